This is an optimization exercise on Yosys and OpenROAD, whose aim is small area, not a production implementation.
Function was checked by simulation only, so behaviour that the tests miss may differ from the original.
Order is by start time. A run may have started before the one above it ended, and the first run may already hold edits.
Not every run is shown, and edits may drop behaviour that the tests do not exercise.
Power figures rest on the tool's default switching activity, not on a simulated workload.

[design/flow/run.sh]
#!/bin/bash
# synth_recipe.tcl (not shown) runs the flow's synth.tcl, then flattens the netlist and writes it again
# the make line also repeats each setting of config.mk as NAME=value (left out here)
make -C /OpenROAD-flow-scripts/flow DESIGN_CONFIG=/design/flow/config.mk WORK_HOME=/design/flow/orfs CLKGATE_MAP_FILE= SYNTH_SCRIPT=/design/flow/synth_recipe.tcl finish
[design/flow/config.mk]
export PLATFORM = sky130hd
export DESIGN_NAME = mem_stage
export DESIGN_NICKNAME = mem_stage
export VERILOG_FILES = /design/flow/design.v
export SDC_FILE = /design/flow/constraint.sdc
export NUM_CORES = 4
export LEC_CHECK = 0
export CAP_MARGIN = 20
export CORE_MARGIN = 2
export CORE_UTILIZATION = 40
export SLEW_MARGIN = 20
[design/flow/constraint.sdc]
create_clock -name core_clock -period 5.0 [get_ports {clk}]
set_input_delay 1.0000 -clock core_clock [delete_from_list [all_inputs] [get_ports {clk}]]
set_output_delay 1.0000 -clock core_clock [all_outputs]
set_load 0.01 [all_outputs]
[design/flow/design.v]
module mem_stage #(
  parameter int ADDR_W = 6
) (
  input  logic        clk,
  input  logic        rst_n,
  input  logic        valid_ex,
  input  logic [31:0] brnch,
  input  logic        zero,
  input  logic [31:0] ALUresult,
  input  logic [31:0] rdData2,
  input  logic [4:0]  writeReg,
  input  logic        Branch,
  input  logic        MemRead,
  input  logic        MemWrite,
  input  logic        RegWrite,
  input  logic        MemtoReg,
  input  logic        stall,
  input  logic        flush,
  output logic        PCSrc,
  output logic [31:0] brTarget,
  output logic        valid_wb,
  output logic [31:0] readData_wb,
  output logic [31:0] ALUresult_wb,
  output logic [4:0]  writeReg_wb,
  output logic        RegWrite_wb,
  output logic        MemtoReg_wb,
  output logic        misalign_err
);
  localparam int DEPTH = 1 << ADDR_W;
  typedef struct packed {
    logic        valid;
    logic [31:0] rdata;
    logic [31:0] alu;
    logic [4:0]  wreg;
    logic        regwr;
    logic        m2r;
  } mem_wb_t;
  logic              live;
  logic              go;
  logic              aligned;
  logic [ADDR_W-1:0] addr;
  logic              ld_en;
  logic              st_en;
  logic [31:0]       rd_word;
  logic [31:0] mem_q [DEPTH];
  mem_wb_t wb_d;
  mem_wb_t wb_q;
  logic    mis_d;
  logic    mis_q;
  logic unused_addr_hi;
  assign unused_addr_hi = ^ALUresult[31:ADDR_W+2];
  assign live    = valid_ex & ~flush;
  assign go      = live & ~stall;
  assign aligned = (ALUresult[1:0] == 2'b00);
  assign addr    = ALUresult[ADDR_W+1:2];
  assign ld_en   = go & MemRead;
  assign st_en   = go & MemWrite & aligned;
  assign rd_word = mem_q[addr];
  assign PCSrc    = live & Branch & zero;
  assign brTarget = brnch;
  always_ff @(posedge clk) begin
    if (rst_n && st_en) begin
      mem_q[addr] <= rdData2;
    end
  end
  always_comb begin
    wb_d = wb_q;
    if (!stall) begin
      wb_d.valid = live;
      wb_d.alu   = ALUresult;
      wb_d.wreg  = writeReg;
      wb_d.m2r   = MemtoReg;
      wb_d.regwr = live & RegWrite & ~(MemRead & ~aligned);
    end
    if (ld_en) begin
      wb_d.rdata = aligned ? rd_word : 32'h0;
    end
    mis_d = go & (MemRead | MemWrite) & ~aligned;
  end
  always_ff @(posedge clk or negedge rst_n) begin
    if (!rst_n) begin
      wb_q  <= '0;
      mis_q <= 1'b0;
    end else begin
      wb_q  <= wb_d;
      mis_q <= mis_d;
    end
  end
  assign valid_wb     = wb_q.valid;
  assign readData_wb  = wb_q.rdata;
  assign ALUresult_wb = wb_q.alu;
  assign writeReg_wb  = wb_q.wreg;
  assign RegWrite_wb  = wb_q.regwr;
  assign MemtoReg_wb  = wb_q.m2r;
  assign misalign_err = mis_q;
endmodule
==> results.toml, run 1 <==
[drt]
dr.pass1.iters = 6
postRouteAntennaNets = 0
drt-vias-per-instance = 5.97
wl_per_cell_um = 31.4
via_count = 43500
detail_route.wirelength_um = 229000
drtIter0Drc = 6417
drc = 0

[timing]
fin_crit_ns = 3.37
layout_setup_ws_ns = 1.63
grt_setup_unrepaired = "false"
hold_viol = 0
timing.final.crit_share_pct = 67.4
finalSetupTns_ns = 0
setup_violations = 0
fmax_mhz = 297
finClkSkew_ns = 0.0377
worstMarginPinSlew_ns = 1.09
relSlewSlack_pct = 27.0
slew_violations = 0

[setup_path]
start_kind = "primary input"
cp_num_buf_inv = 3
path_depth = 8
critPathMaxStageDelay_ns = 0.85
cp-end-kind = "flip-flop"
crit_required_ns = 5.67
reg2regPathDepth = 5
worstSetupPathType = "primary input to flip-flop"
r2r-start = "mem_q[23][0]"
crit_family = "compound AO/OA/AOI/OAI gates"
critPathLaunch = "ALUresult[4]"
path_cells = "buf_8 -> buf_12 -> buf_4 -> mux2i_1 -> o22a_1 -> o21ai_0 -> a222oi_1 -> a32oi_1"
crit_fanout = 72
critical_path.slowest_cell = "a222oi_1"
cp.arrival_ns = 4.04

[global_route]
grt_max_degree = 94
grt_usage_pct = 21.9
grt_pass1_wl_um = 323000
grt_pass1_vias = 42200
grt-ovfl-total = 0
antenna_found_initial = 18

[clocking]
ctsRootBufferMaster = "clkbuf_16"
htree_levels = 4
cts_tree = "done"
cts_sinks = 2121
clock_latency_ns = 0.85
ctsLongestPathBuffers = 3
clk_pin_slew_worst_paths_ns = 0.06
cts_buffers = 206

[layout]
fin_nets = 4575
fin_util_pct = 46.9
drive_above_1_share_pct = 17.5
nFillCells = 16700
syn_to_final_growth_pct = 16.3
register_area_mm2 = 0.0633
stdcell_count = 7295
multiInputGateArea_mm2 = 0.0163

[yosys]
synth_flop_cell = "edfxtp_1"
synth_simple_gate_area_share_pct = 1.47
ys_warn_count = 1
ys_seq_elements = 2121
avgSynthCellArea_um2 = 19.3
synthCells = 4182
synthesis.area_mm2 = 0.0805
synth-compound-area-share_pct = 9.08
async_flop_share_pct = 3.44
synth_comb_area_leader = "compound AO/OA/AOI/OAI gates"
synth_edf_count = 2048
yosysUniqueCellTypes = 57
synth-xor-area-share_pct = 0
seq_area_frac_synth_pct = 78.6
synthMuxAreaShare_pct = 8.97
synth_fa_ha_area_share_pct = 0

[min_path]
holdCritPathClass = "flip-flop to flip-flop"
hold_start = "wb_q[11]"
hold_depth = 2

[outcome]
status = "no timing/DRC/antenna violations"

[pwr]
p_leak_uw = 0.0298
powerDensity_mw_per_mm2 = 392
power_uw = 36700
vdd_drop_max_uv = 438

[floorplan]
die_area_mm2 = 0.205
die_y_um = 453
io_pins = 218
initial_core_util_pct = 40.3
core_area_mm2 = 0.200
fp.dieW_um = 453
num_rows = 164

[placed_design]
dpl.hpwl_um = 136000
routabilityCongestion = 0.863
port_buffers = 153
placedCellCount = 6908
dp_slack_ns = 0.889

[run]
cap_violations = 0
-- final timing paths --
path	slack [ns]	to
setup / recovery	1.63	wb_q[67]
hold / removal	0.50	wb_q[11]
setup reg to reg	2.62	wb_q[39]
hold reg to reg	0.50	wb_q[11]
max in group asynchronous	3.25	wb_q[69]
min in group asynchronous	0.53	wb_q[33]
-- metrics by stage --
step / instance area (um^2) / hold WS [ns]
floorplan: 80500 / 0.519
global placement: 87100 / 0.483
detailed placement: 87100 / 0.487
CTS: 93700 / 0.471
global route: 93700 / 0.513
finish: 93700 / 0.499
-- repair_timing --
action	CTS	global route
endpoints found under the hold margin	4	0
setup buffers	0	0
resized for setup	0	0
hold buffers	1	0
-- cell usage in the layout, fill, tap and decap left out, drive strengths merged, types with 102 or more instances in the layout --
cell           netlist  routed
mux2i              383     383
edfxtp            2048    2048
clkdlybuf4s50        0     116
mux4               131     131
nor2               102     102
clkbuf             170     268
o21ai              124     124
o22a               145     145
buf                159     283
a221oi             267     267
a22oi              125     125
-- tightest hold or removal path, delay by kind of cell (launching register included) --
kind / cells / cell delay (ns)
compound gates: 1 / 0.07
simple gates: 1 / 0.05
flops: 1 / 0.34
-- where the power goes --
group          leakage, uW  internal (uW)  switching (uW)
Combinational      0.00734            652            1330
Clock              0.00318           8590            6600
Sequential          0.0193          19500            39.0
-- final cells by class --
class	count	share of cell area, %
Clock buffer	266	5.89
Sequential cell	2121	67.6
Tap cell	2656	3.55
Timing Repair Buffer	402	4.47
Antenna cell	2	0.00534
Clock inverter	116	1.10
Multi-Input combinational cell	1730	17.4
Inverter	2	0.0134
-- logic make-up (layout without fill, tap and decap cells) --
kind of cell	count (synthesis)	in the layout
flops	2121	2121
mux	553	553
simple gates	249	249
compound gates	928	928
other cells	0	2
buf+inv	331	786
-- sequential cells by signal (all words and copies together), names as in the netlist --
name / flops
wb_q: 72
mis_q: 1
mem_q: 2048
-- synthesized netlist by cell type (5+ instances only) --
cell type | n | area (um^2)
edfxtp_1 | 2048 | 61500
mux2i_1 | 383 | 3830
a221oi_1 | 267 | 2340
clkbuf_1 | 170 | 638
o22a_1 | 145 | 1270
mux4_2 | 131 | 2950
a22oi_1 | 125 | 938
o21ai_0 | 123 | 616
nor2_1 | 101 | 379
buf_2 | 85 | 425
o22ai_1 | 78 | 488
dfrtp_1 | 73 | 1830
nand2_1 | 64 | 240
a22o_1 | 60 | 526
mux2_2 | 39 | 439
buf_4 | 37 | 278
buf_1 | 35 | 131
o221ai_1 | 32 | 280
a32oi_1 | 29 | 254
a222oi_1 | 28 | 280
nor4_1 | 28 | 175
a21oi_1 | 12 | 60.1
nand3b_1 | 12 | 90.1
a221o_1 | 8 | 80.1
nand3_1 | 6 | 30.0
nand4_1 | 5 | 31.3
nor2b_1 | 5 | 31.3
-- per-layer routing --
layer	wire (um)	vias to the layer above	part of all wire, %	global-route usage (%)
li1	-	18200	-	-
met1	96700	22900	42	32.3
met2	104000	2145	45	32.9
met3	20000	331	8.8	3.70
met4	8350	0	3.6	7.98
met5	0	-	0	0
==> run 2: changes to the inputs <==
==> design/flow/design.v (replaced) <==
module mem_stage_hold (
  input  logic [31:0] q,
  input  logic [31:0] y,
  input  logic        s,
  input  logic        ns,
  output logic [31:0] d
);
  assign d = ~((q | {32{s}}) & (y | {32{ns}}));
endmodule
module mem_stage_aoi3 (
  input  logic [31:0] a,
  input  logic [31:0] b,
  input  logic [31:0] c,
  input  logic        sa,
  input  logic        sb,
  input  logic        sc,
  output logic [31:0] z
);
  assign z = ~((a & {32{sa}}) | (b & {32{sb}}) | (c & {32{sc}}));
endmodule
module mem_stage #(
  parameter int ADDR_W = 6
) (
  input  logic        clk,
  input  logic        rst_n,
  input  logic        valid_ex,
  input  logic [31:0] brnch,
  input  logic        zero,
  input  logic [31:0] ALUresult,
  input  logic [31:0] rdData2,
  input  logic [4:0]  writeReg,
  input  logic        Branch,
  input  logic        MemRead,
  input  logic        MemWrite,
  input  logic        RegWrite,
  input  logic        MemtoReg,
  input  logic        stall,
  input  logic        flush,
  output logic        PCSrc,
  output logic [31:0] brTarget,
  output logic        valid_wb,
  output logic [31:0] readData_wb,
  output logic [31:0] ALUresult_wb,
  output logic [4:0]  writeReg_wb,
  output logic        RegWrite_wb,
  output logic        MemtoReg_wb,
  output logic        misalign_err
);
  localparam int DEPTH = 1 << ADDR_W;
  localparam int NGRP  = (DEPTH + 2) / 3;   
  logic              live;
  logic              go;
  logic              aligned;
  logic [ADDR_W-1:0] addr;
  logic              ld_en;
  logic              st_en;
  logic [DEPTH-1:0]  wsel;    
  logic [DEPTH-1:0]  nwsel;
  logic [3*NGRP-1:0] rsel;    
  logic [31:0] mem_q [DEPTH];
  logic [31:0] mem_d [DEPTH];
  logic unused_addr_hi;
  assign unused_addr_hi = ^ALUresult[31:ADDR_W+2];
  assign live    = valid_ex & ~flush;
  assign go      = live & ~stall;
  assign aligned = (ALUresult[1:0] == 2'b00);
  assign addr    = ALUresult[ADDR_W+1:2];
  assign ld_en   = go & MemRead;
  assign st_en   = rst_n & go & MemWrite & aligned;
  assign PCSrc    = live & Branch & zero;
  assign brTarget = brnch;
  always_comb begin
    rsel = '0;
    for (int w = 0; w < DEPTH; w++) begin
      wsel[w]  = st_en & (addr == ADDR_W'(w));
      nwsel[w] = ~wsel[w];
      rsel[w]  = ld_en & aligned & (addr == ADDR_W'(w));
    end
  end
  logic        ph;
  logic [31:0] wdat;
  always_ff @(posedge clk) begin
    ph <= ~ph;
  end
  assign wdat = rdData2 ^ {32{ph}};
  for (genvar w = 0; w < DEPTH; w++) begin : g_word
    mem_stage_hold u_hold (
      .q(mem_q[w]), .y(wdat), .s(wsel[w]), .ns(nwsel[w]), .d(mem_d[w])
    );
    always_ff @(posedge clk) begin
      mem_q[w] <= mem_d[w];
    end
  end
  logic [31:0] grp_n [NGRP];
  logic [31:0] rd_raw;
  logic [31:0] rd_word;
  for (genvar g = 0; g < NGRP; g++) begin : g_rd
    mem_stage_aoi3 u_aoi (
      .a (mem_q[3*g]),
      .b ((3*g+1 < DEPTH) ? mem_q[3*g+1] : 32'h0),
      .c ((3*g+2 < DEPTH) ? mem_q[3*g+2] : 32'h0),
      .sa(rsel[3*g]), .sb(rsel[3*g+1]), .sc(rsel[3*g+2]),
      .z (grp_n[g])
    );
  end
  always_comb begin
    rd_raw = '0;
    for (int g = 0; g < NGRP; g++) begin
      rd_raw = rd_raw | ~grp_n[g];
    end
  end
  assign rd_word = rd_raw ^ {32{ph & ld_en & aligned}};
  logic        valid_q, regwr_q, m2r_q, mis_q;
  logic [31:0] rdata_q, alu_q;
  logic [4:0]  wreg_q;
  always_ff @(posedge clk or negedge rst_n) begin
    if (!rst_n) begin
      valid_q <= 1'b0;
      regwr_q <= 1'b0;
      m2r_q   <= 1'b0;
      alu_q   <= '0;
      wreg_q  <= '0;
      rdata_q <= '0;
      mis_q   <= 1'b0;
    end else begin
      if (!stall) begin
        valid_q <= live;
        alu_q   <= ALUresult;
        wreg_q  <= writeReg;
        m2r_q   <= MemtoReg;
        regwr_q <= live & RegWrite & ~(MemRead & ~aligned);
      end
      rdata_q <= rd_word | (rdata_q & {32{~ld_en}});
      mis_q   <= go & (MemRead | MemWrite) & ~aligned;
    end
  end
  assign valid_wb     = valid_q;
  assign readData_wb  = rdata_q;
  assign ALUresult_wb = alu_q;
  assign writeReg_wb  = wreg_q;
  assign RegWrite_wb  = regwr_q;
  assign MemtoReg_wb  = m2r_q;
  assign misalign_err = mis_q;
endmodule
--- a/design/flow/config.mk
+++ b/design/flow/config.mk
@@ -10,2 +10,4 @@
 export CORE_UTILIZATION = 40
 export SLEW_MARGIN = 20
+export SYNTH_HIERARCHICAL = 1
+export SYNTH_MINIMUM_KEEP_SIZE = 0
==> run 2 against run 1 <==
Now fails the layout checks on negative setup slack. Worst hold slack got worse by 0.46 ns. Via count rose by 45%. Synthesized area fell by 11%. Sequential cell count rose by 1. Non-clock buffer count rose by 132. Clock power rose by 7%. Critical path depth rose by 5. Die area fell by 10%. Core utilization fell by 0.67 points. Sequential power fell by 12%. Maximum frequency fell by 33%. Critical endpoint is now rdata_q[24]. Largest power group unchanged.
==> results.toml, run 2 <==
[clocking]
cts_setup_buffers = 0
cts_tree = "done"
clk_pin_slew_worst_paths_ns = 0.06
ctsRootBufferMaster = "clkbuf_16"
cts_sinks = 2122
htree_levels = 4
clock_latency_ns = 0.87
holdBufCountCts = 0
cts_buffers = 206
ctsLongestPathBuffers = 3
cts_resized = 0

[timing]
timing.final.crit_share_pct = 100
hold_viol = 0
worstMarginPinSlew_ns = 1.22
setup_violations = 1
layout_setup_ws_ns = -0.00922
grt_setup_unrepaired = "false"
finClkSkew_ns = 0.0412
fin_hold_ws_ns = 0.0354
relSlewSlack_pct = 18.6
fin_crit_ns = 5.01
slew_violations = 0
fmax_mhz = 200

[yosys]
synth_comb_area_leader = "compound AO/OA/AOI/OAI gates"
ys_warn_count = 11
synth_most_common_cell = "dfxtp_1"
async_flop_share_pct = 3.44
avgSynthCellArea_um2 = 11.7
synth_edf_count = 0
synthTopCellsByCount = "dfxtp_1, o22ai_1, a222oi_1"
synth-xor-area-share_pct = 0.389
yosysTopAreaCell = "dfxtp_1"
ys_seq_elements = 2122
synth_flop_cell = "dfxtp_1"
synthesis.area_mm2 = 0.0720
synth-compound-area-share_pct = 27.8
synth_fa_ha_area_share_pct = 0
synth_simple_gate_area_share_pct = 3.55
yosysUniqueCellTypes = 33
synthCells = 6151
synthMuxAreaShare_pct = 1.04
synth_top_cell_area_share_pct = 56.9
seq_area_frac_synth_pct = 59.5
synth.top_cells.by_area = "dfxtp_1, o22ai_1, a222oi_1"

[layout]
layout_common_cells = "o22ai_1, dfxtp_1, a222oi_1"
top_regs = "mem_q: 2048 flops, alu_q: 32 flops, rdata_q: 32 flops"
nFillCells = 16100
top_register = "mem_q"
largest_reg_flops = 2048
drive_above_1_share_pct = 14.3
syn_to_final_growth_pct = 14.5
fin_nets = 6424
fin_util_pct = 46.2

[drt]
postRouteAntennaNets = 0
drt-vias-per-instance = 7.12
drc = 0
drtIter0Drc = 10400
wl_per_cell_um = 32.6
via_count = 63000
detail_route.wirelength_um = 289000
dr.pass1.iters = 11

[placed_design]
port_buffers = 153
routabilityCongestion = 0.972
dpl.hpwl_um = 174000
dp_slack_ns = -0.472

[min_path]
holdCritPathClass = "primary input to asynchronous set/reset pin"

[global_route]
grt-ovfl-total = 0
grt_pass1_vias = 59000
grt_pass1_wl_um = 415000
grt_max_degree = 65
antenna_found_initial = 11
grt_usage_pct = 29.9

[setup_path]
cp.arrival_ns = 5.74
crit_required_ns = 5.73
worstSetupPathType = "primary input to flip-flop"
cp-end-kind = "flip-flop"
crit_fanout = 32
reg2regPathDepth = 7
start_kind = "primary input"

[floorplan]
initial_core_util_pct = 40.3
fp.dieW_um = 428
die_area_mm2 = 0.184
io_pins = 218
num_rows = 155
die_y_um = 428
core_area_mm2 = 0.179

[pwr]
vdd_drop_max_uv = 378
powerDensity_mw_per_mm2 = 419
p_leak_uw = 0.0293

[run]
cap_violations = 0

[outcome]
status = "complete, but fails checks"
violations = "negative setup slack"
[run 2: cells by family after synthesis]
kind of cell	count (synthesis)
other	1
AOI/OAI and AO/OA	2787
and+or+nand+nor	484
DFF	2122
buffers and inverters	655
muxes	70
xor gates and xnor gates	32
[run 2: power by group]
| group | switching (uW) | internal, uW | total [uW] |
|---|---|---|---|
| clock | 6880 | 9380 | 16300 |
| combinational | 718 | 398 | 1120 |
| sequential | 103 | 17100 | 17200 |
| total | 7700 | 26800 | 34500 |
[run 2: final timing paths]
| check | start | end | slack, ns |
|---|---|---|---|
| max | ALUresult[2] | rdata_q[24] | -0.009 |
| min | rst_n | alu_q[11] | 0.04 |
| max reg2reg | mem_q[12][24] | rdata_q[24] | 1.63 |
| min reg2reg | mem_q[23][13] | mem_q[23][13] | 0.44 |
| max in group asynchronous | rst_n | rdata_q[23] | 3.71 |
| min in group core_clock | mem_q[23][13] | mem_q[23][13] | 0.44 |
[run 2: per-module statistics from Yosys (local to each module, per instance)]
module / cells / flops+latches
mem_stage: 2817 / 2122
mem_stage_hold: 38 / 0
mem_stage_aoi3: 41 / 0
[run 2: routing by layer]
metal / vias up / wire [um] / global-route usage [%]
met5: - / 89 / 0
li1: 26100 / - / -
met1: 31700 / 112000 / 39.9
met2: 4421 / 122000 / 43.3
met4: 12 / 19200 / 18.1
met3: 771 / 36000 / 7.75
[run 2: per-stage QoR]
| stage | cell area [um^2] | instances | total power (uW) | TNS [ns] |
|---|---|---|---|---|
| final | 82500 | 8848 | 34500 | -0.00922 |
| after detailed placement | 75300 | 8458 | 18600 | -2.23 |
| after global placement | 75300 | 8458 | 18600 | -2.50 |
| after floorplan | 72300 | 6224 | 18000 | 0 |
| after global routing | 82500 | 8846 | 35400 | 0 |
| after CTS | 82500 | 8845 | 34600 | 0 |
[run 2: area by class of cell]
cell class | count | area (um^2) | share of cell area, %
clock buffers | 304 | 6140 | 7.44
multi-input cells | 3447 | 24800 | 30.1
well taps | 2355 | 2950 | 3.57
diodes | 2 | 5.00 | 0.00607
clock inverters | 83 | 1040 | 1.26
inverters | 1 | 3.75 | 0.00455
flip-flops and latches | 2122 | 42800 | 51.9
repair buffers | 534 | 4690 | 5.69
[run 2: worst max-delay path: stages]
cell and delay (ns):
clkdlybuf4s50_1 0.67, buf_4 0.25, nor2_1 0.12, nand3_1 0.31, nor2_2 0.08, buf_4 0.29, a222oi_1 0.92, nand4_1 0.43
buf_4 0.29, nor4_1 0.79, buf_4 0.27, nand4_1 0.12, mux2i_1 0.16
==> run 3: changes to the inputs <==
--- a/design/flow/design.v
+++ b/design/flow/design.v
@@ -1,21 +1,21 @@
 module mem_stage_hold (
-  input  logic [31:0] q,
-  input  logic [31:0] y,
-  input  logic        s,
-  input  logic        ns,
-  output logic [31:0] d
+  input  logic q,
+  input  logic y,
+  input  logic s,
+  input  logic ns,
+  output logic d
 );
-  assign d = ~((q | {32{s}}) & (y | {32{ns}}));
+  assign d = ~((q | s) & (y | ns));
 endmodule
 module mem_stage_aoi3 (
-  input  logic [31:0] a,
-  input  logic [31:0] b,
-  input  logic [31:0] c,
-  input  logic        sa,
-  input  logic        sb,
-  input  logic        sc,
-  output logic [31:0] z
+  input  logic a,
+  input  logic b,
+  input  logic c,
+  input  logic sa,
+  input  logic sb,
+  input  logic sc,
+  output logic z
 );
-  assign z = ~((a & {32{sa}}) | (b & {32{sb}}) | (c & {32{sc}}));
+  assign z = ~((a & sa) | (b & sb) | (c & sc));
 endmodule
 module mem_stage #(
@@ -48,5 +48,5 @@
 );
   localparam int DEPTH = 1 << ADDR_W;
-  localparam int NGRP  = (DEPTH + 2) / 3;   
+  localparam int NGRP  = DEPTH / 3;         
   logic              live;
   logic              go;
@@ -57,5 +57,5 @@
   logic [DEPTH-1:0]  wsel;    
   logic [DEPTH-1:0]  nwsel;
-  logic [3*NGRP-1:0] rsel;    
+  logic [DEPTH-1:0]  rsel;    
   logic [31:0] mem_q [DEPTH];
   logic [31:0] mem_d [DEPTH];
@@ -71,5 +71,4 @@
   assign brTarget = brnch;
   always_comb begin
-    rsel = '0;
     for (int w = 0; w < DEPTH; w++) begin
       wsel[w]  = st_en & (addr == ADDR_W'(w));
@@ -85,7 +84,9 @@
   assign wdat = rdData2 ^ {32{ph}};
   for (genvar w = 0; w < DEPTH; w++) begin : g_word
-    mem_stage_hold u_hold (
-      .q(mem_q[w]), .y(wdat), .s(wsel[w]), .ns(nwsel[w]), .d(mem_d[w])
-    );
+    for (genvar b = 0; b < 32; b++) begin : g_bit
+      mem_stage_hold u_hold (
+        .q(mem_q[w][b]), .y(wdat[b]), .s(wsel[w]), .ns(nwsel[w]), .d(mem_d[w][b])
+      );
+    end
     always_ff @(posedge clk) begin
       mem_q[w] <= mem_d[w];
@@ -96,11 +97,13 @@
   logic [31:0] rd_word;
   for (genvar g = 0; g < NGRP; g++) begin : g_rd
-    mem_stage_aoi3 u_aoi (
-      .a (mem_q[3*g]),
-      .b ((3*g+1 < DEPTH) ? mem_q[3*g+1] : 32'h0),
-      .c ((3*g+2 < DEPTH) ? mem_q[3*g+2] : 32'h0),
-      .sa(rsel[3*g]), .sb(rsel[3*g+1]), .sc(rsel[3*g+2]),
-      .z (grp_n[g])
-    );
+    for (genvar b = 0; b < 32; b++) begin : g_bit
+      mem_stage_aoi3 u_aoi (
+        .a (mem_q[3*g][b]),
+        .b (mem_q[3*g+1][b]),
+        .c (mem_q[3*g+2][b]),
+        .sa(rsel[3*g]), .sb(rsel[3*g+1]), .sc(rsel[3*g+2]),
+        .z (grp_n[g][b])
+      );
+    end
   end
   always_comb begin
@@ -108,4 +111,7 @@
     for (int g = 0; g < NGRP; g++) begin
       rd_raw = rd_raw | ~grp_n[g];
+    end
+    for (int w = 3 * NGRP; w < DEPTH; w++) begin
+      rd_raw = rd_raw | (mem_q[w] & {32{rsel[w]}});
     end
   end
==> design/flow/flow/run.sh (new file) <==
#!/bin/bash
set -euo pipefail
export BUFFER_PORTS_ARGS="-buffer_cell sky130_fd_sc_hd__buf_2"
export CTS_ARGS="-sink_clustering_enable -repair_clock_nets -sink_clustering_size 14 -sink_clustering_max_diameter 250 -buf_list sky130_fd_sc_hd__clkbuf_8 -dont_use_dummy_load"
bash standard.sh > standard.log 2>&1
==> design/flow/standard.sh (new file) <==
#!/bin/bash
# synth_recipe.tcl (not shown) runs the flow's synth.tcl, then flattens the netlist and writes it again
# the make line also repeats each setting of config.mk as NAME=value (left out here)
make -C /OpenROAD-flow-scripts/flow DESIGN_CONFIG=/design/flow/config.mk WORK_HOME=/design/flow/orfs CLKGATE_MAP_FILE= SYNTH_SCRIPT=/design/flow/synth_recipe.tcl "${@:-finish}"
--- a/design/flow/config.mk
+++ b/design/flow/config.mk
@@ -8,5 +8,5 @@
 export CAP_MARGIN = 20
 export CORE_MARGIN = 2
-export CORE_UTILIZATION = 40
+export CORE_UTILIZATION = 55
 export SLEW_MARGIN = 20
 export SYNTH_HIERARCHICAL = 1
removed: design/flow/run.sh
==> run 3 against run 2 <==
Synthesized cell count is 7.7% lower. Count of clock-buffer cells in the layout is 135 lower. Now clean on timing, DRC and antenna. Core utilization is 16 points higher.
==> results.toml, run 3 <==
[timing]
slew_violations = 0
timing.final.crit_share_pct = 87.4
layout_setup_ws_ns = 0.629
finalSetupTns_ns = 0
grt_setup_unrepaired = "false"
worstMarginPinSlew_ns = 1.26
finClkSkew_ns = 0.0577
hold_viol = 0
setup_violations = 0
fin_crit_ns = 4.37
relSlewSlack_pct = 15.8
fmax_mhz = 229

[pwr]
vdd_drop_max_uv = 305
powerDensity_mw_per_mm2 = 350
power_uw = 26600
p_leak_uw = 0.0273

[setup_path]
path_cells = "buf_2 -> nor2b_1 -> nand2_1 -> nor2_2 -> buf_4 -> a222oi_1 -> nand4_1 -> nor4_1 -> buf_4 -> and4_1 -> o21ai_1"
critical_path.slowest_cell = "nor4_1"
cp-end-kind = "flip-flop"
cp.arrival_ns = 5.20
start_kind = "primary input"
crit_fanout = 32
crit_required_ns = 5.83
critPathMaxStageDelay_ns = 0.94
cp_common_cell = "buf_4"
worstSetupPathType = "primary input to flip-flop"

[yosys]
avgSynthCellArea_um2 = 11.8
synth_top_cell_area_share_pct = 61.1
yosysTopAreaCell = "dfxtp_1"
async_flop_share_pct = 3.44
seq_area_frac_synth_pct = 63.8
synthTopCellsByCount = "dfxtp_1, o22ai_1, a222oi_1"
yosysUniqueCellTypes = 37
synth_flop_cell = "dfxtp_1"
ys_warn_count = 11
synthesis.area_mm2 = 0.0671
ys_seq_elements = 2122
synth_edf_count = 0
synthCells = 5676
synth_most_common_cell = "dfxtp_1"
synth.top_cells.by_area = "dfxtp_1, o22ai_1, a222oi_1"

[global_route]
grt_max_degree = 65
grtUsageMet2_pct = 59.3
grtUsageMet1_pct = 59.6
grt_pass1_wl_um = 404000
grt_usage_pct = 43.2
met3_usage_pct = 14.5
grt-ovfl-total = 0
antenna_found_initial = 15
busiest_layer = "met1"
grt_pass1_vias = 57700

[clocking]
ctsLongestPathBuffers = 3
holdBufCountCts = 0
cts_tree = "done"
clock_latency_ns = 0.96
cts_buffers = 169
htree_levels = 4
ctsRootBufferMaster = "clkbuf_8"
cts_resized = 0
cts_setup_buffers = 0
cts_sinks = 2122
clk_pin_slew_worst_paths_ns = 0.10

[drt]
drc = 0
via_count = 62300
detail_route.wirelength_um = 280000
drtIter0Drc = 11100
dr.pass1.iters = 13
postRouteAntennaNets = 0
wl_per_cell_um = 35.2
drt-vias-per-instance = 7.83

[layout]
top_register = "mem_q"
fin_nets = 6446
top_regs = "mem_q: 2048 flops, alu_q: 32 flops, rdata_q: 32 flops"
nFillCells = 10100
layout_common_cells = "o22ai_1, dfxtp_1, a222oi_1"
syn_to_final_growth_pct = 13.3
stdcell_count = 7963
largest_reg_flops = 2048
drive_above_1_share_pct = 14.9
fin_util_pct = 62.6

[min_path]
holdCritPathClass = "primary input to asynchronous set/reset pin"

[run]
cap_violations = 0

[placed_design]
dpl.hpwl_um = 170000
port_buffers = 153
placedCellCount = 7787
dp_slack_ns = 0.0940
routabilityCongestion = 0.936

[floorplan]
core_area_mm2 = 0.121
die_y_um = 353
die_area_mm2 = 0.125
initial_core_util_pct = 55.3
fp.dieW_um = 353
num_rows = 128
io_pins = 218

[outcome]
status = "no timing/DRC/antenna violations"
run 3: changes by cell type after synthesis, moves of 29 or more:
cell / change
buf_6: -322
buf_2: -186
buf_4: -67
nand2_1: +67
a21oi_1: -32
a222oi_1: -32
a31oi_1: +32
mux2i_1: -32
nand3_1: +31
nor2_1: +30
o21ai_1: +29
run 3: worst paths after layout:
kind | depth (start not counted) | startpoint | slack, ns | to
hold / removal | 2 | rst_n | 0.27 | wreg_q[4]
setup reg to reg | 4 | ph | 1.89 | mem_q[60][5]
setup / recovery | 11 | ALUresult[2] | 0.63 | rdata_q[11]
min in group core_clock | 2 | ALUresult[19] | 0.30 | alu_q[19]
hold reg to reg | 1 | mem_q[60][26] | 0.45 | mem_q[60][26]
max in group asynchronous | 3 | rst_n | 3.73 | rdata_q[7]
run 3: critical path: cells and delay by family:
family	cells	cell delay, ns
buffers and inverters	3	0.75
and+or+nand+nor	6	2.64
AOI/OAI and AO/OA	2	0.78
run 3: area by class of cell:
class | count | area (um^2) | area share (%)
tap | 1625 | 2030 | 2.67
clock buffer | 169 | 2330 | 3.06
multi-input combinational | 3472 | 24700 | 32.5
sequential | 2122 | 42800 | 56.3
timing repair buffer | 568 | 4110 | 5.40
antenna | 6 | 15.0 | 0.0197
inverter | 1 | 3.75 | 0.00494
run 3: logic make-up after synthesis:
family / count (synthesis) / synth area share, %
and+or+nand+nor: 615 / 4.66
DFF: 2122 / 63.8
AOI/OAI and AO/OA: 2787 / 29.7
muxes: 38 / 0.638
xor gates and xnor gates: 32 / 0.418
buffers and inverters: 82 / 0.753
run 3: routing by layer:
layer | share of wire [%] | wire length, um | vias to the layer above
li1 | - | - | 26000
met1 | 39 | 109000 | 31000
met2 | 41 | 114000 | 4558
met3 | 14 | 40000 | 738
met4 | 6.3 | 17600 | 8
met5 | 0.016 | 46 | -
run 3: Yosys stat by module, one instance, submodules excluded:
module	flip-flops and latches	cell area [um^2]
mem_stage_hold	0	6.26
mem_stage	2122	47600
mem_stage_aoi3	0	10.0
run 3: where the power goes:
part / switching (uW) / internal [uW] / leakage (uW)
logic: 715 / 297 / 0.00635
clock network: 5380 / 3020 / 0.00122
registers: 158 / 17100 / 0.0197
run 3: per-stage QoR:
stage                     cell area (um^2)  hold WS [ns]
after detailed placement             73700         0.436
after floorplan                      67100         0.421
after CTS                            76000         0.209
after global placement               73700         0.429
final                                76000         0.267
after global routing                 76000         0.263
==> run 4: changes to the inputs <==
--- a/design/flow/design.v
+++ b/design/flow/design.v
@@ -18,4 +18,13 @@
 );
   assign z = ~((a & sa) | (b & sb) | (c & sc));
+endmodule
+module mem_stage_ld (
+  input  logic q,
+  input  logic y,
+  input  logic s,
+  input  logic ns,
+  output logic d
+);
+  assign d = (q | s) & (y | ns);
 endmodule
 module mem_stage #(
@@ -120,4 +129,18 @@
   logic [31:0] rdata_q, alu_q;
   logic [4:0]  wreg_q;
+  logic [31:0] alu_d;
+  logic [4:0]  wreg_d;
+  logic        nstall;
+  assign nstall = ~stall;
+  for (genvar b = 0; b < 32; b++) begin : g_alu
+    mem_stage_ld u_ld (
+      .q(alu_q[b]), .y(ALUresult[b]), .s(nstall), .ns(stall), .d(alu_d[b])
+    );
+  end
+  for (genvar b = 0; b < 5; b++) begin : g_wreg
+    mem_stage_ld u_ld (
+      .q(wreg_q[b]), .y(writeReg[b]), .s(nstall), .ns(stall), .d(wreg_d[b])
+    );
+  end
   always_ff @(posedge clk or negedge rst_n) begin
     if (!rst_n) begin
@@ -132,9 +155,9 @@
       if (!stall) begin
         valid_q <= live;
-        alu_q   <= ALUresult;
-        wreg_q  <= writeReg;
         m2r_q   <= MemtoReg;
         regwr_q <= live & RegWrite & ~(MemRead & ~aligned);
       end
+      alu_q   <= alu_d;
+      wreg_q  <= wreg_d;
       rdata_q <= rd_word | (rdata_q & {32{~ld_en}});
       mis_q   <= go & (MemRead | MemWrite) & ~aligned;
--- a/design/flow/config.mk
+++ b/design/flow/config.mk
@@ -8,5 +8,5 @@
 export CAP_MARGIN = 20
 export CORE_MARGIN = 2
-export CORE_UTILIZATION = 55
+export CORE_UTILIZATION = 65
 export SLEW_MARGIN = 20
 export SYNTH_HIERARCHICAL = 1
==> run 4 against run 3 <==
Register-to-register slack worse by 0.20 ns. Combinational power is 4% lower. Total power is 0.55% lower. Clock power is 1% lower. Largest cell class unchanged. Via count is 0.89% higher.
==> results.toml, run 4 <==
[yosys]
yosysUniqueCellTypes = 33
avgSynthCellArea_um2 = 11.8
synth_top_cell_area_share_pct = 61.3
synthesis.area_mm2 = 0.0669
synth_simple_gate_area_share_pct = 4.67
synth_comb_area_leader = "compound AO/OA/AOI/OAI gates"
synth_flop_cell = "dfxtp_1"
ys_warn_count = 11
synth-compound-area-share_pct = 29.7
ys_seq_elements = 2122
synthTopCellsByCount = "dfxtp_1, o22ai_1, a222oi_1"
async_flop_share_pct = 3.44
synth_edf_count = 0
synth-xor-area-share_pct = 0.419
yosysTopAreaCell = "dfxtp_1"
synth.top_cells.by_area = "dfxtp_1, o22ai_1, a222oi_1"
synthMuxAreaShare_pct = 0.555
synth_fa_ha_area_share_pct = 0
synth_most_common_cell = "dfxtp_1"
seq_area_frac_synth_pct = 64.0
synthCells = 5676

[setup_path]
r2r-start = "mem_q[21][25]"
reg2reg_to = "rdata_q[25]"
crit_fanout = 32
cp.arrival_ns = 5.18
worstSetupPathType = "primary input to flip-flop"
reg2regPathDepth = 5
timing.reg2reg.setup_slack_ns = 1.69
cp-end-kind = "flip-flop"
start_kind = "primary input"
crit_required_ns = 5.79

[clocking]
htree_levels = 4
ctsLongestPathBuffers = 3
ctsRootBufferMaster = "clkbuf_8"
clk_pin_slew_worst_paths_ns = 0.09
cts_resized = 0
cts_buffers = 169
holdBufCountCts = 0
clock_latency_ns = 0.93
cts_tree = "done"
cts_sinks = 2122
cts_setup_buffers = 0

[floorplan]
initial_core_util_pct = 65.6
num_rows = 117
die_area_mm2 = 0.106
core_area_mm2 = 0.102
die_y_um = 325
io_pins = 218
fp.dieW_um = 325

[timing]
timing.final.crit_share_pct = 87.7
fmax_mhz = 228
relSlewSlack_pct = 10.0
worstMarginPinSlew_ns = 1.34
grt_setup_unrepaired = "false"
fin_crit_ns = 4.39
finClkSkew_ns = 0.0435
setup_violations = 0
finalSetupTns_ns = 0
slew_violations = 0
hold_viol = 0

[layout]
layout_common_cells = "o22ai_1, dfxtp_1, a222oi_1"
top_regs = "mem_q: 2048 flops, alu_q: 32 flops, rdata_q: 32 flops"
fin_nets = 6393
top_register = "mem_q"
largest_reg_flops = 2048
stdcell_area_mm2 = 0.0755
drive_above_1_share_pct = 14.0
syn_to_final_growth_pct = 12.7
nFillCells = 7304

[placed_design]
port_buffers = 153
placed_area_mm2 = 0.0731
dpl.hpwl_um = 161000
routabilityCongestion = 1.08

[min_path]
holdCritPathClass = "primary input to asynchronous set/reset pin"

[pwr]
vdd_drop_max_uv = 297
p_leak_uw = 0.0274
power_uw = 26500
powerDensity_mw_per_mm2 = 351

[run]
cap_violations = 0

[drt]
wl_per_cell_um = 34.6
drc = 0
drtIter0Drc = 13000
via_count = 62900
detail_route.wirelength_um = 265000
dr.pass1.iters = 17
drt-vias-per-instance = 8.21
postRouteAntennaNets = 0

[global_route]
grt_pass1_wl_um = 387000
grt_max_degree = 65
grt_usage_pct = 48.3
grt_pass1_vias = 58300
antenna_found_initial = 11
grt-ovfl-total = 0

[outcome]
status = "no timing/DRC/antenna violations"
run 4: how the worst max path moves through the flow:
stage / from / endpoint / slack (ns) / cells after the start
floorplan: flush / rdata_q[30] / 1.01 / 11
global placement: stall / rdata_q[25] / 0.08 / 13
detailed placement: stall / rdata_q[25] / 0.08 / 13
CTS: stall / rdata_q[25] / 1.01 / 13
global route: stall / rdata_q[25] / 0.73 / 13
finish: stall / rdata_q[25] / 0.61 / 13
run 4: routing by layer:
metal	vias to the layer above	track usage [%]	part of all wire (%)
li1	25800	-	-
met1	30400	61.2	35
met2	5445	68.2	41
met3	1138	16.5	15
met4	18	35.9	8.9
met5	-	0.634	0.077
run 4: cell type report:
cell class / count / area [um^2] / area share (%)
diodes: 11 / 27.5 / 0.0365
repair buffers: 512 / 3950 / 5.23
inverters: 2 / 7.51 / 0.00995
multi-input cells: 3474 / 24600 / 32.6
clock buffers: 169 / 2330 / 3.08
flip-flops and latches: 2122 / 42800 / 56.8
well taps: 1368 / 1710 / 2.27
run 4: cells by family after synthesis:
logic type | Yosys count
AOI/OAI and AO/OA | 2759
xor gates and xnor gates | 32
and+or+nand+nor | 650
DFF | 2122
muxes | 33
buffers and inverters | 80
run 4: worst max-delay path, stage by stage:
cell and delay [ns]:
buf_2 0.19, nand4bb_2 0.24, nor3_1 0.07, buf_4 0.17, nand2_1 0.08, buf_4 0.26, nor2_2 0.08, buf_12 0.20
a222oi_1 0.71, nand4_1 0.54, nor4_1 1.11, nand3_1 0.18, mux2_2 0.32
run 4: stage by stage:
step	worst slack [ns]	util [%]	hold WS, ns	cells
after CTS	1.01	73.9	0.0681	7646
after floorplan	1.01	-	0.421	5676
after detailed placement	0.0828	71.6	0.436	7477
final	0.613	74.0	0.108	7658
after global placement	0.0761	71.6	0.429	7477
after global routing	0.732	73.9	0.0911	7651
run 4: Yosys stat by module (local to each module, per instance):
module,cells inside,area [um^2],flops+latches,times used
mem_stage_hold,1,6.26,0,2048
mem_stage_ld,1,8.76,0,37
mem_stage_aoi3,1,10.0,0,672
mem_stage,2919,47100,2122,1
run 4: power breakdown:
group,switching (uW),leakage [uW],total [uW],internal [uW]
sequential,155,0.0197,17200,17100
combinational,668,0.00653,970,302
clock,5280,0.00122,8310,3020
total,6110,0.0274,26500,20400
==> run 5: changes to the inputs <==
--- a/design/flow/design.v
+++ b/design/flow/design.v
@@ -6,5 +6,5 @@
   output logic d
 );
-  assign d = ~((q | s) & (y | ns));
+  assign d = (q | s) & (y | ns);
 endmodule
 module mem_stage_aoi3 (
@@ -86,10 +86,6 @@
     end
   end
-  logic        ph;
   logic [31:0] wdat;
-  always_ff @(posedge clk) begin
-    ph <= ~ph;
-  end
-  assign wdat = rdData2 ^ {32{ph}};
+  assign wdat = rdData2;
   for (genvar w = 0; w < DEPTH; w++) begin : g_word
     for (genvar b = 0; b < 32; b++) begin : g_bit
@@ -103,5 +99,4 @@
   end
   logic [31:0] grp_n [NGRP];
-  logic [31:0] rd_raw;
   logic [31:0] rd_word;
   for (genvar g = 0; g < NGRP; g++) begin : g_rd
@@ -117,13 +112,12 @@
   end
   always_comb begin
-    rd_raw = '0;
+    rd_word = '0;
     for (int g = 0; g < NGRP; g++) begin
-      rd_raw = rd_raw | ~grp_n[g];
+      rd_word = rd_word | ~grp_n[g];
     end
     for (int w = 3 * NGRP; w < DEPTH; w++) begin
-      rd_raw = rd_raw | (mem_q[w] & {32{rsel[w]}});
+      rd_word = rd_word | (mem_q[w] & {32{rsel[w]}});
     end
   end
-  assign rd_word = rd_raw ^ {32{ph & ld_en & aligned}};
   logic        valid_q, regwr_q, m2r_q, mis_q;
   logic [31:0] rdata_q, alu_q;
==> run 5 against run 4 <==
Sequential power is essentially flat. Synthesized cell count shrank 2.5%. Sequential cell count shrank 1. Critical path depth is the same. Via count shrank 2.0%. Core utilization shrank 1.6 points. Count of clock-buffer cells in the layout is the same. Synthesized area grew 6.3%. Wire length grew 1.1%. Final cell count shrank 1.7%. Total power shrank 1.0%. Highest routed layer unchanged.
==> results.toml, run 5 <==
[setup_path]
crit_fanout = 16
crit_required_ns = 5.77
cp.arrival_ns = 5.25
start_kind = "primary input"
cp_common_cell = "buf_4"
path_cells = "buf_2 -> nor3b_1 -> and3_1 -> nand2_1 -> buf_4 -> nor2_2 -> buf_4 -> buf_4 -> a222oi_1 -> nand4_1 -> nor4_1 -> buf_4 -> nand3_1"
cp-end-kind = "flip-flop"
critical_path.slowest_cell = "nor4_1"
worstSetupPathType = "primary input to flip-flop"
critPathMaxStageDelay_ns = 1.23

[yosys]
synth_edf_count = 0
synth-xor-area-share_pct = 0
yosysTopAreaCell = "dfxtp_1"
synth.top_cells.by_area = "dfxtp_1, o22a_1, a222oi_1"
synthMuxAreaShare_pct = 0.0158
synth_flop_cell = "dfxtp_1"
synthCells = 5534
ys_warn_count = 11
synth_top_cell_area_share_pct = 57.6
synth_simple_gate_area_share_pct = 3.83
synth-compound-area-share_pct = 35.5
seq_area_frac_synth_pct = 60.2
avgSynthCellArea_um2 = 12.9
ys_seq_elements = 2121
synthesis.area_mm2 = 0.0712
synth_fa_ha_area_share_pct = 0
yosysUniqueCellTypes = 30
async_flop_share_pct = 3.44
synthTopCellsByCount = "o22a_1, dfxtp_1, a222oi_1"
synth_comb_area_leader = "compound AO/OA/AOI/OAI gates"
synth_most_common_cell = "o22a_1"

[drt]
via_count = 61600
drc = 0
drt-vias-per-instance = 8.19
drtIter0Drc = 10700
wl_per_cell_um = 35.6
detail_route.wirelength_um = 268000
postRouteAntennaNets = 0
dr.pass1.iters = 14

[global_route]
grt_max_degree = 65
grt_pass1_vias = 58100
grt_usage_pct = 46.5
antenna_found_initial = 20
grt-ovfl-total = 0
grt_pass1_wl_um = 389000

[layout]
layout_common_cells = "o22a_1, dfxtp_1, a222oi_1"
top_regs = "mem_q: 2048 flops, alu_q: 32 flops, rdata_q: 32 flops"
final_common_cell = "o22a_1"
syn_to_final_growth_pct = 10.6
top_register = "mem_q"
largest_reg_flops = 2048
drive_above_1_share_pct = 12.8
fin_nets = 6216

[timing]
finClkSkew_ns = 0.0457
relSlewSlack_pct = 14.7
hold_viol = 0
slew_violations = 0
worstMarginPinSlew_ns = 1.27
fin_hold_ws_ns = 0.269
grt_setup_unrepaired = "false"
setup_violations = 0
fmax_mhz = 223
fin_crit_ns = 4.48
finalSetupTns_ns = 0
timing.final.crit_share_pct = 89.5

[floorplan]
initial_core_util_pct = 65.5
core_area_mm2 = 0.109
die_area_mm2 = 0.112
num_rows = 121
io_pins = 218
die_y_um = 335
fp.dieW_um = 335

[pwr]
vdd_drop_max_uv = 294
p_leak_uw = 0.0284
power_uw = 26200
powerDensity_mw_per_mm2 = 333

[clocking]
ctsRootBufferMaster = "clkbuf_8"
clk_pin_slew_worst_paths_ns = 0.09
holdBufCountCts = 0
cts_resized = 0
cts_tree = "done"
clock_latency_ns = 0.91
cts_setup_buffers = 0
cts_sinks = 2121
cts_buffers = 169
ctsLongestPathBuffers = 3
htree_levels = 4

[run]
cap_violations = 0

[placed_design]
routabilityCongestion = 1.01
dpl.hpwl_um = 160000
port_buffers = 153

[min_path]
holdCritPathClass = "primary input to asynchronous set/reset pin"

[outcome]
status = "no timing/DRC/antenna violations"
[run 5: cell count changes after synthesis, sizes merged, moves of 31 or more]
cell / previous run / this run
o22a: 37 / 2085
xor2: 32 / 0
nand2: 183 / 116
mux2: 33 / 1
a211oi: 0 / 31
nand4: 161 / 129
nand3: 72 / 105
o22ai: 2048 / 0
[run 5: layout make-up]
class	instances	area, um^2
Fill cell	8011	30000
Sequential cell	2121	42800
Timing Repair Buffer	462	3370
Inverter	1	3.75
Multi-Input combinational cell	3349	28400
Antenna cell	8	20.0
Clock buffer	169	2330
Tap cell	1414	1770
[run 5: cell families (layout without fill, tap and decap cells)]
group                  Yosys count  in the layout
other                            0              8
muxes                            1              1
AOI/OAI and AO/OA             2790           2790
and+or+nand+nor                558            558
DFF                           2121           2121
buffers and inverters           64            632
[run 5: where the power goes]
part           total (uW)  internal (uW)  switching, uW
clock                8270           3020           5250
sequential          17100          17100           94.2
combinational         806            261            545
[run 5: layer usage]
metal  GRT usage, %  up-vias  wire length (um)
li1               -    25300                 -
met1           58.7    30900             95800
met2           67.1     4539            112000
met3           15.2      958             38400
met4           32.7       22             21500
met5              0        -               147
[run 5: worst paths after layout]
| check | start | end | slack (ns) | cells past startpoint |
|---|---|---|---|---|
| worst min register to register | mem_q[63][9] | rdata_q[9] | 0.47 | 2 |
| worst max-delay path | stall | rdata_q[6] | 0.52 | 13 |
| min in group core_clock | ALUresult[15] | alu_q[15] | 0.31 | 2 |
| worst min-delay path | rst_n | wreg_q[2] | 0.27 | 2 |
| worst max register to register | mem_q[42][6] | rdata_q[6] | 1.93 | 5 |
| max in group asynchronous | rst_n | rdata_q[16] | 3.65 | 3 |
[run 5: critical path: cells and delay by family]
kind	cells	cell delay (ns)
buf+inv	5	1.36
compound gates	1	0.37
simple gates	7	2.49
[run 5: modules after synthesis, one instance, submodules excluded]
module,copies in the design,flops+latches,cells inside
mem_stage,1,2121,2777
mem_stage_hold,2048,0,1
mem_stage_aoi3,672,0,1
mem_stage_ld,37,0,1
[run 5: per-stage QoR]
stage | std cells | area (um^2) | worst slack (ns) | util [%]
2_1_floorplan | 5534 | 71200 | 1.25 | -
3_3_place_gp | 7347 | 76300 | -0.0600 | 70.2
3_5_place_dp | 7347 | 76300 | -0.0223 | 70.2
4_1_cts | 7516 | 78600 | 0.905 | 72.3
5_1_grt | 7520 | 78700 | 0.714 | 72.4
6_report | 7524 | 78700 | 0.523 | 72.4
==> run 6: changes to the inputs <==
--- a/design/flow/design.v
+++ b/design/flow/design.v
@@ -6,5 +6,5 @@
   output logic d
 );
-  assign d = (q | s) & (y | ns);
+  assign d = ~((q | s) & (y | ns));
 endmodule
 module mem_stage_aoi3 (
@@ -86,6 +86,10 @@
     end
   end
+  logic        ph;
   logic [31:0] wdat;
-  assign wdat = rdData2;
+  always_ff @(posedge clk) begin
+    ph <= ~ph;
+  end
+  assign wdat = rdData2 ^ {32{ph}};
   for (genvar w = 0; w < DEPTH; w++) begin : g_word
     for (genvar b = 0; b < 32; b++) begin : g_bit
@@ -99,4 +103,5 @@
   end
   logic [31:0] grp_n [NGRP];
+  logic [31:0] rd_raw;
   logic [31:0] rd_word;
   for (genvar g = 0; g < NGRP; g++) begin : g_rd
@@ -112,12 +117,13 @@
   end
   always_comb begin
-    rd_word = '0;
+    rd_raw = '0;
     for (int g = 0; g < NGRP; g++) begin
-      rd_word = rd_word | ~grp_n[g];
+      rd_raw = rd_raw | ~grp_n[g];
     end
     for (int w = 3 * NGRP; w < DEPTH; w++) begin
-      rd_word = rd_word | (mem_q[w] & {32{rsel[w]}});
+      rd_raw = rd_raw | (mem_q[w] & {32{rsel[w]}});
     end
   end
+  assign rd_word = rd_raw ^ {32{ph & ld_en & aligned}};
   logic        valid_q, regwr_q, m2r_q, mis_q;
   logic [31:0] rdata_q, alu_q;
==> design/flow/flow/run.sh (replaced) <==
#!/bin/bash
set -euo pipefail
export BUFFER_PORTS_ARGS="-buffer_cell sky130_fd_sc_hd__buf_1"
export CTS_ARGS="-sink_clustering_enable -repair_clock_nets -sink_clustering_size 16 -sink_clustering_max_diameter 60 -buf_list sky130_fd_sc_hd__clkbuf_8 -dont_use_dummy_load"
bash standard.sh > standard.log 2>&1
==> run 6 against run 5 <==
Still clean. Worst hold slack better by 0.053 ns. Core utilization up 0.84 points. Wire length down 1.6%. Register-to-register slack better by 0.15 ns. Combinational power up 16%.
==> results.toml, run 6 <==
[layout]
fin_util_pct = 73.2
fin_nets = 6360
multiInputGateArea_mm2 = 0.0246
top_register = "mem_q"
top_regs = "mem_q: 2048 flops, alu_q: 32 flops, rdata_q: 32 flops"
nFillCells = 7422
syn_to_final_growth_pct = 11.6
drive_above_1_share_pct = 11.1
stdcell_count = 7617
largest_reg_flops = 2048
layout_common_cells = "o22ai_1, dfxtp_1, a222oi_1"
stdcell_area_mm2 = 0.0747
register_area_mm2 = 0.0428

[clocking]
cts_resized = 0
cts_sinks = 2122
clock_latency_ns = 0.90
cts_setup_buffers = 0
ctsRootBufferMaster = "clkbuf_8"
cts_tree = "done"
cts_buffers = 152
clk_pin_slew_worst_paths_ns = 0.10
ctsLongestPathBuffers = 3
holdBufCountCts = 0
htree_levels = 4

[yosys]
ys_seq_elements = 2122
ys_warn_count = 11
synth_top_cell_area_share_pct = 61.3
synth_comb_area_leader = "compound AO/OA/AOI/OAI gates"
yosysTopAreaCell = "dfxtp_1"
yosysUniqueCellTypes = 33
synthMuxAreaShare_pct = 0.555
synth.top_cells.by_area = "dfxtp_1, o22ai_1, a222oi_1"
synthTopCellsByCount = "dfxtp_1, o22ai_1, a222oi_1"
synth_most_common_cell = "dfxtp_1"
avgSynthCellArea_um2 = 11.8
synth_fa_ha_area_share_pct = 0
synthesis.area_mm2 = 0.0669
synth-xor-area-share_pct = 0.419
synth_flop_cell = "dfxtp_1"
synthCells = 5676
synth_simple_gate_area_share_pct = 4.67
synth_edf_count = 0
seq_area_frac_synth_pct = 64.0
synth-compound-area-share_pct = 29.7
async_flop_share_pct = 3.44

[placed_design]
dp_slack_ns = 0.220
dpl.hpwl_um = 160000
port_buffers = 153
placed_area_mm2 = 0.0726
placedCellCount = 7462
routabilityCongestion = 0.974

[global_route]
antenna_found_initial = 20
grt_max_degree = 65
grt_usage_pct = 48.0
grt_pass1_wl_um = 385000
grt_pass1_vias = 58200
grt-ovfl-total = 0

[timing]
timing.final.crit_share_pct = 85.4
worstMarginPinSlew_ns = 1.23
fmax_mhz = 234
grt_setup_unrepaired = "false"
layout_setup_ws_ns = 0.729
setup_violations = 0
relSlewSlack_pct = 17.8
finalSetupTns_ns = 0
fin_crit_ns = 4.27
finClkSkew_ns = 0.0549
slew_violations = 0
hold_viol = 0

[pwr]
vdd_drop_max_uv = 329
internal-power_uw = 20100
switchingPower_uw = 6020
powerDensity_mw_per_mm2 = 349
seqPwrFrac_pct = 66.1
p_clk_share_pct = 30.3
switching_share_pct = 23.0
p_leak_uw = 0.0268
combPwrFrac_pct = 3.6

[drt]
via_count = 62600
drc = 0
detail_route.wirelength_um = 264000
drtIter0Drc = 12800
drt-vias-per-instance = 8.22
postRouteAntennaNets = 0
wl_per_cell_um = 34.6
dr.pass1.iters = 15

[floorplan]
fp.dieW_um = 325
num_rows = 117
io_pins = 218
die_y_um = 325
initial_core_util_pct = 65.6
core_area_mm2 = 0.102
die_area_mm2 = 0.106

[setup_path]
reg2reg_to = "mem_q[59][24]"
crit_required_ns = 5.78
crit_fanout = 32
worstSetupPathType = "primary input to flip-flop"
start_kind = "primary input"
r2r-start = "ph"
cp.arrival_ns = 5.05
timing.reg2reg.setup_slack_ns = 2.08
reg2regPathDepth = 4
cp-end-kind = "flip-flop"

[min_path]
holdCritPathClass = "primary input to asynchronous set/reset pin"

[outcome]
status = "no timing/DRC/antenna violations"

[run]
cap_violations = 0
## run 6: per-module statistics from Yosys, one instance, submodules excluded
module          area [um^2]  cells  flip-flops and latches  times used
mem_stage_ld           8.76      1                       0          37
mem_stage_aoi3         10.0      1                       0         672
mem_stage             47100   2919                    2122           1
mem_stage_hold         6.26      1                       0        2048
## run 6: stage by stage
stage | power, uW | hold slack, ns
after global routing | 26700 | 0.313
after CTS | 26000 | 0.277
after global placement | 18500 | 0.428
final | 26100 | 0.322
after floorplan | 18000 | 0.421
after detailed placement | 18500 | 0.436
## run 6: layout make-up
cell class,count,area share [%]
Antenna cell,3,0.0100
Clock buffer,152,2.80
Inverter,2,0.0100
Multi-Input combinational cell,3474,32.9
Sequential cell,2122,57.3
Tap cell,1368,2.29
Timing Repair Buffer,496,4.63
## run 6: power by group through the flow
| stage | registers (uW) | logic [uW] | clock network (uW) |
|---|---|---|---|
| 2_1_floorplan | 17600 | 463 | 0 |
| 3_3_place_gp | 17600 | 878 | 0 |
| 3_5_place_dp | 17600 | 897 | 0 |
| 4_1_cts | 17200 | 898 | 7860 |
| 5_1_grt | 17300 | 962 | 8480 |
| 6_report | 17200 | 938 | 7920 |
## run 6: layer usage
metal,wire length (um),GRT usage [%]
met2,109000,68.0
met1,92500,62.3
met3,41700,16.9
met5,131,0
met4,20800,31.1
## run 6: cell families (layout without fill, tap and decap cells)
logic type | Yosys count | in the layout
compound gates | 2759 | 2759
flops | 2122 | 2122
simple gates | 650 | 650
buf+inv | 80 | 650
mux | 33 | 33
xor+xnor | 32 | 32
other cells | 0 | 3
## run 6: worst max path at each step
stage,end,cells after the start,startpoint
detailed placement,rdata_q[30],11,ALUresult[4]
CTS,rdata_q[27],12,ALUresult[5]
finish,rdata_q[27],11,ALUresult[5]
global route,rdata_q[27],11,ALUresult[5]
floorplan,rdata_q[30],11,flush
global placement,rdata_q[30],11,ALUresult[4]
## run 6: critical path: stages
cell	delay [ns]
buf_1	0.43
buf_4	0.28
nor2b_1	0.10
nand2_1	0.51
nor2_2	0.08
buf_4	0.31
a222oi_1	0.66
nand4_1	0.43
nor4_1	0.75
nand3_1	0.17
mux2_2	0.30
==> run 7: changes to the inputs <==
==> design/flow/flow/run.sh (replaced) <==
#!/bin/bash
set -euo pipefail
export BUFFER_PORTS_ARGS="-buffer_cell sky130_fd_sc_hd__buf_1"
export CTS_ARGS="-sink_clustering_enable -repair_clock_nets -sink_clustering_size 16 -sink_clustering_max_diameter 60 -buf_list sky130_fd_sc_hd__clkbuf_8 -dont_use_dummy_load"
export RECOVER_POWER=100
bash standard.sh > standard.log 2>&1
==> run 7 against run 6 <==
Now fails the layout checks on max-capacitance violations, max-slew violations. Critical path depth fell by 3. Setup slack got worse by 0.29 ns. Wire length barely moved. Total power barely moved. Final cell count barely moved. Sequential share of layout area rose by 0.22 points. Final area fell by 0.38%. Sequential cell count did not move. Die area did not move.
==> results.toml, run 7 <==
[timing]
worstMarginPinSlew_ns = 2.40
finalSetupTns_ns = 0
setup_violations = 0
hold_viol = 0
fin_crit_ns = 4.56
slew_violations = 895
fin_hold_ws_ns = 0.330
timing.final.crit_share_pct = 91.2
finClkSkew_ns = 0.0515
grt_setup_unrepaired = "false"
relSlewSlack_pct = -59.8
fmax_mhz = 219

[pwr]
powerDensity_mw_per_mm2 = 351
internal-power_uw = 20100
p_clk_share_pct = 30.3
seqPwrFrac_pct = 66.1
vdd_drop_max_uv = 328
combPwrFrac_pct = 3.6
switchingPower_uw = 6010
switching_share_pct = 23.0
p_leak_uw = 0.0266

[drt]
top_layer_used = "met5"
m1WireLength_um = 92400
drt-vias-per-instance = 8.24
via_count = 62800
drc = 0
met2_length_um = 109000
postRouteAntennaNets = 0
wl_met3_um = 41800
detail_route.wirelength_um = 264000
wl_per_cell_um = 34.6
drtIter0Drc = 12700
dr.pass1.iters = 14

[clocking]
cts_setup_buffers = 0
cts_tree = "done"
ctsLongestPathBuffers = 3
cts_resized = 0
clk_pin_slew_worst_paths_ns = 0.10
htree_levels = 4
cts_sinks = 2122
holdBufCountCts = 0
cts_buffers = 152
ctsRootBufferMaster = "clkbuf_8"
clock_latency_ns = 0.89

[layout]
largest_reg_flops = 2048
top_register = "mem_q"
syn_to_final_growth_pct = 11.2
top_regs = "mem_q: 2048 flops, alu_q: 32 flops, rdata_q: 32 flops"
fin_nets = 6360
drive_above_1_share_pct = 10.6
layout_common_cells = "o22ai_1, dfxtp_1, a222oi_1"
stdcell_area_mm2 = 0.0744

[global_route]
grt_usage_pct = 48.0
grt_pass1_wl_um = 385000
grt_pass1_vias = 58200
grt-ovfl-total = 0
antenna_found_initial = 21
grt_max_degree = 65

[floorplan]
core_area_mm2 = 0.102
die_y_um = 325
die_area_mm2 = 0.106
num_rows = 117
io_pins = 218
fp.dieW_um = 325
initial_core_util_pct = 65.6

[setup_path]
reg2regPathDepth = 4
timing.reg2reg.setup_slack_ns = 0.61
crit_required_ns = 5.67
path_cells = "clkbuf_1 -> clkbuf_1 -> or3b_1 -> nor4_4 -> nand2_1 -> nor2_2 -> clkbuf_1 -> o22ai_1"
cp.arrival_ns = 5.23
critical_path.slowest_cell = "clkbuf_1"
crit_fanout = 32
reg2reg_to = "mem_q[61][18]"
r2r-start = "ph"
start_kind = "primary input"
worstSetupPathType = "primary input to flip-flop"
cp_num_buf_inv = 3
crit_family = "buffers and inverters"
cp_common_cell = "clkbuf_1"
critPathMaxStageDelay_ns = 1.40
cp-end-kind = "flip-flop"

[yosys]
synthesis.area_mm2 = 0.0669
ys_seq_elements = 2122
ys_warn_count = 11
synth_flop_cell = "dfxtp_1"
synth_most_common_cell = "dfxtp_1"
async_flop_share_pct = 3.44
avgSynthCellArea_um2 = 11.8
seq_area_frac_synth_pct = 64.0
synthTopCellsByCount = "dfxtp_1, o22ai_1, a222oi_1"
synthCells = 5676
yosysUniqueCellTypes = 33
synth_top_cell_area_share_pct = 61.3
yosysTopAreaCell = "dfxtp_1"
synth_edf_count = 0
synth.top_cells.by_area = "dfxtp_1, o22ai_1, a222oi_1"

[placed_design]
placed_area_mm2 = 0.0726
routabilityCongestion = 0.974
dpl.hpwl_um = 160000
port_buffers = 153

[min_path]
holdCritPathClass = "primary input to flip-flop"
hold_start = "RegWrite"
hold_depth = 3
hold_end = "regwr_q"

[outcome]
violations = "max-capacitance violations, max-slew violations"
status = "complete, but fails checks"

[run]
cap_violations = 25
run 7: cell counts after synthesis:
Identical to the previous run, type by type.
run 7: worst max-delay path by stage:
stage	endpoint	cells after the start	slack, ns	startpoint
final	mem_q[0][24]	8	0.44	stall
after global placement	rdata_q[30]	11	0.32	ALUresult[4]
after detailed placement	rdata_q[30]	11	0.22	ALUresult[4]
after global routing	mem_q[0][2]	8	0.44	stall
after floorplan	rdata_q[30]	11	1.01	flush
after CTS	rdata_q[27]	12	1.14	ALUresult[5]
run 7: kinds of logic (layout without fill, tap and decap cells):
| logic type | count (synthesis) | in the layout | synth area share (%) |
|---|---|---|---|
| buffers and inverters | 80 | 650 | 0.669 |
| DFF | 2122 | 2122 | 64.0 |
| xor gates and xnor gates | 32 | 32 | 0.419 |
| other | 0 | 5 | 0 |
| muxes | 33 | 33 | 0.555 |
| and+or+nand+nor | 650 | 650 | 4.67 |
| AOI/OAI and AO/OA | 2759 | 2759 | 29.7 |
run 7: layout make-up:
type	count	area [um^2]
inverter	2	7.51
multi-input combinational	3474	24500
clock buffer	152	2090
fill	7492	27600
antenna	5	12.5
tap	1368	1710
timing repair buffer	496	3230
sequential	2122	42800
run 7: power groups by stage:
stage               clock, uW  sequential, uW  combinational, uW
floorplan                   0           17600                463
global placement            0           17600                878
detailed placement          0           17600                897
CTS                      7860           17200                898
global route             8480           17300                956
finish                   7920           17200                932
run 7: per-stage QoR:
stage / setup slack, ns / util [%] / instances / total power, uW
floorplan: 1.01 / - / 5676 / 18000
global placement: 0.317 / 71.1 / 7461 / 18500
detailed placement: 0.220 / 71.2 / 7462 / 18500
CTS: 1.14 / 73.2 / 7614 / 26000
global route: 0.439 / 72.9 / 7616 / 26700
finish: 0.440 / 73.0 / 7619 / 26100
run 7: Yosys stat by module, one instance, submodules excluded:
| module | cells | flip-flops and latches | times used | area, um^2 |
|---|---|---|---|---|
| mem_stage_aoi3 | 1 | 0 | 672 | 10.0 |
| mem_stage | 2919 | 2122 | 1 | 47100 |
| mem_stage_ld | 1 | 0 | 37 | 8.76 |
| mem_stage_hold | 1 | 0 | 2048 | 6.26 |
run 7: worst register-to-register path, cell delays in order, from the launching register on:
cell      delay [ns]
dfxtp_4         0.76
clkbuf_1        1.45
xor2_4          0.60
clkbuf_1        1.24
o22ai_1         0.18
run 7: routing by layer:
metal  vias up  track usage [%]
met2      5498             68.0
li1      25800                -
met4        22             31.1
met3      1032             16.9
met1     30400             62.3
met5         -                0
==> run 8: changes to the inputs <==
--- a/design/flow/design.v
+++ b/design/flow/design.v
@@ -6,5 +6,5 @@
   output logic d
 );
-  assign d = ~((q | s) & (y | ns));
+  assign d = (q | s) & (y | ns);
 endmodule
 module mem_stage_aoi3 (
@@ -86,10 +86,6 @@
     end
   end
-  logic        ph;
   logic [31:0] wdat;
-  always_ff @(posedge clk) begin
-    ph <= ~ph;
-  end
-  assign wdat = rdData2 ^ {32{ph}};
+  assign wdat = rdData2;
   for (genvar w = 0; w < DEPTH; w++) begin : g_word
     for (genvar b = 0; b < 32; b++) begin : g_bit
@@ -103,5 +99,4 @@
   end
   logic [31:0] grp_n [NGRP];
-  logic [31:0] rd_raw;
   logic [31:0] rd_word;
   for (genvar g = 0; g < NGRP; g++) begin : g_rd
@@ -117,13 +112,12 @@
   end
   always_comb begin
-    rd_raw = '0;
+    rd_word = '0;
     for (int g = 0; g < NGRP; g++) begin
-      rd_raw = rd_raw | ~grp_n[g];
+      rd_word = rd_word | ~grp_n[g];
     end
     for (int w = 3 * NGRP; w < DEPTH; w++) begin
-      rd_raw = rd_raw | (mem_q[w] & {32{rsel[w]}});
+      rd_word = rd_word | (mem_q[w] & {32{rsel[w]}});
     end
   end
-  assign rd_word = rd_raw ^ {32{ph & ld_en & aligned}};
   logic        valid_q, regwr_q, m2r_q, mis_q;
   logic [31:0] rdata_q, alu_q;
==> design/flow/flow/run.sh (replaced) <==
#!/bin/bash
set -euo pipefail
export BUFFER_PORTS_ARGS="-buffer_cell sky130_fd_sc_hd__buf_1"
export CTS_ARGS="-sink_clustering_enable -repair_clock_nets -sink_clustering_size 16 -sink_clustering_max_diameter 60 -buf_list sky130_fd_sc_hd__clkbuf_8 -dont_use_dummy_load"
bash standard.sh > standard.log 2>&1
==> run 8 against run 7 <==
Global-route usage fell by 0.50 points. Now clean on timing, DRC and antenna. Count of clock-buffer cells in the layout rose by 2. Clock skew rose by 0.0031 ns. Largest power group unchanged. Critical endpoint is now rdata_q[22]. Final cell count fell by 1.2%. Via count fell by 1.3%. Synthesized cell count fell by 2.5%. Highest routed layer unchanged. Combinational power fell by 13%. Sequential share of layout area fell by 2.9 points. Critical path depth rose by 1.
==> results.toml, run 8 <==
[timing]
worstMarginPinSlew_ns = 1.25
relSlewSlack_pct = 16.1
finClkSkew_ns = 0.0546
fin_crit_ns = 4.78
setup_violations = 0
slew_violations = 0
grt_setup_unrepaired = "false"
hold_viol = 0
timing.final.crit_share_pct = 95.6
fin_hold_ws_ns = 0.106
fmax_mhz = 209

[setup_path]
r2r-start = "mem_q[21][22]"
cp_num_buf_inv = 2
critPathLaunch = "ALUresult[5]"
critical_path.slowest_cell = "nor4_1"
path_cells = "buf_1 -> nor2b_1 -> nand2_1 -> nor2_2 -> buf_12 -> a222oi_1 -> nand4_1 -> nor4_1 -> nand3_1"
timing.reg2reg.setup_slack_ns = 1.55
crit_family = "simple AND/OR/NAND/NOR gates"
critPathMaxStageDelay_ns = 1.13
path_depth = 9
reg2reg_to = "rdata_q[22]"
crit_fanout = 32
start_kind = "primary input"
endpoint = "rdata_q[22]"
cp-end-kind = "flip-flop"
worstSetupPathType = "primary input to flip-flop"
crit_required_ns = 5.71
reg2regPathDepth = 4
cp.arrival_ns = 5.49

[drt]
dr.pass1.iters = 14
postRouteAntennaNets = 0
detail_route.wirelength_um = 276000
via_count = 61900
drt-vias-per-instance = 8.23
wl_per_cell_um = 36.6
drtIter0Drc = 11500
drc = 0

[yosys]
synth.top_cells.by_area = "dfxtp_1, o22a_1, a222oi_1"
avgSynthCellArea_um2 = 12.9
ys_warn_count = 11
synth_flop_cell = "dfxtp_1"
synth_edf_count = 0
async_flop_share_pct = 3.44
ys_seq_elements = 2121
synthesis.area_mm2 = 0.0712
synthCells = 5534
synthTopCellsByCount = "o22a_1, dfxtp_1, a222oi_1"
synth_top_cell_area_share_pct = 57.6
seq_area_frac_synth_pct = 60.2
yosysUniqueCellTypes = 30
synth_most_common_cell = "o22a_1"
yosysTopAreaCell = "dfxtp_1"

[placed_design]
routabilityCongestion = 1.06
dpl.hpwl_um = 168000
placedCellCount = 7368
port_buffers = 153

[layout]
layout_common_cells = "o22a_1, dfxtp_1, a222oi_1"
largest_reg_flops = 2048
drive_above_1_share_pct = 10.9
fin_nets = 6223
top_regs = "mem_q: 2048 flops, alu_q: 32 flops, rdata_q: 32 flops"
syn_to_final_growth_pct = 10.2
fin_util_pct = 72.1
register_area_mm2 = 0.0428
nFillCells = 7877
multiInputGateArea_mm2 = 0.0284
stdcell_count = 7527
final_common_cell = "o22a_1"
top_register = "mem_q"

[floorplan]
fp.dieW_um = 335
initial_core_util_pct = 65.5
die_y_um = 335
core_area_mm2 = 0.109
io_pins = 218
num_rows = 121
die_area_mm2 = 0.112

[pwr]
powerDensity_mw_per_mm2 = 331
power_uw = 25900
p_leak_uw = 0.0280
vdd_drop_max_uv = 327

[clocking]
htree_levels = 4
clock_latency_ns = 0.90
clk_pin_slew_worst_paths_ns = 0.10
cts_tree = "done"
holdBufCountCts = 0
cts_resized = 0
ctsRootBufferMaster = "clkbuf_8"
cts_setup_buffers = 0
cts_sinks = 2121
ctsLongestPathBuffers = 3
cts_buffers = 154

[run]
cap_violations = 0

[global_route]
grt_usage_pct = 47.5
grt-ovfl-total = 0
antenna_found_initial = 17
grt_pass1_wl_um = 395000
grt_max_degree = 65
grt_pass1_vias = 57700

[min_path]
holdCritPathClass = "primary input to asynchronous set/reset pin"

[outcome]
status = "no timing/DRC/antenna violations"
[run 8: changes by cell type after synthesis, sizes merged, moves of 33 or more]
cell	before	now
o22ai	2048	0
o22a	37	2085
nand2	183	116
nand3	72	105
[run 8: layer usage]
| layer | track usage [%] | routed length (um) | vias up | part of all wire [%] |
|---|---|---|---|---|
| li1 | - | - | 25300 | - |
| met1 | 60.1 | 97900 | 30800 | 36 |
| met2 | 67.6 | 113000 | 4753 | 41 |
| met3 | 16.3 | 40800 | 1097 | 15 |
| met4 | 33.9 | 23400 | 30 | 8.5 |
| met5 | 0.825 | 303 | - | 0.11 |
[run 8: logic make-up (layout without fill, tap and decap cells)]
| logic type | after synthesis | in the layout | share of synthesized area (%) |
|---|---|---|---|
| buf+inv | 64 | 639 | 0.524 |
| mux | 1 | 1 | 0.0158 |
| simple gates | 558 | 558 | 3.83 |
| flops | 2121 | 2121 | 60.2 |
| compound gates | 2790 | 2790 | 35.5 |
| other cells | 0 | 4 | 0 |
[run 8: worst min path at each step]
stage,cells after the start,endpoint,slack (ns)
5_1_grt,1,rdata_q[24],0.08
2_1_floorplan,2,rdata_q[9],0.43
3_5_place_dp,2,rdata_q[9],0.46
6_report,1,rdata_q[24],0.11
3_3_place_gp,1,mem_q[57][22],0.45
4_1_cts,1,rdata_q[24],0.04
[run 8: Yosys stat by module, one instance, submodules excluded]
module / flops+latches / cell area, um^2 / cells inside / times used
mem_stage: 2121 / 46200 / 2777 / 1
mem_stage_aoi3: 0 / 10.0 / 1 / 672
mem_stage_hold: 0 / 8.76 / 1 / 2048
mem_stage_ld: 0 / 8.76 / 1 / 37
[run 8: area by class of cell]
class	count	area share (%)
diodes	4	0.0128
clock buffers	154	2.70
inverters	1	0.00479
multi-input cells	3349	36.2
flip-flops and latches	2121	54.6
well taps	1414	2.26
repair buffers	484	4.24
[run 8: through the flow]
stage	worst slack [ns]	setup TNS [ns]	instance area [um^2]
6_report	0.222	0	78400
3_5_place_dp	-0.191	-0.245	76200
4_1_cts	0.727	0	78300
3_3_place_gp	-0.390	-0.657	76200
5_1_grt	0.292	0	78400
2_1_floorplan	1.25	0	71200
[run 8: worst register-to-register path: stages (launching register included)]
cell,delay (ns)
dfxtp_1,0.32
a222oi_1,0.89
nand4_1,0.79
nor4_1,1.13
nand3_1,0.14
[run 8: power breakdown]
group	leakage (uW)	switching [uW]	internal (uW)
Combinational	0.00948	558	250
Sequential	0.0174	102	17100
Clock	0.00111	5200	2770
Total	0.0280	5860	20100
==> run 9: changes to the inputs <==
--- a/design/flow/design.v
+++ b/design/flow/design.v
@@ -6,5 +6,5 @@
   output logic d
 );
-  assign d = (q | s) & (y | ns);
+  assign d = ~((q | s) & (y | ns));
 endmodule
 module mem_stage_aoi3 (
@@ -86,6 +86,10 @@
     end
   end
+  logic        ph;
   logic [31:0] wdat;
-  assign wdat = rdData2;
+  always_ff @(posedge clk) begin
+    ph <= ~ph;
+  end
+  assign wdat = rdData2 ^ {32{ph}};
   for (genvar w = 0; w < DEPTH; w++) begin : g_word
     for (genvar b = 0; b < 32; b++) begin : g_bit
@@ -99,4 +103,5 @@
   end
   logic [31:0] grp_n [NGRP];
+  logic [31:0] rd_raw;
   logic [31:0] rd_word;
   for (genvar g = 0; g < NGRP; g++) begin : g_rd
@@ -112,12 +117,13 @@
   end
   always_comb begin
-    rd_word = '0;
+    rd_raw = '0;
     for (int g = 0; g < NGRP; g++) begin
-      rd_word = rd_word | ~grp_n[g];
+      rd_raw = rd_raw | ~grp_n[g];
     end
     for (int w = 3 * NGRP; w < DEPTH; w++) begin
-      rd_word = rd_word | (mem_q[w] & {32{rsel[w]}});
+      rd_raw = rd_raw | (mem_q[w] & {32{rsel[w]}});
     end
   end
+  assign rd_word = rd_raw ^ {32{ph & ld_en & aligned}};
   logic        valid_q, regwr_q, m2r_q, mis_q;
   logic [31:0] rdata_q, alu_q;
==> design/flow/flow/run.sh (replaced) <==
#!/bin/bash
set -euo pipefail
export BUFFER_PORTS_ARGS="-buffer_cell sky130_fd_sc_hd__buf_1"
export CTS_ARGS="-sink_clustering_enable -repair_clock_nets -sink_clustering_size 18 -sink_clustering_max_diameter 60 -buf_list sky130_fd_sc_hd__clkbuf_8 -dont_use_dummy_load"
bash standard.sh > standard.log 2>&1
==> run 9 against run 8 <==
Still clean on timing, DRC and antenna. Combinational power grew 17%. Die area fell by 5.9%. Clock skew increased by 0.018 ns. Global-route usage grew 0.43 points. Sequential share of layout area increased by 2.8 points. Count of clock-buffer cells in the layout shrank 13. Register-to-register slack gained 0.50 ns. Largest cell class unchanged. Critical path depth increased by 2.
==> results.toml, run 9 <==
[global_route]
grt_max_degree = 65
grt_pass1_vias = 58100
grt_pass1_wl_um = 385000
grt-ovfl-total = 0
antenna_found_initial = 15
grt_usage_pct = 47.9

[clocking]
clock_latency_ns = 0.92
ctsRootBufferMaster = "clkbuf_8"
cts_tree = "done"
cts_setup_buffers = 0
cts_sinks = 2122
clk_pin_slew_worst_paths_ns = 0.11
cts_buffers = 141
ctsLongestPathBuffers = 3
htree_levels = 4
holdBufCountCts = 0
cts_resized = 0

[timing]
fmax_mhz = 231
relSlewSlack_pct = 26.2
timing.final.crit_share_pct = 86.6
setup_violations = 0
layout_setup_ws_ns = 0.669
finClkSkew_ns = 0.0728
slew_violations = 0
worstMarginPinSlew_ns = 1.11
hold_viol = 0
fin_crit_ns = 4.33
finalSetupTns_ns = 0
grt_setup_unrepaired = "false"

[floorplan]
die_area_mm2 = 0.106
core_area_mm2 = 0.102
num_rows = 117
io_pins = 218
die_y_um = 325
initial_core_util_pct = 65.6
fp.dieW_um = 325

[drt]
dr.pass1.iters = 14
drtIter0Drc = 12800
drc = 0
wl_per_cell_um = 34.7
detail_route.wirelength_um = 264000
drt-vias-per-instance = 8.24
via_count = 62700
postRouteAntennaNets = 0

[layout]
stdcell_area_mm2 = 0.0746
top_register = "mem_q"
top_regs = "mem_q: 2048 flops, alu_q: 32 flops, rdata_q: 32 flops"
syn_to_final_growth_pct = 11.5
drive_above_1_share_pct = 11.0
fin_nets = 6350
largest_reg_flops = 2048
fin_util_pct = 73.1
layout_common_cells = "o22ai_1, dfxtp_1, a222oi_1"

[yosys]
synth.top_cells.by_area = "dfxtp_1, o22ai_1, a222oi_1"
synth_edf_count = 0
seq_area_frac_synth_pct = 64.0
synth_top_cell_area_share_pct = 61.3
synthesis.area_mm2 = 0.0669
ys_seq_elements = 2122
synthCells = 5676
synth_most_common_cell = "dfxtp_1"
synthTopCellsByCount = "dfxtp_1, o22ai_1, a222oi_1"
synth_flop_cell = "dfxtp_1"
async_flop_share_pct = 3.44
avgSynthCellArea_um2 = 11.8
yosysTopAreaCell = "dfxtp_1"
yosysUniqueCellTypes = 33
ys_warn_count = 11

[placed_design]
dp_slack_ns = 0.220
dpl.hpwl_um = 160000
routabilityCongestion = 0.974
placed_area_mm2 = 0.0726
port_buffers = 153

[setup_path]
crit_fanout = 32
worstSetupPathType = "primary input to flip-flop"
r2r-start = "ph"
cp_common_cell = "buf_4"
cp.arrival_ns = 5.12
crit_required_ns = 5.79
reg2reg_to = "mem_q[42][22]"
critPathLaunch = "ALUresult[5]"
endpoint = "rdata_q[27]"
timing.reg2reg.setup_slack_ns = 2.05
reg2regPathDepth = 4
start_kind = "primary input"
path_cells = "buf_1 -> buf_4 -> nor2b_1 -> nand2_1 -> nor2_2 -> buf_4 -> a222oi_1 -> nand4_1 -> nor4_1 -> nand3_1 -> mux2_2"
critical_path.slowest_cell = "nor4_1"
critPathMaxStageDelay_ns = 0.75
cp-end-kind = "flip-flop"

[outcome]
status = "no timing/DRC/antenna violations"

[pwr]
powerDensity_mw_per_mm2 = 346
vdd_drop_max_uv = 304
power_uw = 25800
p_leak_uw = 0.0267

[run]
cap_violations = 0

[min_path]
hold_start = "ALUresult[13]"
holdCritPathClass = "primary input to flip-flop"
run 9: logic make-up (layout without fill, tap and decap cells):
group,count (synthesis),count (layout),synth area share (%)
flops,2122,2122,64.0
mux,33,33,0.555
xor+xnor,32,32,0.419
buf+inv,80,640,0.669
simple gates,650,650,4.67
compound gates,2759,2759,29.7
other cells,0,9,0
run 9: cell type report:
class / instances / area [um^2]
antenna: 9 / 22.5
clock buffer: 141 / 1940
fill: 7450 / 27400
inverter: 2 / 7.51
multi-input combinational: 3474 / 24600
sequential: 2122 / 42800
tap: 1368 / 1710
timing repair buffer: 497 / 3490
run 9: worst min-delay path by stage:
| stage | end | slack (ns) | depth (start not counted) |
|---|---|---|---|
| 3_3_place_gp | mem_q[57][22] | 0.43 | 1 |
| 5_1_grt | alu_q[13] | 0.30 | 2 |
| 4_1_cts | rdata_q[24] | 0.27 | 2 |
| 6_report | alu_q[13] | 0.29 | 2 |
| 2_1_floorplan | mem_q[63][0] | 0.42 | 1 |
| 3_5_place_dp | mem_q[63][16] | 0.44 | 1 |
run 9: per-module statistics from Yosys (local to each module, per instance):
module          cell area [um^2]  cells  flops+latches
mem_stage_hold              6.26      1              0
mem_stage_aoi3              10.0      1              0
mem_stage                  47100   2919           2122
mem_stage_ld                8.76      1              0
run 9: routing by layer:
layer / vias up / GRT usage, % / wire length [um]
met1: 30400 / 62.4 / 92000
met4: 12 / 31.2 / 20300
met3: 1061 / 16.2 / 42300
li1: 25800 / - / -
met5: - / 0 / 107
met2: 5454 / 68.1 / 109000
run 9: power breakdown:
part	internal, uW	leakage, uW	total (uW)	switching, uW
sequential	17100	0.0197	17200	169
combinational	282	0.00599	942	660
clock	2550	0.00101	7660	5110
total	19900	0.0267	25800	5940
run 9: critical path: cells and delay by family:
kind            cells  cell delay [ns]
compound gates      1             0.66
buf+inv             3             1.04
mux                 1             0.30
simple gates        6             2.08
run 9: through the flow:
| step | hold slack, ns | std cells |
|---|---|---|
| 6_report | 0.295 | 7613 |
| 3_3_place_gp | 0.428 | 7461 |
| 5_1_grt | 0.300 | 7606 |
| 2_1_floorplan | 0.421 | 5676 |
| 4_1_cts | 0.266 | 7603 |
| 3_5_place_dp | 0.436 | 7462 |

[afterwards: timing with drivers on the ports]
In the flow no input, the clock included, has a driving cell. The finished layouts below were timed again as built, in two steps.
Step 1 sets driving cells, clkbuf_16 on the clock port and buf_2 on the other inputs (assumed; they add their load-dependent delay and slew).
Step 2 adds t to the input delays and takes it off the output delays; t is the mean of the earliest and latest rising clock arrival at the registers after step 1. Input paths then give back, and output paths get back, about the clock's delay inside the block.
Slacks: ideal / step 1 / step 2; pairs: ideal / step 1.
run | t (ns) | slack for setup (ns) | worst hold slack (ns) | worst setup path at the end
run 1 | 0.913 | 1.628 / 1.623 / 0.710 | 0.499 / 0.488 / 0.499 | input to register
run 2 | 0.932 | -0.009 / 0.046 / -0.887 | 0.035 / -0.026 / 0.441 | input to register
run 3 | 0.996 | 0.629 / 0.649 / -0.348 | 0.267 / 0.225 / 0.447 | input to register
run 4 | 0.986 | 0.613 / 0.672 / -0.314 | 0.108 / 0.048 / 0.447 | input to register
run 5 | 0.962 | 0.523 / 0.506 / -0.456 | 0.269 / 0.220 / 0.470 | input to register
run 6 | 0.950 | 0.729 / 0.777 / -0.173 | 0.322 / 0.272 / 0.449 | input to register
run 7 | 0.945 | 0.440 / 0.493 / -0.452 | 0.330 / 0.277 / 0.449 | input to register
run 8 | 0.958 | 0.222 / 0.266 / -0.692 | 0.106 / 0.051 / 0.471 | input to register
run 9 | 0.953 | 0.669 / 0.712 / -0.241 | 0.295 / 0.253 / 0.449 | input to register
For run 5, which loses most, drivers alone change the setup slack by -0.017 ns; drivers and shift together by -0.979 ns.
